Background: an optimization exercise with open tools, aiming at small area. Do not read the settings as production practice.
At most, simulation tests tie the RTL to the original design; equivalence was not proved.
Order is by start time. A run may have started before the one above it ended, and the first run may already hold edits.
Some runs may be left out. An edit can pass the tests and still lose a function that they never use.
For runs 2 and 3, only the layout was checked, not whether the RTL still works.
The flow treats the clock pin as an ideal source, which a real chip does not have.
Power figures rest on the tool's default switching activity, not on a simulated workload.

**flow/constraint.sdc**
```tcl
create_clock -name core_clock -period 7.0 [get_ports {clk_i}]
set_input_delay 1.4000 -clock core_clock [delete_from_list [all_inputs] [get_ports {clk_i}]]
set_output_delay 1.4000 -clock core_clock [all_outputs]
set_load 0.01 [all_outputs]
```
**flow/config.mk**
```make
export PLATFORM = sky130hd
export DESIGN_NAME = pipe_regfile
export DESIGN_NICKNAME = pipe_regfile
export VERILOG_FILES = /design/flow/design.v
export SDC_FILE = /design/flow/constraint.sdc
export NUM_CORES = 4
export LEC_CHECK = 0
export CAP_MARGIN = 20
export CORE_MARGIN = 2
export CORE_UTILIZATION = 35
export SETUP_SLACK_MARGIN = 0.4
export SLEW_MARGIN = 20
```
**flow/design.v**
```verilog
module pipe_regfile #(
   parameter int unsigned       DATA_W     = 64,
   parameter int unsigned       REG_AW     = 4,
   parameter int unsigned       NREGS      = 15,
   parameter int unsigned       PEND_W     = 2,
   parameter logic [DATA_W-1:0] STACK_INIT = 64'h0000_0000_0000_0200
) (
   input  logic              clk_i,
   input  logic              rst_i,
   input  logic [3:0]        icode_i,
   input  logic [REG_AW-1:0] rA_i,
   input  logic [REG_AW-1:0] rB_i,
   input  logic              dec_valid_i,
   output logic              dec_ready_o,
   output logic [REG_AW-1:0] srcA_o,
   output logic [REG_AW-1:0] srcB_o,
   output logic [REG_AW-1:0] dstE_o,
   output logic [REG_AW-1:0] dstM_o,
   output logic [DATA_W-1:0] valA_o,
   output logic [DATA_W-1:0] valB_o,
   input  logic              wb_valid_i,
   input  logic [REG_AW-1:0] wb_dstE_i,
   input  logic [REG_AW-1:0] wb_dstM_i,
   input  logic              wb_cnd_i,
   input  logic [DATA_W-1:0] wb_valE_i,
   input  logic [DATA_W-1:0] wb_valM_i,
   output logic              err_o
);
   typedef enum logic [3:0] {
      I_RRMOVQ = 4'h2,
      I_IRMOVQ = 4'h3,
      I_RMMOVQ = 4'h4,
      I_MRMOVQ = 4'h5,
      I_OPQ    = 4'h6,
      I_CALL   = 4'h8,
      I_RET    = 4'h9,
      I_PUSHQ  = 4'hA,
      I_POPQ   = 4'hB
   } icode_e;
   localparam logic [REG_AW-1:0] NREG = '1;
   localparam logic [REG_AW-1:0] RSP  = REG_AW'(4);
   localparam logic [PEND_W-1:0] PMAX = '1;
   logic [DATA_W-1:0] regs [NREGS];
   logic [PEND_W-1:0] pend [NREGS];
   logic              err_q;
   logic [REG_AW-1:0] src_a, src_b, dst_e, dst_m;
   logic [DATA_W-1:0] arr_a, arr_b;
   logic [NREGS-1:0]  ret, inc, busy, full;
   logic              stall, issue, we_e, we_m;
   always_comb begin
      src_a = NREG;
      src_b = NREG;
      dst_e = NREG;
      dst_m = NREG;
      case (icode_i)
         I_RRMOVQ: begin src_a = rA_i; dst_e = rB_i; end
         I_IRMOVQ: dst_e = rB_i;
         I_RMMOVQ: begin src_a = rA_i; src_b = rB_i; end
         I_MRMOVQ: begin src_b = rB_i; dst_m = rA_i; end
         I_OPQ:    begin src_a = rA_i; src_b = rB_i; dst_e = rB_i; end
         I_CALL:   begin src_b = RSP; dst_e = RSP; end
         I_RET:    begin src_a = RSP; src_b = RSP; dst_e = RSP; end
         I_PUSHQ:  begin src_a = rA_i; src_b = RSP; dst_e = RSP; end
         I_POPQ:   begin src_a = RSP; src_b = RSP; dst_e = RSP; dst_m = rA_i; end
         default:  ;
      endcase
   end
   function automatic logic [DATA_W-1:0] read_port(
      input logic [REG_AW-1:0] src,
      input logic [DATA_W-1:0] arr,
      input logic              wb_valid,
      input logic              wb_cnd,
      input logic [REG_AW-1:0] wb_dst_e,
      input logic [REG_AW-1:0] wb_dst_m,
      input logic [DATA_W-1:0] val_e,
      input logic [DATA_W-1:0] val_m
   );
      if (src == NREG)                                read_port = '0;
      else if (wb_valid && wb_dst_m == src)           read_port = val_m;
      else if (wb_valid && wb_cnd && wb_dst_e == src) read_port = val_e;
      else                                            read_port = arr;
   endfunction
   always_comb begin
      arr_a = '0;
      arr_b = '0;
      ret   = '0;
      busy  = '0;
      full  = '0;
      stall = 1'b0;
      for (int unsigned r = 0; r < NREGS; r++) begin
         if (src_a == REG_AW'(r)) arr_a = regs[r];
         if (src_b == REG_AW'(r)) arr_b = regs[r];
         ret[r]  = wb_valid_i &&
                   (wb_dstE_i == REG_AW'(r) || wb_dstM_i == REG_AW'(r));
         busy[r] = pend[r] > {{(PEND_W-1){1'b0}}, ret[r]};
         full[r] = (pend[r] == PMAX) && !ret[r];
         if ((src_a == REG_AW'(r) || src_b == REG_AW'(r)) && busy[r]) stall = 1'b1;
         if ((dst_e == REG_AW'(r) || dst_m == REG_AW'(r)) && full[r]) stall = 1'b1;
      end
   end
   assign issue = dec_valid_i && !stall;
   assign we_e  = wb_valid_i && wb_cnd_i && (wb_dstE_i != NREG);
   assign we_m  = wb_valid_i && (wb_dstM_i != NREG);
   always_comb begin
      inc = '0;
      for (int unsigned r = 0; r < NREGS; r++)
         inc[r] = issue && (dst_e == REG_AW'(r) || dst_m == REG_AW'(r));
   end
   always_ff @(posedge clk_i or negedge rst_i) begin
      if (!rst_i) begin
         for (int unsigned r = 0; r < NREGS; r++) begin
            regs[r] <= (r == 4) ? STACK_INIT : '0;
            pend[r] <= '0;
         end
         err_q <= 1'b0;
      end else begin
         for (int unsigned r = 0; r < NREGS; r++) begin
            if (we_e && wb_dstE_i == REG_AW'(r)) regs[r] <= wb_valE_i;
            if (we_m && wb_dstM_i == REG_AW'(r)) regs[r] <= wb_valM_i;
            if (inc[r] && !ret[r]) begin
               if (pend[r] != PMAX) pend[r] <= pend[r] + 1'b1;
            end else if (ret[r] && !inc[r]) begin
               if (pend[r] == '0) err_q   <= 1'b1;
               else               pend[r] <= pend[r] - 1'b1;
            end
         end
      end
   end
   assign srcA_o      = src_a;
   assign srcB_o      = src_b;
   assign dstE_o      = dst_e;
   assign dstM_o      = dst_m;
   assign dec_ready_o = !stall;
   assign err_o       = err_q;
   assign valA_o = read_port(src_a, arr_a, wb_valid_i, wb_cnd_i,
                                 wb_dstE_i, wb_dstM_i, wb_valE_i, wb_valM_i);
   assign valB_o = read_port(src_b, arr_b, wb_valid_i, wb_cnd_i,
                                 wb_dstE_i, wb_dstM_i, wb_valE_i, wb_valM_i);
endmodule
```
**flow/run.sh**
```bash
#!/bin/bash
# synth_recipe.tcl (not shown) runs the flow's synth.tcl, then flattens the netlist and writes it again
# the make line also repeats each setting of config.mk as NAME=value (left out here)
make -C /OpenROAD-flow-scripts/flow DESIGN_CONFIG=/design/flow/config.mk WORK_HOME=/design/flow/orfs CLKGATE_MAP_FILE= SYNTH_SCRIPT=/design/flow/synth_recipe.tcl finish
```
==> results of run 1 <==
-- cell type report --
cell class | instances | share of cell area (%)
Multi-Input combinational cell | 5814 | 45.9
Sequential cell | 991 | 29.8
Timing Repair Buffer | 1225 | 15.1
Clock buffer | 184 | 4.50
Tap cell | 2480 | 3.73
Clock inverter | 43 | 0.584
Inverter | 68 | 0.307
Antenna cell | 28 | 0.0842
-- registers in the layout, summed over array words and instances (netlist names) --
name / count
pend: 30
regs: 960
err_q: 1
-- cells in the final DEF (no fill, tap or decap), types with 39 or more instances in the layout --
| cell type | count |
|---|---|
| a22o_1 | 83 |
| o221ai_1 | 58 |
| dfrtp_1 | 990 |
| nand4_1 | 54 |
| clkbuf_16 | 138 |
| o22ai_1 | 108 |
| or3_1 | 43 |
| inv_1 | 64 |
| nor2_1 | 959 |
| mux2i_1 | 981 |
| a22oi_1 | 181 |
| nand3_1 | 71 |
| a211oi_1 | 39 |
| o211ai_1 | 77 |
| a221oi_1 | 155 |
| clkdlybuf4s50_1 | 273 |
| nand2_1 | 526 |
| a222oi_1 | 81 |
| buf_12 | 179 |
| o21ai_0 | 609 |
| ha_1 | 45 |
| nor3_1 | 67 |
| a21oi_1 | 1013 |
| a31oi_1 | 48 |
| buf_4 | 697 |
-- metal layers --
layer | up-vias | share of wire [%] | wire length, um
met5 | - | 0.039 | 180
met4 | 28 | 8.3 | 38300
met3 | 1717 | 13 | 59700
met2 | 6654 | 40 | 184000
met1 | 37108 | 39 | 177000
li1 | 29673 | - | -
-- logic make-up (layout without fill, tap and decap cells) --
group,Yosys count,after routing,share of synthesized area (%)
AOI/OAI and AO/OA,2775,2775,26.7
xor gates and xnor gates,7,7,0.0937
adders and majority gates,45,45,0.860
buffers and inverters,1019,1520,6.08
DFF,991,991,37.9
muxes,992,992,15.3
other,0,28,0
and+or+nand+nor,1994,1995,13.1
-- final timing paths --
path	startpoint	endpoint	slack (ns)	cells past startpoint
setup / recovery	rA_i[2]	valA_o[15]	0.31	14
hold / removal	pend[3][0]$_DFFE_PN0P_	pend[3][0]$_DFFE_PN0P_	0.50	1
setup reg to reg	pend[10][0]$_DFFE_PN0P_	err_q$_DFF_PN0_	3.31	15
hold reg to reg	pend[3][0]$_DFFE_PN0P_	pend[3][0]$_DFFE_PN0P_	0.50	1
max in group asynchronous	rst_i	regs[6][53]$_DFFE_PN0P_	4.80	2
min in group asynchronous	rst_i	pend[7][1]$_DFFE_PN0P_	0.63	1
-- metrics by stage --
step | hold WS (ns) | setup TNS (ns) | utilization, %
floorplan | 0.461 | 0 | -
global placement | 0.480 | -4.16 | 41.3
detailed placement | 0.489 | -2.98 | 41.4
CTS | 0.496 | 0 | 44.2
global route | 0.516 | 0 | 44.8
finish | 0.497 | 0 | 44.8
-- worst max-delay path: cells and delay by family --
family | cells | cell delay [ns]
simple gates | 4 | 1.23
compound gates | 4 | 0.65
buf+inv | 6 | 1.98
-- power breakdown --
part           internal, mW  switching [mW]
logic                  1.99            2.72
clock network          3.95            2.97
registers              7.20            1.80
total                  13.1            7.50
-- repair_timing --
| action | 4_1_cts | 5_1_grt |
|---|---|---|
| cloned | 6 | 4 |
| resized for setup | 120 | 116 |
| pin swaps | 23 | 32 |
| endpoints found under the setup margin | 129 | 118 |
| setup buffers | 41 | 49 |
==> impl_results.md, run 1 <==
* Total chip power at 20.6 mW
* Post-route cell area at roughly 83000 um^2
* Final Skew at 0.0130 ns
* Area occupied by multi-input gates at 38200 um^2
* Area growth, synth to finish at 27.1%
* Measured slew at the worst slew-check pin at roughly 1.2 ns
* GP Congestion at roughly 1.0
* GR Util met1 at 60.0%
* Max clock buf depth at 3
* Final hold violation count at 0
* Total global routing overflow at 0
* Pre-CTS WS at -0.365 ns
* Crit Path Category: input port to output port
* Met2 GRT Util at 64.3%
* Yosys warns at 3
* Crit path time final at 6.69 ns
* Reg area at roughly 25000 um^2
* Clock latency (worst-skew pair) at 0.81 ns
* Outcome: finished clean
* Largest net degree at the start of global routing at approximately 150
* Most used cell, CP: buf_4
* Reg clk slew, reported paths at roughly 0.050 ns
* Num CTS Buffers at 130
* Largest stage delay, worst path at about 0.64 ns
* Antenna violations before repair at 45
* Global Route Usage Sum at 46.1%
* First-pass GRT wire length at 610000 um
* CTS tree: done
* Final WL at 458000 um
* Dpl cell area at 76800 um^2
* Total vias in the final route at 75180
* Startpoint types: input port
* Pre-antenna DRT Iters at 9
* GR Util met3 at 15.3%
* Slowest library cell on the worst path: dlygate4sd2_1
* Routed len/inst at 42.3 um
* Netlist cell types at 89
* HPWL after DPL at 305000 um
* Cell taking the most area after synthesis: dfrtp_1
* Syn avg cell area at 8.37 um^2
* PwrDens at 248 nW/um^2
* Critical Path AT at 5.29 ns
* Worst setup EP type: output port
* FILL cells at roughly 18000
* Synthesized Nets at 8021
* Ratio of cells with drive above 1 in the final layout at 16.6%
* Dominant cells by area after synthesis: dfrtp_1 38%, mux2i_1 15%, a21oi_1 7.9%
* Ports at 299
* Vias/cell at 6.94
* Peak supply drop at 0.186 mV
* Crit path max fanout at 6
* RSZ-0062 raised after global routing: yes
* Fin crit share at 95.5%
* Register bit count reported by yosys at 991
* Post-synth top area share at 37.9%
* Most used routing layer: met2
* Worst Path Required at roughly 5.6 ns
* Worst path cell trace: dlygate4sd2_1 -> nand2b_1 -> nor4_2 -> buf_4 -> buf_4 -> a21oi_4 -> buf_12 -> o21ai_0 -> o221ai_1 -> a21oi_1 -> nor2_1 -> nor3_2 -> buf_4 -> clkdlybuf4s50_1
* Setup violations, final at 0
* Die area at approximately 190000 um^2
* Mapped Area at 65500 um^2
* Area of the core at 186000 um^2
* PortBufs at just under 300
* # DRC at 0
* Max Cap Viol at 0
* Clk sinks at 991
* FFs w/ async S/R, synth at 100%
* PnR worst setup slack at a little over 0.3 ns
* Initial DRC count at roughly 14000
* EDFF count, synth at 0
* Post-Syn Instances at 7823
* Sequential share of the synthesized area at 37.9%
* Root Driver: clkbuf_16
* H-tree Lvls at 4
* Placed cell count at 10478
* HP Class: flop to flop
* Final Non-Filler Cells at 10833
* Slew headroom at 20.5%
* Primary FF master, synth: dfrtp_1
* Layout Nets at 8428
* Count leader, synth: a21oi_1
* Pleak at 33.0 nW
* Cts hold-fix bufs at 0
* Die height at 436 um
* Vias in the first global route at 68758
* Rows at 158
* Initial core utilization at between 30% and 40%
* Antenna viol nets, final at 0
* Max Clk Rate at about 0.15 GHz
* Commonest cells in the synthesized netlist: 1028 x a21oi_1, 990 x dfrtp_1, 990 x nor2_1
* Max-slew violation total from the final report at 0
* DIE WIDTH at between 400 and 500 um
==> run 2, diff against run 1 <==
--- a/flow/design.v
+++ b/flow/design.v
@@ -1,3 +1,70 @@
+module prf_aoi222 (
+   input  logic a1, a2, b1, b2, c1, c2,
+   output logic y
+);
+   assign y = ~((a1 & a2) | (b1 & b2) | (c1 & c2));
+endmodule
+module prf_inv (
+   input  logic a,
+   output logic y
+);
+   assign y = ~a;
+endmodule
+module prf_nand4 (
+   input  logic a, b, c, d,
+   output logic y
+);
+   assign y = ~(a & b & c & d);
+endmodule
+module prf_nand2b (
+   input  logic an, b,
+   output logic y
+);
+   assign y = an | ~b;
+endmodule
+module prf_nand3b (
+   input  logic an, b, c,
+   output logic y
+);
+   assign y = an | ~b | ~c;
+endmodule
+module prf_rdbit (
+   input  logic [14:0] sel,
+   input  logic [14:0] d,
+   input  logic        ini_n,    
+   output logic        y
+);
+   logic [4:0] g;
+   logic       h;
+   for (genvar k = 0; k < 5; k++) begin : g_aoi
+      prf_aoi222 u_aoi (
+         .a1(sel[3*k]),   .a2(d[3*k]),
+         .b1(sel[3*k+1]), .b2(d[3*k+1]),
+         .c1(sel[3*k+2]), .c2(d[3*k+2]),
+         .y (g[k])
+      );
+   end
+   prf_nand4  u_n4 (.a(g[0]), .b(g[1]), .c(g[2]), .d(g[3]), .y(h));
+   prf_nand3b u_n3 (.an(h), .b(g[4]), .c(ini_n), .y(y));
+endmodule
+module prf_rdbit0 (
+   input  logic [14:0] sel,
+   input  logic [14:0] d,
+   output logic        y
+);
+   logic [4:0] g;
+   logic       h;
+   for (genvar k = 0; k < 5; k++) begin : g_aoi
+      prf_aoi222 u_aoi (
+         .a1(sel[3*k]),   .a2(d[3*k]),
+         .b1(sel[3*k+1]), .b2(d[3*k+1]),
+         .c1(sel[3*k+2]), .c2(d[3*k+2]),
+         .y (g[k])
+      );
+   end
+   prf_nand4  u_n4 (.a(g[0]), .b(g[1]), .c(g[2]), .d(g[3]), .y(h));
+   prf_nand2b u_n2 (.an(h), .b(g[4]), .y(y));
+endmodule
 module pipe_regfile #(
    parameter int unsigned       DATA_W     = 64,
    parameter int unsigned       REG_AW     = 4,
@@ -40,13 +107,18 @@
    localparam logic [REG_AW-1:0] NREG = '1;
    localparam logic [REG_AW-1:0] RSP  = REG_AW'(4);
    localparam logic [PEND_W-1:0] PMAX = '1;
-   logic [DATA_W-1:0] regs [NREGS];
-   logic [PEND_W-1:0] pend [NREGS];
-   logic              err_q;
+   logic [NREGS-1:0][DATA_W-1:0] regs_q;    
+   logic [NREGS-1:0][DATA_W-1:0] regs_d;    
+   logic [NREGS-1:0][DATA_W-1:0] regs_dn;
+   logic [NREGS-1:0]             wr_q;      
+   logic [PEND_W-1:0]            pend [NREGS];
+   logic                         err_q;
    logic [REG_AW-1:0] src_a, src_b, dst_e, dst_m;
-   logic [DATA_W-1:0] arr_a, arr_b;
    logic [NREGS-1:0]  ret, inc, busy, full;
-   logic              stall, issue, we_e, we_m;
+   logic [NREGS-1:0]  hit_m, hit_e, w_m, w_e, w_h;
+   logic [NREGS-1:0]  rs_a, rs_b;
+   logic              stall, issue;
+   logic              ini_a_n, ini_b_n;
    always_comb begin
       src_a = NREG;
       src_b = NREG;
@@ -65,31 +137,49 @@
          default:  ;
       endcase
    end
-   function automatic logic [DATA_W-1:0] read_port(
-      input logic [REG_AW-1:0] src,
-      input logic [DATA_W-1:0] arr,
-      input logic              wb_valid,
-      input logic              wb_cnd,
-      input logic [REG_AW-1:0] wb_dst_e,
-      input logic [REG_AW-1:0] wb_dst_m,
-      input logic [DATA_W-1:0] val_e,
-      input logic [DATA_W-1:0] val_m
-   );
-      if (src == NREG)                                read_port = '0;
-      else if (wb_valid && wb_dst_m == src)           read_port = val_m;
-      else if (wb_valid && wb_cnd && wb_dst_e == src) read_port = val_e;
-      else                                            read_port = arr;
-   endfunction
-   always_comb begin
-      arr_a = '0;
-      arr_b = '0;
+   always_comb begin
+      for (int unsigned r = 0; r < NREGS; r++) begin
+         hit_m[r] = wb_valid_i && (wb_dstM_i == REG_AW'(r));
+         hit_e[r] = wb_valid_i && wb_cnd_i && (wb_dstE_i == REG_AW'(r));
+         w_m[r]   = hit_m[r];
+         w_e[r]   = hit_e[r] && !hit_m[r];
+         w_h[r]   = !(hit_m[r] || hit_e[r]);
+         rs_a[r]  = (src_a == REG_AW'(r)) && (wr_q[r] || !w_h[r]);
+         rs_b[r]  = (src_b == REG_AW'(r)) && (wr_q[r] || !w_h[r]);
+      end
+      ini_a_n = !((src_a == RSP) && !wr_q[4] && w_h[4]);
+      ini_b_n = !((src_b == RSP) && !wr_q[4] && w_h[4]);
+   end
+   for (genvar r = 0; r < NREGS; r++) begin : g_reg
+      for (genvar i = 0; i < DATA_W; i++) begin : g_bit
+         prf_aoi222 u_wr (
+            .a1(w_m[r]), .a2(wb_valM_i[i]),
+            .b1(w_e[r]), .b2(wb_valE_i[i]),
+            .c1(w_h[r]), .c2(regs_q[r][i]),
+            .y (regs_dn[r][i])
+         );
+         prf_inv u_wi (.a(regs_dn[r][i]), .y(regs_d[r][i]));
+      end
+   end
+   for (genvar i = 0; i < DATA_W; i++) begin : g_rd
+      logic [NREGS-1:0] d_col;
+      for (genvar r = 0; r < NREGS; r++) begin : g_col
+         assign d_col[r] = regs_d[r][i];
+      end
+      if (STACK_INIT[i]) begin : g_one
+         prf_rdbit u_a (.sel(rs_a), .d(d_col), .ini_n(ini_a_n), .y(valA_o[i]));
+         prf_rdbit u_b (.sel(rs_b), .d(d_col), .ini_n(ini_b_n), .y(valB_o[i]));
+      end else begin : g_zero
+         prf_rdbit0 u_a (.sel(rs_a), .d(d_col), .y(valA_o[i]));
+         prf_rdbit0 u_b (.sel(rs_b), .d(d_col), .y(valB_o[i]));
+      end
+   end
+   always_comb begin
       ret   = '0;
       busy  = '0;
       full  = '0;
       stall = 1'b0;
       for (int unsigned r = 0; r < NREGS; r++) begin
-         if (src_a == REG_AW'(r)) arr_a = regs[r];
-         if (src_b == REG_AW'(r)) arr_b = regs[r];
          ret[r]  = wb_valid_i &&
                    (wb_dstE_i == REG_AW'(r) || wb_dstM_i == REG_AW'(r));
          busy[r] = pend[r] > {{(PEND_W-1){1'b0}}, ret[r]};
@@ -99,24 +189,23 @@
       end
    end
    assign issue = dec_valid_i && !stall;
-   assign we_e  = wb_valid_i && wb_cnd_i && (wb_dstE_i != NREG);
-   assign we_m  = wb_valid_i && (wb_dstM_i != NREG);
    always_comb begin
       inc = '0;
       for (int unsigned r = 0; r < NREGS; r++)
          inc[r] = issue && (dst_e == REG_AW'(r) || dst_m == REG_AW'(r));
    end
+   always_ff @(posedge clk_i) begin
+      regs_q <= regs_d;
+   end
    always_ff @(posedge clk_i or negedge rst_i) begin
       if (!rst_i) begin
-         for (int unsigned r = 0; r < NREGS; r++) begin
-            regs[r] <= (r == 4) ? STACK_INIT : '0;
+         wr_q <= '0;
+         for (int unsigned r = 0; r < NREGS; r++)
             pend[r] <= '0;
-         end
          err_q <= 1'b0;
       end else begin
+         wr_q <= wr_q | hit_m | hit_e;
          for (int unsigned r = 0; r < NREGS; r++) begin
-            if (we_e && wb_dstE_i == REG_AW'(r)) regs[r] <= wb_valE_i;
-            if (we_m && wb_dstM_i == REG_AW'(r)) regs[r] <= wb_valM_i;
             if (inc[r] && !ret[r]) begin
                if (pend[r] != PMAX) pend[r] <= pend[r] + 1'b1;
             end else if (ret[r] && !inc[r]) begin
@@ -132,8 +221,4 @@
    assign dstM_o      = dst_m;
    assign dec_ready_o = !stall;
    assign err_o       = err_q;
-   assign valA_o = read_port(src_a, arr_a, wb_valid_i, wb_cnd_i,
-                                 wb_dstE_i, wb_dstM_i, wb_valE_i, wb_valM_i);
-   assign valB_o = read_port(src_b, arr_b, wb_valid_i, wb_cnd_i,
-                                 wb_dstE_i, wb_dstM_i, wb_valE_i, wb_valM_i);
-endmodule
+endmodule
--- a/flow/config.mk
+++ b/flow/config.mk
@@ -7,6 +7,7 @@
 export LEC_CHECK = 0
 export CAP_MARGIN = 20
 export CORE_MARGIN = 2
-export CORE_UTILIZATION = 35
-export SETUP_SLACK_MARGIN = 0.4
+export CORE_UTILIZATION = 55
+export SETUP_SLACK_MARGIN = 0.0
 export SLEW_MARGIN = 20
+export SYNTH_HIERARCHICAL = 1
==> run 2 against run 1 <==
The layout now fails its checks (setup timing). Clock power decreased by 17%. Routed wire length down 50%. Via count down 29%. First-iteration DRC count rose by 31%. Core utilization grew 24 points. Count of clock-buffer cells in the layout is 18 lower. Critical endpoint is now valA_o[10]. Highest routed layer unchanged.
==> impl_results.md, run 2 <==
* Routed len/inst at 36.8 um (was 42.3 um)
* Buf/Inv on CP at 4 (was 6)
* Most common cell after layout, fill and taps aside: a222oi_1 (was a21oi_1)
* Mux contribution to synthesized area at 0.0442% (was 15.3%)
* PnR worst setup slack at -0.0735 ns (was 0.312 ns)
* CTS tree: done (unchanged)
* Sequential share of the synthesized area at 44.9% (was 37.9%)
* Adder-Cell Fraction of Synth Area at 1.24% (was 0.860%)
* FFs w/ async S/R, synth at 4.57% (was 100%)
* Compound-Gate Fraction of Synth Area at 37.6% (was 26.7%)
* Dpl cell area at 52800 um^2 (was 76800 um^2)
* R2R cell count at 15 (unchanged)
* Measured slew at the worst slew-check pin at 1.29 ns (was 1.19 ns)
* PwrDens at 302 nW/um^2 (was 248 nW/um^2)
* Post-synthesis simple-gate area fraction at 7.30% (was 13.1%)
* Fin crit share at 101% (was 95.5%)
* Primary FF master, synth: dfxtp_1 (was dfrtp_1)
* Initial core utilization at 55.4% (was 35.3%)
* Syn avg cell area at 10.2 um^2 (was 8.37 um^2)
* Critical Path AT at 5.67 ns (was 5.29 ns)
* Cell taking the most area after synthesis: dfxtp_1 (was dfrtp_1)
* Reg2Reg Setup Slack at 3.20 ns (was 3.31 ns)
* Final Non-Filler Cells at 6218 (was 10833)
* Netlist cell types at 60 (was 89)
* Clock latency (worst-skew pair) at 0.70 ns (was 0.81 ns)
* Post-route cell area at 56400 um^2 (was 83200 um^2)
* Peak supply drop at 0.250 mV (was 0.186 mV)
* Pleak at 25.3 nW (was 33.0 nW)
* Antenna viol nets, final at 0 (unchanged)
* Worst setup path startpoint: wb_cnd_i (was rA_i[2])
* Largest stage delay, worst path at 1.02 ns (was 0.64 ns)
* Most frequent cells in the layout: 1600 x a222oi_1, 1024 x inv_1, 960 x dfxtp_1, 297 x clkdlybuf4s50_1, 179 x buf_4 (was 1013 x a21oi_1, 990 x dfrtp_1, 981 x mux2i_1, 959 x nor2_1, 697 x buf_4)
* Commonest cells in the synthesized netlist: 1600 x a222oi_1, 1024 x inv_1, 960 x dfxtp_1 (was 1028 x a21oi_1, 990 x dfrtp_1, 990 x nor2_1)
* Startpoint types: input port (unchanged)
* Outcome: failed layout checks (was finished clean)
* HPWL after DPL at 125000 um (was 305000 um)
* Slew headroom at 13.6% (was 20.5%)
* Post-synth top area share at 42.4% (was 37.9%)
* Layout Check Fails: setup timing
* Pre-antenna DRT Iters at 22 (was 9)
* Largest regs: regs_q x960, pend x30, wr_q x15 (was regs x960, pend x30, err_q x1)
* Worst Path Required at 5.60 ns (about the same)
* R2R Path Start: pend[3][0]$_DFFE_PN0P_ (was pend[10][0]$_DFFE_PN0P_)
* Largest reg by FF count: regs_q (was regs)
* Post-Syn Instances at 4444 (was 7823)
* Ports at 299 (unchanged)
* FILL cells at 6458 (was 18202)
* Slowest library cell on the worst path: nor3_4 (was dlygate4sd2_1)
* Crit path max fanout at 23 (was 6)
* Clk sinks at 1006 (was 991)
* Worst Setup EP: valA_o[10] (was valA_o[15])
* Worst R2R End: err_q$_DFF_PN0_ (unchanged)
* Placed cell count at 6023 (was 10478)
* Yosys warns at 8 (was 3)
* Final hold violation count at 0 (unchanged)
* CP delay by family, top: simple AND/OR/NAND/NOR gates (was buffers and inverters)
* Register bit count reported by yosys at 1006 (was 991)
* Vias in the first global route at 49833 (was 68758)
* Rows at 105 (was 158)
* Cts hold-fix bufs at 0 (unchanged)
* Die height at 291 um (was 436 um)
* Setup violations, final at 2 (was 0)
* Synthesized Nets at 4642 (was 8021)
* Max Clk Rate at 0.141 GHz (was 0.150 GHz)
* Final WL at 229000 um (was 458000 um)
* PortBufs at 298 (unchanged)
* Reg clk slew, reported paths at 0.06 ns (was 0.05 ns)
* Mapped Area at 45300 um^2 (was 65500 um^2)
* Area of the core at 81800 um^2 (was 186000 um^2)
* Layout Nets at 5261 (was 8428)
* Largest family of logic cells by synthesized area: compound AO/OA/AOI/OAI gates (unchanged)
* H-tree Lvls at 3 (was 4)
* Setup_tns at -0.102 ns (was 0 ns)
* GP Congestion at 0.915 (was 1.04)
* Total global routing overflow at 0 (unchanged)
* Dominant cells by area after synthesis: dfxtp_1 42%, a222oi_1 35%, inv_1 8.5% (was dfrtp_1 38%, mux2i_1 15%, a21oi_1 7.9%)
* Levels on crit path at 10 (was 14)
* Count leader, synth: a222oi_1 (was a21oi_1)
* Worst setup EP type: output port (unchanged)
* Total vias in the final route at 53344 (was 75180)
* Num CTS Buffers at 106 (was 130)
* Max Cap Viol at 0 (unchanged)
* Max clock buf depth at 3 (unchanged)
* Antenna violations before repair at 6 (was 45)
* Die area at 84700 um^2 (was 190000 um^2)
* RSZ-0062 raised after global routing: no (was yes)
* Flip-flop count of the largest register after layout at 960 (unchanged)
* DIE WIDTH at 291 um (was 436 um)
* # DRC at 0 (unchanged)
* Crit Path Category: input port to output port (unchanged)
* Root Driver: clkbuf_16 (unchanged)
* EDFF count, synth at 0 (unchanged)
* HP Class: flop to flop (unchanged)
* Largest net degree at the start of global routing at 65 (was 154)
* Initial DRC count at 18392 (was 14030)
* Worst path cell trace: clkdlybuf4s50_1 -> or3b_2 -> nor3_4 -> buf_4 -> a222oi_1 -> inv_1 -> a222oi_1 -> nand4_1 -> nand2b_1 -> clkdlybuf4s50_1 (was dlygate4sd2_1 -> nand2b_1 -> nor4_2 -> buf_4 -> buf_4 -> a21oi_4 -> buf_12 -> o21ai_0 -> o221ai_1 -> a21oi_1 -> nor2_1 -> nor3_2 -> buf_4 -> clkdlybuf4s50_1)
* Max-slew violation total from the final report at 0 (unchanged)
* Vias/cell at 8.58 (was 6.94)
* Area growth, synth to finish at 24.4% (was 27.1%)
* Global Route Usage Sum at 50.5% (was 46.1%)
* Crit path time final at 7.07 ns (was 6.69 ns)
* Final Skew at 0.0104 ns (was 0.0130 ns)
* Post-synthesis xor/xnor area fraction at 0% (was 0.0937%)
* Ratio of cells with drive above 1 in the final layout at 9.83% (was 16.6%)
* First-pass GRT wire length at 327000 um (was 610000 um)
-- run 2: cell count changes in the layout (fill, tap and decap cells not counted), sizes merged, moves of 113 or more --
cell,delta
nand2b,+113
nand2,-526
buf,-676
a222oi,+1519
dfxtp,+960
nor2,-901
a22oi,-179
a221oi,-162
mux2i,-979
inv,+956
a21oi,-990
dfrtp,-944
o21ai,-594
-- run 2: cell type report --
class	instances	area, um^2	area share (%)
diodes	1	2.50	0.00444
inverters	1024	3840	6.81
well taps	1070	1340	2.37
multi-input cells	2381	21700	38.4
clock buffers	166	3230	5.73
repair buffers	544	5650	10.0
flip-flops and latches	1006	20400	36.1
clock inverters	26	293	0.519
-- run 2: how the worst min path moves through the flow --
stage	end	slack [ns]	startpoint	cells after the start
6_report	pend[0][0]$_DFFE_PN0P_	0.47	pend[0][0]$_DFFE_PN0P_	1
5_1_grt	pend[4][0]$_DFFE_PN0P_	0.51	pend[4][0]$_DFFE_PN0P_	1
4_1_cts	pend[0][0]$_DFFE_PN0P_	0.48	pend[0][0]$_DFFE_PN0P_	1
3_5_place_dp	pend[0][0]$_DFFE_PN0P_	0.47	pend[0][0]$_DFFE_PN0P_	1
3_3_place_gp	regs_q[410]$_DFF_P_	0.47	regs_q[410]$_DFF_P_	2
2_1_floorplan	pend[0][0]$_DFFE_PN0P_	0.45	pend[0][0]$_DFFE_PN0P_	1
-- run 2: per-layer routing --
| layer | routed length (um) | share of wire [%] | global-route usage (%) |
|---|---|---|---|
| met1 | 75400 | 33 | 64.7 |
| met4 | 19800 | 8.6 | 32.7 |
| met3 | 44900 | 20 | 19.0 |
| met5 | 50 | 0.022 | 0 |
| met2 | 88700 | 39 | 71.1 |
-- run 2: repair_timing --
| item | CTS | global route |
|---|---|---|
| resized for setup | 0 | 0 |
| setup endpoints to repair | 0 | 2 |
| setup buffers | 0 | 0 |
-- run 2: where the power goes --
| part | switching [mW] | total, mW | leakage (nW) | internal (mW) |
|---|---|---|---|---|
| sequential | 0.392 | 7.52 | 8.53 | 7.12 |
| combinational | 2.26 | 3.76 | 15.0 | 1.50 |
| clock | 2.50 | 5.78 | 1.74 | 3.28 |
-- run 2: metrics by stage --
step	hold WS [ns]	utilization (%)	total power [mW]	worst slack, ns
floorplan	0.453	-	9.93	-0.684
global placement	0.468	64.5	11.0	0.303
detailed placement	0.472	64.6	11.2	0.268
CTS	0.480	68.9	16.8	0.233
global route	0.505	68.9	17.6	0.00344
finish	0.474	68.9	17.1	-0.0735
-- run 2: modules after synthesis (local to each module, per instance), a selection --
module | flip-flops and latches | cells inside | times used
prf_nand2b | 0 | 1 | 126
pipe_regfile | 1006 | 1628 | 1
prf_aoi222 | 0 | 1 | 1600
prf_nand4 | 0 | 1 | 128
prf_nand3b | 0 | 1 | 2
prf_inv | 0 | 1 | 960
-- run 2: cells by family after synthesis --
group	count (synthesis)
AOI/OAI and AO/OA	1765
DFF	1006
buffers and inverters	1057
and+or+nand+nor	569
adders and majority gates	45
muxes	2
==> run 3, diff against run 2 <==
--- a/flow/design.v
+++ b/flow/design.v
@@ -113,6 +113,7 @@
    logic [NREGS-1:0]             wr_q;      
    logic [PEND_W-1:0]            pend [NREGS];
    logic                         err_q;
+   logic [NREGS-1:0]             pend_zero;
    logic [REG_AW-1:0] src_a, src_b, dst_e, dst_m;
    logic [NREGS-1:0]  ret, inc, busy, full;
    logic [NREGS-1:0]  hit_m, hit_e, w_m, w_e, w_h;
@@ -176,13 +177,15 @@
    end
    always_comb begin
       ret   = '0;
+      pend_zero = '0;
       busy  = '0;
       full  = '0;
       stall = 1'b0;
       for (int unsigned r = 0; r < NREGS; r++) begin
          ret[r]  = wb_valid_i &&
                    (wb_dstE_i == REG_AW'(r) || wb_dstM_i == REG_AW'(r));
-         busy[r] = pend[r] > {{(PEND_W-1){1'b0}}, ret[r]};
+         pend_zero[r] = (pend[r] == '0);
+         busy[r] = pend[r][1] || (pend[r][0] && !ret[r]);
          full[r] = (pend[r] == PMAX) && !ret[r];
          if ((src_a == REG_AW'(r) || src_b == REG_AW'(r)) && busy[r]) stall = 1'b1;
          if ((dst_e == REG_AW'(r) || dst_m == REG_AW'(r)) && full[r]) stall = 1'b1;
@@ -206,13 +209,12 @@
       end else begin
          wr_q <= wr_q | hit_m | hit_e;
          for (int unsigned r = 0; r < NREGS; r++) begin
-            if (inc[r] && !ret[r]) begin
-               if (pend[r] != PMAX) pend[r] <= pend[r] + 1'b1;
-            end else if (ret[r] && !inc[r]) begin
-               if (pend[r] == '0) err_q   <= 1'b1;
-               else               pend[r] <= pend[r] - 1'b1;
-            end
+            if (inc[r] && !ret[r])
+               pend[r] <= {pend[r][1] | pend[r][0], pend[r][1] | !pend[r][0]};
+            else if (ret[r] && !inc[r])
+               pend[r] <= {pend[r][1] & pend[r][0], pend[r][1] & !pend[r][0]};
          end
+         if (|(ret & ~inc & pend_zero)) err_q <= 1'b1;
       end
    end
    assign srcA_o      = src_a;
==> flow/flow/run.sh (new file) <==
#!/bin/bash
# Standard ORFS layout (standard.sh) with two changes:
#  - port buffers use the smallest buffer, sky130_fd_sc_hd__buf_1, rather than
#    the delay cell buffer_ports picks by default;
#  - CTS clusters up to 24 sinks per leaf buffer and inserts no dummy loads.
set -euo pipefail
export BUFFER_PORTS_ARGS="-buffer_cell sky130_fd_sc_hd__buf_1"
export CTS_ARGS="-sink_clustering_enable -repair_clock_nets -dont_use_dummy_load -sink_clustering_size 24 -sink_clustering_max_diameter 60"
bash standard.sh finish > standard_flow.log 2>&1
==> flow/standard.sh (new file) <==
#!/bin/bash
# synth_recipe.tcl (not shown) runs the flow's synth.tcl, then flattens the netlist and writes it again
# the make line also repeats each setting of config.mk as NAME=value (left out here)
make -C /OpenROAD-flow-scripts/flow DESIGN_CONFIG=/design/flow/config.mk WORK_HOME=/design/flow/orfs CLKGATE_MAP_FILE= SYNTH_SCRIPT=/design/flow/synth_recipe.tcl "${@:-finish}"
--- a/flow/config.mk
+++ b/flow/config.mk
@@ -7,7 +7,7 @@
 export LEC_CHECK = 0
 export CAP_MARGIN = 20
 export CORE_MARGIN = 2
-export CORE_UTILIZATION = 55
-export SETUP_SLACK_MARGIN = 0.0
+export CORE_UTILIZATION = 40
+export SETUP_SLACK_MARGIN = 0.1
 export SLEW_MARGIN = 20
 export SYNTH_HIERARCHICAL = 1
removed: flow/run.sh
==> run 3 against run 2 <==
Now clean on timing, DRC and antenna. Maximum frequency up 6.1%. Count of clock-buffer cells in the layout down 69. Non-clock buffer count down 73. Cell area down 5.7%. Register-to-register slack better by 0.66 ns. Combinational power down 6.9%. First-iteration DRC count down 14%. Synthesized area up 0.12%. Die area up 37%. Critical path type unchanged. Largest power group unchanged.
==> impl_results.md, run 3 <==
* Outcome: finished clean (was failed layout checks)
* FILL cells at 10671 (was 6458)
* Syn avg cell area at 10.2 um^2 (about the same)
* Mapped Area at 45400 um^2 (was 45300 um^2)
* Die height at 341 um (was 291 um)
* Register bit count reported by yosys at 1006 (unchanged)
* Ratio of cells with drive above 1 in the final layout at 7.19% (was 9.83%)
* Post-route cell area at 53200 um^2 (was 56400 um^2)
* Synthesized Nets at 4642 (unchanged)
* Most common cell after layout, fill and taps aside: a222oi_1 (unchanged)
* Setup violations, final at 0 (was 2)
* Pre-CTS WS at 0.592 ns (was 0.268 ns)
* Primary FF master, synth: dfxtp_1 (unchanged)
* Clk sinks at 1006 (unchanged)
* FFs w/ async S/R, synth at 4.57% (unchanged)
* Peak supply drop at 0.197 mV (was 0.250 mV)
* Initial core utilization at 40.3% (was 55.4%)
* PostCTS Resize Cnt at 0 (unchanged)
* WHS at 0.486 ns (was 0.474 ns)
* Largest reg by FF count: regs_q (unchanged)
* Vias/cell at 7.96 (was 8.58)
* Post-synth top area share at 42.3% (was 42.4%)
* PortBufs at 298 (unchanged)
* Final hold violation count at 0 (unchanged)
* Die area at 116000 um^2 (was 84700 um^2)
* Max Clk Rate at 0.150 GHz (was 0.141 GHz)
* Netlist cell types at 61 (was 60)
* Worst setup EP type: output port (unchanged)
* Vias in the first global route at 48637 (was 49833)
* HPWL after DPL at 130000 um (was 125000 um)
* Crit Path Category: input port to output port (unchanged)
* Crit path max fanout at 36 (was 23)
* Total vias in the final route at 51769 (was 53344)
* Final Non-Filler Cells at 6502 (was 6218)
* Rows at 123 (was 105)
* Crit path time final at 6.67 ns (was 7.07 ns)
* Fin crit share at 95.3% (was 101%)
* Num CTS Buffers at 97 (was 106)
* Initial DRC count at 15866 (was 18392)
* Dpl cell area at 50700 um^2 (was 52800 um^2)
* CTS tree: done (unchanged)
* Total global routing overflow at 0 (unchanged)
* Slew headroom at 18.3% (was 13.6%)
* Worst Path Required at 5.60 ns (about the same)
* Routed len/inst at 36.9 um (was 36.8 um)
* Area growth, synth to finish at 17.2% (was 24.4%)
* Antenna violations before repair at 16 (was 6)
* Pleak at 23.7 nW (was 25.3 nW)
* Pre-antenna DRT Iters at 17 (was 22)
* GP Congestion at 0.907 (was 0.915)
* Final WL at 240000 um (was 229000 um)
* Placed cell count at 6395 (was 6023)
* Area of the core at 112000 um^2 (was 81800 um^2)
* RSZ-0062 raised after global routing: no (unchanged)
* Total chip power at 15.6 mW (was 17.1 mW)
* HP Class: flop to flop (unchanged)
* Measured slew at the worst slew-check pin at 1.22 ns (was 1.29 ns)
* Sequential share of the synthesized area at 44.9% (about the same)
* Count leader, synth: a222oi_1 (unchanged)
* Area occupied by multi-input gates at 21800 um^2 (was 21700 um^2)
* Max clock buf depth at 3 (unchanged)
* Setup bufs post-CTS at 0 (unchanged)
* First-pass GRT wire length at 337000 um (was 327000 um)
* Ports at 299 (unchanged)
* Largest regs: regs_q x960, pend x30, wr_q x15 (unchanged)
* Root Driver: clkbuf_16 (unchanged)
* Post-Syn Instances at 4459 (was 4444)
* Clock latency (worst-skew pair) at 0.66 ns (was 0.70 ns)
* Cell taking the most area after synthesis: dfxtp_1 (unchanged)
* DIE WIDTH at 341 um (was 291 um)
* Reg area at 20400 um^2 (unchanged)
* H-tree Lvls at 3 (unchanged)
* Max-slew violation total from the final report at 0 (unchanged)
* # DRC at 0 (unchanged)
* Reg clk slew, reported paths at 0.03 ns (was 0.06 ns)
* PnR worst setup slack at 0.330 ns (was -0.0735 ns)
* Largest net degree at the start of global routing at 68 (was 65)
* Max Cap Viol at 0 (unchanged)
* Final Skew at 0.0345 ns (was 0.0104 ns)
* Most frequent cells in the layout: 1601 x a222oi_1, 1002 x inv_1, 960 x dfxtp_1, 297 x buf_1, 147 x nand4_1 (was 1600 x a222oi_1, 1024 x inv_1, 960 x dfxtp_1, 297 x clkdlybuf4s50_1, 179 x buf_4)
* Global Route Usage Sum at 38.6% (was 50.5%)
* Cts hold-fix bufs at 0 (unchanged)
* Antenna viol nets, final at 0 (unchanged)
* PwrDens at 294 nW/um^2 (was 302 nW/um^2)
* Critical Path AT at 5.27 ns (was 5.67 ns)
* Dominant cells by area after synthesis: dfxtp_1 42%, a222oi_1 35%, inv_1 8.3% (was dfxtp_1 42%, a222oi_1 35%, inv_1 8.5%)
* Startpoint types: input port (unchanged)
* Yosys warns at 8 (unchanged)
* Flip-flop count of the largest register after layout at 960 (unchanged)
* EDFF count, synth at 0 (unchanged)
* Layout Nets at 5178 (was 5261)
* Commonest cells in the synthesized netlist: 1601 x a222oi_1, 1002 x inv_1, 960 x dfxtp_1 (was 1600 x a222oi_1, 1024 x inv_1, 960 x dfxtp_1)
[run 3: changes by cell type after synthesis, moves of 14 or more]
cell / change
a211oi_1: -16
o21ai_0: +14
inv_1: -22
nor2b_1: +22
ha_1: -15
nand2_1: +20
nor3_1: -23
and3_1: +19
[run 3: critical path, cell delays in order]
cell,delay (ns)
buf_1,0.49
nand2_1,0.39
nor2_4,0.32
buf_4,0.69
buf_4,0.74
a222oi_1,0.24
inv_1,0.16
a222oi_1,0.12
nand4_1,0.18
nand2b_1,0.31
buf_1,0.19
[run 3: per-layer routing]
layer | up-vias | GRT usage (%) | share of wire [%]
met5 | - | 0 | 0.046
met1 | 24889 | 49.7 | 35
met3 | 1100 | 12.3 | 17
met2 | 5106 | 57.8 | 42
li1 | 20658 | - | -
met4 | 16 | 20.2 | 6.2
[run 3: final cells by class]
type,count,area share [%]
repair buffers,471,5.55
well taps,1500,3.53
flip-flops and latches,1006,38.3
inverters,1002,7.07
diodes,9,0.0423
multi-input cells,2417,41.0
clock buffers,97,4.56
[run 3: kinds of logic (layout without fill, tap and decap cells)]
logic type	count (synthesis)	after routing	synth area share, %
and+or+nand+nor	602	602	7.64
adders and majority gates	30	30	0.827
muxes	14	14	0.309
DFF	1006	1006	44.9
buffers and inverters	1036	1570	8.62
other	0	9	0
AOI/OAI and AO/OA	1771	1771	37.7
[run 3: worst paths after layout]
path                                        start                     end  slack, ns  cells past startpoint
max                                  wb_dstM_i[0]              valB_o[39]       0.33                     11
min                           regs_q[447]$_DFF_P_     regs_q[447]$_DFF_P_       0.49                      2
max reg2reg                pend[4][0]$_DFFE_PN0P_       err_q$_DFFE_PN0P_       3.86                     12
min reg2reg                   regs_q[447]$_DFF_P_     regs_q[447]$_DFF_P_       0.49                      2
max in group asynchronous                   rst_i      wr_q[11]$_DFF_PN0_       5.68                      2
min in group asynchronous                   rst_i  pend[3][1]$_DFFE_PN0P_       0.86                      2
[run 3: where the power goes]
part           internal (mW)  total [mW]  switching [mW]
Sequential              7.11        7.48           0.375
Combinational           1.29        3.50            2.21
Clock                   2.42        4.64            2.22
Total                   10.8        15.6            4.81
[run 3: per-stage QoR]
stage / TNS (ns) / util [%]
finish: 0 / 47.3
detailed placement: 0 / 45.1
global route: 0 / 47.3
global placement: 0 / 45.0
floorplan: -87.99 / -
CTS: 0 / 47.2
[run 3: modules after synthesis, one instance, submodules excluded, a selection]
module	cells	flip-flops and latches	times used	area (um^2)
prf_nand3b	1	0	2	7.51
prf_aoi222	1	0	1600	10.0
prf_nand4	1	0	128	6.26
prf_inv	1	0	960	3.75
prf_nand2b	1	0	126	6.26
pipe_regfile	1643	1006	1	24200
==> run 4, diff against run 3 <==
--- a/flow/design.v
+++ b/flow/design.v
@@ -113,12 +113,12 @@
    logic [NREGS-1:0]             wr_q;      
    logic [PEND_W-1:0]            pend [NREGS];
    logic                         err_q;
-   logic [NREGS-1:0]             pend_zero;
    logic [REG_AW-1:0] src_a, src_b, dst_e, dst_m;
-   logic [NREGS-1:0]  ret, inc, busy, full;
+   logic [15:0]       oh_sa, oh_sb, oh_de, oh_dm, oh_wm, oh_we;
+   logic [NREGS-1:0]  ret, inc, busy, full, pend_nz;
    logic [NREGS-1:0]  hit_m, hit_e, w_m, w_e, w_h;
    logic [NREGS-1:0]  rs_a, rs_b;
-   logic              stall, issue;
+   logic              stall;
    logic              ini_a_n, ini_b_n;
    always_comb begin
       src_a = NREG;
@@ -139,17 +139,32 @@
       endcase
    end
    always_comb begin
+      for (int unsigned r = 0; r < 16; r++) begin
+         oh_sa[r] = (src_a == REG_AW'(r));
+         oh_sb[r] = (src_b == REG_AW'(r));
+         oh_de[r] = (dst_e == REG_AW'(r));
+         oh_dm[r] = (dst_m == REG_AW'(r));
+         oh_wm[r] = (wb_dstM_i == REG_AW'(r));
+         oh_we[r] = (wb_dstE_i == REG_AW'(r));
+      end
       for (int unsigned r = 0; r < NREGS; r++) begin
-         hit_m[r] = wb_valid_i && (wb_dstM_i == REG_AW'(r));
-         hit_e[r] = wb_valid_i && wb_cnd_i && (wb_dstE_i == REG_AW'(r));
-         w_m[r]   = hit_m[r];
-         w_e[r]   = hit_e[r] && !hit_m[r];
-         w_h[r]   = !(hit_m[r] || hit_e[r]);
-         rs_a[r]  = (src_a == REG_AW'(r)) && (wr_q[r] || !w_h[r]);
-         rs_b[r]  = (src_b == REG_AW'(r)) && (wr_q[r] || !w_h[r]);
-      end
-      ini_a_n = !((src_a == RSP) && !wr_q[4] && w_h[4]);
-      ini_b_n = !((src_b == RSP) && !wr_q[4] && w_h[4]);
+         hit_m[r]   = wb_valid_i && oh_wm[r];
+         hit_e[r]   = wb_valid_i && wb_cnd_i && oh_we[r];
+         ret[r]     = wb_valid_i && (oh_wm[r] || oh_we[r]);
+         w_m[r]     = hit_m[r];
+         w_e[r]     = hit_e[r] && !hit_m[r];
+         w_h[r]     = !(hit_m[r] || hit_e[r]);
+         rs_a[r]    = oh_sa[r] && (wr_q[r] || !w_h[r]);
+         rs_b[r]    = oh_sb[r] && (wr_q[r] || !w_h[r]);
+         pend_nz[r] = pend[r][1] || pend[r][0];
+         busy[r]    = pend[r][1] || (pend[r][0] && !ret[r]);
+         full[r]    = pend[r][1] && pend[r][0] && !ret[r];
+      end
+      ini_a_n = !(oh_sa[RSP] && !wr_q[RSP] && w_h[RSP]);
+      ini_b_n = !(oh_sb[RSP] && !wr_q[RSP] && w_h[RSP]);
+      stall   = |(((oh_sa[NREGS-1:0] | oh_sb[NREGS-1:0]) & busy) |
+                  ((oh_de[NREGS-1:0] | oh_dm[NREGS-1:0]) & full));
+      inc     = {NREGS{dec_valid_i && !stall}} & (oh_de[NREGS-1:0] | oh_dm[NREGS-1:0]);
    end
    for (genvar r = 0; r < NREGS; r++) begin : g_reg
       for (genvar i = 0; i < DATA_W; i++) begin : g_bit
@@ -175,28 +190,6 @@
          prf_rdbit0 u_b (.sel(rs_b), .d(d_col), .y(valB_o[i]));
       end
    end
-   always_comb begin
-      ret   = '0;
-      pend_zero = '0;
-      busy  = '0;
-      full  = '0;
-      stall = 1'b0;
-      for (int unsigned r = 0; r < NREGS; r++) begin
-         ret[r]  = wb_valid_i &&
-                   (wb_dstE_i == REG_AW'(r) || wb_dstM_i == REG_AW'(r));
-         pend_zero[r] = (pend[r] == '0);
-         busy[r] = pend[r][1] || (pend[r][0] && !ret[r]);
-         full[r] = (pend[r] == PMAX) && !ret[r];
-         if ((src_a == REG_AW'(r) || src_b == REG_AW'(r)) && busy[r]) stall = 1'b1;
-         if ((dst_e == REG_AW'(r) || dst_m == REG_AW'(r)) && full[r]) stall = 1'b1;
-      end
-   end
-   assign issue = dec_valid_i && !stall;
-   always_comb begin
-      inc = '0;
-      for (int unsigned r = 0; r < NREGS; r++)
-         inc[r] = issue && (dst_e == REG_AW'(r) || dst_m == REG_AW'(r));
-   end
    always_ff @(posedge clk_i) begin
       regs_q <= regs_d;
    end
@@ -207,14 +200,14 @@
             pend[r] <= '0;
          err_q <= 1'b0;
       end else begin
-         wr_q <= wr_q | hit_m | hit_e;
+         wr_q <= wr_q | ~w_h;
          for (int unsigned r = 0; r < NREGS; r++) begin
             if (inc[r] && !ret[r])
                pend[r] <= {pend[r][1] | pend[r][0], pend[r][1] | !pend[r][0]};
             else if (ret[r] && !inc[r])
                pend[r] <= {pend[r][1] & pend[r][0], pend[r][1] & !pend[r][0]};
          end
-         if (|(ret & ~inc & pend_zero)) err_q <= 1'b1;
+         if (|(ret & ~inc & ~pend_nz)) err_q <= 1'b1;
       end
    end
    assign srcA_o      = src_a;
==> flow/flow/run.sh (replaced) <==
#!/bin/bash
# Standard ORFS layout (standard.sh) with two changes:
#  - port buffers use the smallest buffer, sky130_fd_sc_hd__buf_1, rather than
#    the delay cell buffer_ports picks by default;
#  - CTS clusters up to 26 sinks per leaf buffer and inserts no dummy loads.
set -euo pipefail
export BUFFER_PORTS_ARGS="-buffer_cell sky130_fd_sc_hd__buf_1"
export CTS_ARGS="-sink_clustering_enable -repair_clock_nets -dont_use_dummy_load -sink_clustering_size 26 -sink_clustering_max_diameter 100"
bash standard.sh finish > standard_flow.log 2>&1
--- a/flow/config.mk
+++ b/flow/config.mk
@@ -8,6 +8,7 @@
 export CAP_MARGIN = 20
 export CORE_MARGIN = 2
 export CORE_UTILIZATION = 40
+export PLACE_DENSITY = 0.5
 export SETUP_SLACK_MARGIN = 0.1
 export SLEW_MARGIN = 20
 export SYNTH_HIERARCHICAL = 1
==> run 4 against run 3 <==
Via count fell by 2.4%. Non-clock buffer count rose by 43. Clock power fell by about 30%. Sequential power fell by 0.7%. Routed wire length rose by 1.9%. Die area rose by 0.16%. Hold slack improved by 0.012 ns. Critical endpoint is now valA_o[53]. Cell area fell by 1.6%. Largest cell class unchanged. Clock skew rose by 0.0073 ns.
==> impl_results.md, run 4 <==
* Outcome: finished clean (unchanged)
* Synthesized Nets at 4630 (was 4642)
* Crit Path Category: input port to output port (unchanged)
* CP delay by family, top: simple AND/OR/NAND/NOR gates (was buffers and inverters)
* Num CTS Buffers at 48 (was 97)
* Measured slew at the worst slew-check pin at 1.21 ns (was 1.22 ns)
* Dominant cells by area after synthesis: dfxtp_1 42%, a222oi_1 35%, inv_1 8.2% (was dfxtp_1 42%, a222oi_1 35%, inv_1 8.3%)
* Ratio of cells with drive above 1 in the final layout at 7.33% (was 7.19%)
* # DRC at 0 (unchanged)
* Metal3 WL at 33400 um (was 41100 um)
* Slowest library cell on the worst path: or3b_2 (was buf_4)
* Post-synth top area share at 42.3% (about the same)
* WL met2 at 108000 um (was 100000 um)
* Max Cap Viol at 0 (unchanged)
* Switching Share at 32.0% (was 30.8%)
* Reg clk slew, reported paths at 0.06 ns (was 0.03 ns)
* Max Clk Rate at 0.148 GHz (was 0.150 GHz)
* Largest reg by FF count: regs_q (unchanged)
* HP Class: flop to flop (unchanged)
* CTS tree: done (unchanged)
* Die height at 341 um (about the same)
* Largest regs: regs_q x960, pend x30, wr_q x15 (unchanged)
* H-tree Lvls at 2 (was 3)
* Clock power frac at 23.1% (was 29.7%)
* Primary FF master, synth: dfxtp_1 (unchanged)
* Largest net degree at the start of global routing at 65 (was 68)
* Total chip power at 14.1 mW (was 15.6 mW)
* Setup bufs post-CTS at 0 (unchanged)
* FILL cells at 10923 (was 10671)
* Worst setup EP type: output port (unchanged)
* Total global routing overflow at 0 (unchanged)
* Ports at 299 (unchanged)
* HPWL after DPL at 138000 um (was 130000 um)
* Total vias in the final route at 50505 (was 51769)
* Die area at 116000 um^2 (about the same)
* Fin crit share at 96.6% (was 95.3%)
* PortBufs at 298 (unchanged)
* R2R Path Start: pend[7][1]$_DFFE_PN0P_ (was pend[4][0]$_DFFE_PN0P_)
* Yosys warns at 8 (unchanged)
* Rows at 123 (unchanged)
* Cell taking the most area after synthesis: dfxtp_1 (unchanged)
* Pre-antenna DRT Iters at 14 (was 17)
* Final Skew at 0.0418 ns (was 0.0345 ns)
* Initial core utilization at 40.4% (was 40.3%)
* Most common cell after layout, fill and taps aside: a222oi_1 (unchanged)
* Register bit count reported by yosys at 1006 (unchanged)
* Mapped Area at 45500 um^2 (was 45400 um^2)
* Final hold violation count at 0 (unchanged)
* Sequential share of the synthesized area at 44.8% (was 44.9%)
* Top Metal Used: met5 (unchanged)
* Global Route Usage Sum at 39.6% (was 38.6%)
* Flip-flop count of the largest register after layout at 960 (unchanged)
* Syn avg cell area at 10.2 um^2 (about the same)
* DRT met1 WL at 90500 um (was 83500 um)
* Buf/Inv on CP at 4 (was 5)
* Vias in the first global route at 47703 (was 48637)
* Worst R2R End: err_q$_DFFE_PN0P_ (unchanged)
* Count leader, synth: a222oi_1 (unchanged)
* Sequential share of power at 52.7% (was 47.9%)
* Final WL at 244000 um (was 240000 um)
* Slew headroom at 19.0% (was 18.3%)
* Antenna violations before repair at 12 (was 16)
* PwrDens at 269 nW/um^2 (was 294 nW/um^2)
* Critical Path AT at 5.36 ns (was 5.27 ns)
* Vias/cell at 7.80 (was 7.96)
* Commonest cells in the synthesized netlist: 1601 x a222oi_1, 997 x inv_1, 960 x dfxtp_1 (was 1601 x a222oi_1, 1002 x inv_1, 960 x dfxtp_1)
* FFs w/ async S/R, synth at 4.57% (unchanged)
* DIE WIDTH at 341 um (about the same)
* Hold path startpoint: regs_q[742]$_DFF_P_ (was regs_q[447]$_DFF_P_)
* Initial DRC count at 14197 (was 15866)
* Post-Syn Instances at 4447 (was 4459)
* Crit path max fanout at 22 (was 36)
* Worst Path Required at 5.60 ns (about the same)
* Startpoint types: input port (unchanged)
* Cts hold-fix bufs at 0 (unchanged)
* P_int at 9.58 mW (was 10.8 mW)
* Layout Nets at 5153 (was 5178)
* R2R cell count at 9 (was 12)
* EDFF count, synth at 0 (unchanged)
* Peak supply drop at 0.167 mV (was 0.197 mV)
* Reg2Reg Setup Slack at 3.84 ns (was 3.86 ns)
* GP Congestion at 0.865 (was 0.907)
* RSZ-0062 raised after global routing: no (unchanged)
* Max-slew violation total from the final report at 0 (unchanged)
* Root Driver: clkbuf_16 (unchanged)
* Area growth, synth to finish at 15.1% (was 17.2%)
* Most frequent cells in the layout: 1601 x a222oi_1, 997 x inv_1, 960 x dfxtp_1, 297 x buf_1, 171 x buf_4 (was 1601 x a222oi_1, 1002 x inv_1, 960 x dfxtp_1, 297 x buf_1, 147 x nand4_1)
* Worst path cell trace: buf_1 -> or3b_2 -> nor2_4 -> nor2_4 -> buf_4 -> a222oi_1 -> inv_1 -> a222oi_1 -> nand4_1 -> nand2b_1 -> buf_1 (was buf_1 -> nand2_1 -> nor2_4 -> buf_4 -> buf_4 -> a222oi_1 -> inv_1 -> a222oi_1 -> nand4_1 -> nand2b_1 -> buf_1)
* First-pass GRT wire length at 342000 um (was 337000 um)
* Max clock buf depth at 3 (unchanged)
* Netlist cell types at 64 (was 61)
* Crit path time final at 6.76 ns (was 6.67 ns)
* Antenna viol nets, final at 0 (unchanged)
* Clk sinks at 1006 (unchanged)
* NetSw at 4.51 mW (was 4.81 mW)
* Routed len/inst at 37.7 um (was 36.9 um)
* Setup_tns at 0 ns (unchanged)
* Clock latency (worst-skew pair) at 0.68 ns (was 0.66 ns)
* Worst hold stages at 2 (unchanged)
* Pleak at 23.2 nW (was 23.7 nW)
* Gate power share at 24.2% (was 22.4%)
* Setup violations, final at 0 (unchanged)
* Hold EP: regs_q[742]$_DFF_P_ (was regs_q[447]$_DFF_P_)
* Area of the core at 113000 um^2 (was 112000 um^2)
* Largest stage delay, worst path at 0.70 ns (was 0.74 ns)
[run 4: cell count changes after synthesis, moves of 5 or more]
cell,delta
a21oi_1,-22
and3_1,-16
and2_1,+10
o21ai_0,-10
nand4_1,+9
a2111oi_0,+6
buf_6,+6
nand3_1,-6
o22ai_1,+6
inv_1,-5
o21bai_1,+5
o32a_1,-5
[run 4: cell type report]
cell class                 count  area, um^2  share of cell area (%)
timing repair buffer         514        3340                    6.39
clock buffer                  48        1200                    2.30
antenna                        8        20.0                  0.0383
multi-input combinational   2403       21800                    41.6
tap                         1500        1880                    3.59
sequential                  1006       20400                    38.9
inverter                     997        3740                    7.15
[run 4: modules after synthesis, one instance, submodules excluded, a selection]
| module | flip-flops and latches | copies in the design | cells | area, um^2 |
|---|---|---|---|---|
| pipe_regfile | 1006 | 1 | 1631 | 24200 |
| prf_aoi222 | 0 | 1600 | 1 | 10.0 |
| prf_inv | 0 | 960 | 1 | 3.75 |
| prf_nand2b | 0 | 126 | 1 | 6.26 |
| prf_nand3b | 0 | 2 | 1 | 7.51 |
| prf_nand4 | 0 | 128 | 1 | 6.26 |
[run 4: layer usage]
metal / vias to the layer above / track usage (%)
met5: - / 0
met1: 24890 / 51.4
met2: 4248 / 61.5
li1: 20592 / -
met4: 14 / 20.2
met3: 761 / 9.07
[run 4: worst max path at each step]
stage	start	end	slack [ns]	depth (start not counted)
5_1_grt	wb_valid_i	valB_o[53]	0.13	12
6_report	wb_valid_i	valA_o[53]	0.24	11
3_3_place_gp	wb_valid_i	valA_o[44]	0.41	10
3_5_place_dp	wb_valid_i	valB_o[44]	0.42	11
4_1_cts	wb_valid_i	valB_o[44]	0.40	11
2_1_floorplan	wb_dstM_i[3]	valA_o[9]	0.08	8
[run 4: tightest hold or removal path, cell delays in order, from the launching register on]
cell and delay (ns):
dfxtp_1 0.31, a222oi_1 0.07, inv_1 0.09
[run 4: through the flow]
step	cell area, um^2	setup slack, ns	utilization, %	hold slack, ns	instances
3_3_place_gp	50900	0.411	45.2	0.469	6414
3_5_place_dp	51100	0.424	45.4	0.476	6420
2_1_floorplan	45700	0.0825	-	0.438	4447
4_1_cts	52300	0.403	46.4	0.495	6468
5_1_grt	52300	0.130	46.4	0.516	6472
6_report	52300	0.236	46.4	0.498	6476
[run 4: timing repair]
action,in CTS,in global routing
resized for setup,0,1
hold endpoints to repair,0,0
setup endpoints to repair,0,2
[run 4: cell families after synthesis]
group / after synthesis / synth area share (%)
AO/OA/AOI/OAI: 1764 / 37.7
AND/OR/NAND/NOR: 594 / 7.55
multiplexers: 15 / 0.330
flip-flops: 1006 / 44.8
buffers and inverters: 1038 / 8.74
adder cells (fa/ha/maj): 30 / 0.826
[run 4: power groups by stage]
stage          registers, mW  clock network, mW  logic (mW)
3_5_place_dp            7.55                  0        3.29
5_1_grt                 7.54               3.45        3.72
2_1_floorplan           7.45                  0        2.32
3_3_place_gp            7.51                  0        3.22
4_1_cts                 7.42               3.28        3.30
6_report                7.43               3.25        3.41
==> run 5, diff against run 4 <==
--- a/flow/design.v
+++ b/flow/design.v
@@ -113,58 +113,69 @@
    logic [NREGS-1:0]             wr_q;      
    logic [PEND_W-1:0]            pend [NREGS];
    logic                         err_q;
+   logic [NREGS-1:0]             pend_nz;
    logic [REG_AW-1:0] src_a, src_b, dst_e, dst_m;
-   logic [15:0]       oh_sa, oh_sb, oh_de, oh_dm, oh_wm, oh_we;
-   logic [NREGS-1:0]  ret, inc, busy, full, pend_nz;
+   logic              a_ra, a_sp, b_rb, b_sp, e_rb, e_sp, m_ra;
+   logic [15:0]       oh_ra, oh_rb, oh_wm, oh_we;
+   logic [NREGS-1:0]  oh_sa, oh_sb, oh_de, oh_dm, oh_d;
+   logic [NREGS-1:0]  ret, inc, up, dn, busy, full, v_e;
    logic [NREGS-1:0]  hit_m, hit_e, w_m, w_e, w_h;
    logic [NREGS-1:0]  rs_a, rs_b;
-   logic              stall;
+   logic              stall, issue;
    logic              ini_a_n, ini_b_n;
    always_comb begin
-      src_a = NREG;
-      src_b = NREG;
-      dst_e = NREG;
-      dst_m = NREG;
+      a_ra = 1'b0; a_sp = 1'b0; b_rb = 1'b0; b_sp = 1'b0;
+      e_rb = 1'b0; e_sp = 1'b0; m_ra = 1'b0;
       case (icode_i)
-         I_RRMOVQ: begin src_a = rA_i; dst_e = rB_i; end
-         I_IRMOVQ: dst_e = rB_i;
-         I_RMMOVQ: begin src_a = rA_i; src_b = rB_i; end
-         I_MRMOVQ: begin src_b = rB_i; dst_m = rA_i; end
-         I_OPQ:    begin src_a = rA_i; src_b = rB_i; dst_e = rB_i; end
-         I_CALL:   begin src_b = RSP; dst_e = RSP; end
-         I_RET:    begin src_a = RSP; src_b = RSP; dst_e = RSP; end
-         I_PUSHQ:  begin src_a = rA_i; src_b = RSP; dst_e = RSP; end
-         I_POPQ:   begin src_a = RSP; src_b = RSP; dst_e = RSP; dst_m = rA_i; end
+         I_RRMOVQ: begin a_ra = 1'b1; e_rb = 1'b1; end
+         I_IRMOVQ: e_rb = 1'b1;
+         I_RMMOVQ: begin a_ra = 1'b1; b_rb = 1'b1; end
+         I_MRMOVQ: begin b_rb = 1'b1; m_ra = 1'b1; end
+         I_OPQ:    begin a_ra = 1'b1; b_rb = 1'b1; e_rb = 1'b1; end
+         I_CALL:   begin b_sp = 1'b1; e_sp = 1'b1; end
+         I_RET:    begin a_sp = 1'b1; b_sp = 1'b1; e_sp = 1'b1; end
+         I_PUSHQ:  begin a_ra = 1'b1; b_sp = 1'b1; e_sp = 1'b1; end
+         I_POPQ:   begin a_sp = 1'b1; b_sp = 1'b1; e_sp = 1'b1; m_ra = 1'b1; end
          default:  ;
       endcase
+      src_a = a_ra ? rA_i : (a_sp ? RSP : NREG);
+      src_b = b_rb ? rB_i : (b_sp ? RSP : NREG);
+      dst_e = e_rb ? rB_i : (e_sp ? RSP : NREG);
+      dst_m = m_ra ? rA_i : NREG;
    end
    always_comb begin
       for (int unsigned r = 0; r < 16; r++) begin
-         oh_sa[r] = (src_a == REG_AW'(r));
-         oh_sb[r] = (src_b == REG_AW'(r));
-         oh_de[r] = (dst_e == REG_AW'(r));
-         oh_dm[r] = (dst_m == REG_AW'(r));
+         oh_ra[r] = (rA_i == REG_AW'(r));
+         oh_rb[r] = (rB_i == REG_AW'(r));
          oh_wm[r] = (wb_dstM_i == REG_AW'(r));
          oh_we[r] = (wb_dstE_i == REG_AW'(r));
       end
       for (int unsigned r = 0; r < NREGS; r++) begin
-         hit_m[r]   = wb_valid_i && oh_wm[r];
-         hit_e[r]   = wb_valid_i && wb_cnd_i && oh_we[r];
-         ret[r]     = wb_valid_i && (oh_wm[r] || oh_we[r]);
-         w_m[r]     = hit_m[r];
-         w_e[r]     = hit_e[r] && !hit_m[r];
-         w_h[r]     = !(hit_m[r] || hit_e[r]);
-         rs_a[r]    = oh_sa[r] && (wr_q[r] || !w_h[r]);
-         rs_b[r]    = oh_sb[r] && (wr_q[r] || !w_h[r]);
+         oh_sa[r] = (a_ra && oh_ra[r]) || (a_sp && r == RSP);
+         oh_sb[r] = (b_rb && oh_rb[r]) || (b_sp && r == RSP);
+         oh_de[r] = (e_rb && oh_rb[r]) || (e_sp && r == RSP);
+         oh_dm[r] = m_ra && oh_ra[r];
+         oh_d[r]  = oh_de[r] || oh_dm[r];
+         hit_m[r] = wb_valid_i && oh_wm[r];
+         v_e[r]   = wb_valid_i && oh_we[r];
+         hit_e[r] = wb_cnd_i && v_e[r];
+         ret[r]   = hit_m[r] || v_e[r];
+         w_m[r]   = hit_m[r];
+         w_e[r]   = hit_e[r] && !hit_m[r];
+         w_h[r]   = !(hit_m[r] || hit_e[r]);
+         rs_a[r]  = oh_sa[r] && (wr_q[r] || !w_h[r]);
+         rs_b[r]  = oh_sb[r] && (wr_q[r] || !w_h[r]);
          pend_nz[r] = pend[r][1] || pend[r][0];
-         busy[r]    = pend[r][1] || (pend[r][0] && !ret[r]);
-         full[r]    = pend[r][1] && pend[r][0] && !ret[r];
+         busy[r]  = pend[r][1] || (pend[r][0] && !ret[r]);
+         full[r]  = pend[r][1] && pend[r][0] && !ret[r];
       end
       ini_a_n = !(oh_sa[RSP] && !wr_q[RSP] && w_h[RSP]);
       ini_b_n = !(oh_sb[RSP] && !wr_q[RSP] && w_h[RSP]);
-      stall   = |(((oh_sa[NREGS-1:0] | oh_sb[NREGS-1:0]) & busy) |
-                  ((oh_de[NREGS-1:0] | oh_dm[NREGS-1:0]) & full));
-      inc     = {NREGS{dec_valid_i && !stall}} & (oh_de[NREGS-1:0] | oh_dm[NREGS-1:0]);
+      stall   = |(((oh_sa | oh_sb) & busy) | (oh_d & full));
+      issue   = dec_valid_i && !stall;
+      inc     = {NREGS{issue}} & oh_d;
+      up      = inc & ~ret;
+      dn      = ret & ~inc;
    end
    for (genvar r = 0; r < NREGS; r++) begin : g_reg
       for (genvar i = 0; i < DATA_W; i++) begin : g_bit
@@ -202,12 +213,11 @@
       end else begin
          wr_q <= wr_q | ~w_h;
          for (int unsigned r = 0; r < NREGS; r++) begin
-            if (inc[r] && !ret[r])
-               pend[r] <= {pend[r][1] | pend[r][0], pend[r][1] | !pend[r][0]};
-            else if (ret[r] && !inc[r])
-               pend[r] <= {pend[r][1] & pend[r][0], pend[r][1] & !pend[r][0]};
+            pend[r][1] <= (pend[r][1] && (pend[r][0] || !dn[r])) || (up[r] && pend[r][0]);
+            if (up[r] || dn[r])
+               pend[r][0] <= pend[r][0] ? (up[r] && pend[r][1]) : (up[r] || pend[r][1]);
          end
-         if (|(ret & ~inc & ~pend_nz)) err_q <= 1'b1;
+         if (|(dn & ~pend_nz)) err_q <= 1'b1;
       end
    end
    assign srcA_o      = src_a;
==> run 5 against run 4 <==
Core utilization down 0.083 points. Via count up 0.15%. Routed wire length up 0.71%. First-iteration DRC count up 1.7%. Cell area shrank 0.45%. Cell count decreased by 0.22%. Maximum frequency grew 4.6%. Highest routed layer unchanged.
==> impl_results.md, run 5 <==
* RSZ-0062 raised after global routing: no (unchanged)
* Final Non-Filler Cells at 6462 (was 6476)
* Antenna viol nets, final at 0 (unchanged)
* Largest regs: regs_q x960, pend x30, wr_q x15 (unchanged)
* GP Congestion at 0.891 (was 0.865)
* Peak supply drop at 0.190 mV (was 0.167 mV)
* Crit path time final at 6.47 ns (was 6.76 ns)
* Primary FF master, synth: dfxtp_1 (unchanged)
* First-pass GRT wire length at 344000 um (was 342000 um)
* Synthesized Nets at 4634 (was 4630)
* Pre-antenna DRT Iters at 17 (was 14)
* Root Driver: clkbuf_16 (unchanged)
* Total chip power at 14.2 mW (was 14.1 mW)
* PostCTS Resize Cnt at 0 (unchanged)
* Netlist cell types at 54 (was 64)
* Placed cell count at 6408 (was 6420)
* Most frequent cells in the layout: 1600 x a222oi_1, 1020 x inv_1, 960 x dfxtp_1, 297 x buf_1, 157 x buf_4 (was 1601 x a222oi_1, 997 x inv_1, 960 x dfxtp_1, 297 x buf_1, 171 x buf_4)
* Rows at 123 (unchanged)
* H-tree Lvls at 2 (unchanged)
* EDFF count, synth at 0 (unchanged)
* CTS tree: done (unchanged)
* DIE WIDTH at 341 um (about the same)
* Fin crit share at 92.4% (was 96.6%)
* Clock latency (worst-skew pair) at 0.66 ns (was 0.68 ns)
* Total global routing overflow at 0 (unchanged)
* Cell taking the most area after synthesis: dfxtp_1 (unchanged)
* Num CTS Buffers at 47 (was 48)
* Outcome: finished clean (unchanged)
* Ratio of cells with drive above 1 in the final layout at 7.02% (was 7.33%)
* Total vias in the final route at 50583 (was 50505)
* Worst hold stages at 2 (unchanged)
* Crit path max fanout at 23 (was 22)
* Die area at 116000 um^2 (about the same)
* Initial core utilization at 40.3% (was 40.4%)
* Pleak at 22.8 nW (was 23.2 nW)
* Worst setup EP type: output port (unchanged)
* Reg clk slew, reported paths at 0.06 ns (about the same)
* Max-slew violation total from the final report at 0 (unchanged)
* R2R cell count at 10 (was 9)
* Routed len/inst at 38.1 um (was 37.7 um)
* Final Skew at 0.0358 ns (was 0.0418 ns)
* Register bit count reported by yosys at 1006 (unchanged)
* Vias/cell at 7.83 (was 7.80)
* Setup bufs post-CTS at 0 (unchanged)
* Layout Nets at 5144 (was 5153)
* Fin util at 46.4% (about the same)
* Critical Path AT at 5.07 ns (was 5.36 ns)
* Max clock buf depth at 3 (unchanged)
* Post-Syn Instances at 4451 (was 4447)
* HPWL after DPL at 139000 um (was 138000 um)
* Syn avg cell area at 10.2 um^2 (about the same)
* Flip-flop count of the largest register after layout at 960 (unchanged)
* FFs w/ async S/R, synth at 4.57% (unchanged)
* Area of the core at 112000 um^2 (was 113000 um^2)
* Global Route Usage Sum at 39.8% (was 39.6%)
* Mapped Area at 45300 um^2 (was 45500 um^2)
* Setup violations, final at 0 (unchanged)
* Max Cap Viol at 0 (unchanged)
* Vias in the first global route at 47317 (was 47703)
* Cts hold-fix bufs at 0 (unchanged)
* HP Class: flop to flop (unchanged)
* Count leader, synth: a222oi_1 (unchanged)
* Largest net degree at the start of global routing at 65 (unchanged)
* Initial DRC count at 14440 (was 14197)
* # DRC at 0 (unchanged)
* Clk sinks at 1006 (unchanged)
* Max Clk Rate at 0.155 GHz (was 0.148 GHz)
* Antenna violations before repair at 9 (was 12)
* PwrDens at 272 nW/um^2 (was 269 nW/um^2)
* Final hold violation count at 0 (unchanged)
* Area growth, synth to finish at 15.0% (was 15.1%)
* Post-synth top area share at 42.4% (was 42.3%)
* Die height at 341 um (about the same)
* PortBufs at 298 (unchanged)
* Slew headroom at 14.1% (was 19.0%)
* Largest reg by FF count: regs_q (unchanged)
* Setup_tns at 0 ns (unchanged)
* Worst Path Required at 5.60 ns (about the same)
* Sequential share of the synthesized area at 45.0% (was 44.8%)
* Final WL at 246000 um (was 244000 um)
* Startpoint types: input port (unchanged)
* Most common cell after layout, fill and taps aside: a222oi_1 (unchanged)
* Commonest cells in the synthesized netlist: 1600 x a222oi_1, 1020 x inv_1, 960 x dfxtp_1 (was 1601 x a222oi_1, 997 x inv_1, 960 x dfxtp_1)
* Crit Path Category: input port to output port (unchanged)
* Measured slew at the worst slew-check pin at 1.29 ns (was 1.21 ns)
* Yosys warns at 8 (unchanged)
* Ports at 299 (unchanged)
* Dominant cells by area after synthesis: dfxtp_1 42%, a222oi_1 35%, inv_1 8.5% (was dfxtp_1 42%, a222oi_1 35%, inv_1 8.2%)
[run 5: cells by family after synthesis]
kind of cell               share of synthesized area, %
and+or+nand+nor                                    7.31
AOI/OAI and AO/OA                                  37.9
adders and majority gates                         0.829
buffers and inverters                              8.97
DFF                                                45.0
[run 5: path summary, 6_finish.rpt]
check                      slack [ns]              startpoint                endpoint
max                              0.53              wb_valid_i               valA_o[6]
min                              0.50     regs_q[432]$_DFF_P_     regs_q[432]$_DFF_P_
max reg2reg                      3.57  pend[9][0]$_DFFE_PN0P_       err_q$_DFFE_PN0P_
min reg2reg                      0.50     regs_q[432]$_DFF_P_     regs_q[432]$_DFF_P_
max in group asynchronous        5.66                   rst_i  pend[0][0]$_DFFE_PN0P_
min in group asynchronous        0.84                   rst_i       wr_q[0]$_DFF_PN0_
[run 5: final cells by class]
| cell class | instances | area [um^2] |
|---|---|---|
| fill | 10957 | 60300 |
| multi-input combinational | 2377 | 21500 |
| sequential | 1006 | 20400 |
| inverter | 1022 | 3840 |
| timing repair buffer | 507 | 3340 |
| tap | 1500 | 1880 |
| clock buffer | 47 | 1180 |
| antenna | 3 | 7.51 |
[run 5: layer usage]
metal / share of wire, % / GRT usage, % / wire, um
met3: 15 / 10.3 / 35700
met2: 43 / 59.9 / 105000
met4: 4.8 / 17.6 / 11900
met1: 38 / 53.7 / 93600
met5: 0.014 / 0 / 34
[run 5: Yosys stat by module (local to each module, per instance), excerpt]
module | cells | copies in the design | flip-flops and latches
prf_nand2b | 1 | 126 | 0
prf_nand3b | 1 | 2 | 0
prf_nand4 | 1 | 128 | 0
prf_aoi222 | 1 | 1600 | 0
prf_inv | 1 | 960 | 0
pipe_regfile | 1635 | 1 | 1006
[run 5: through the flow]
stage | setup WS [ns] | hold slack [ns] | cell area [um^2]
floorplan | 0.0969 | 0.438 | 45500
global placement | 0.667 | 0.468 | 50800
detailed placement | 0.643 | 0.476 | 50800
CTS | 0.644 | 0.498 | 52000
global route | 0.469 | 0.518 | 52100
finish | 0.535 | 0.498 | 52100
[run 5: worst max-delay path, cell delays in order]
cell      delay, ns
buf_1          0.18
or3b_1         0.69
nor2_1         0.21
nor2_4         0.97
buf_4          0.61
a222oi_1       0.17
inv_1          0.15
a222oi_1       0.10
nand4_1        0.24
nand2b_1       0.13
buf_1          0.15
[run 5: report_power, final]
group / switching, mW / total, mW / internal (mW)
logic: 2.20 / 3.48 / 1.28
clock network: 2.01 / 3.22 / 1.21
registers: 0.371 / 7.47 / 7.10
==> run 6, diff against run 5 <==
==> flow/flow/run.sh (replaced) <==
#!/bin/bash
# Standard ORFS layout (standard.sh) with these changes:
#  - port buffers use the smallest buffer, sky130_fd_sc_hd__buf_1, rather than
#    the delay cell buffer_ports picks by default;
#  - at the start of CTS, flow/rebuffer.tcl replaces the placement repair's
#    buffer trees on high-fanout nets with one buf_8 per net;
#  - CTS clusters up to 26 sinks per leaf buffer and inserts no dummy loads.
set -euo pipefail
export BUFFER_PORTS_ARGS="-buffer_cell sky130_fd_sc_hd__buf_1"
export PRE_CTS_TCL="$PWD/flow/rebuffer.tcl"
export CTS_ARGS="-sink_clustering_enable -repair_clock_nets -dont_use_dummy_load -sink_clustering_size 26 -sink_clustering_max_diameter 100"
bash standard.sh finish > standard_flow.log 2>&1
==> flow/flow/rebuffer.tcl (new file) <==
# Sourced at the start of CTS (PRE_CTS_TCL), on the placed design.
# The placement-stage repair buffers high-fanout select nets with trees of
# small buffers. Collapse those trees (only the repair's own "place*"
# buffers; port buffers are kept) and give each net with many loads a single
# buf_8 instead. repair_design then fixes anything left over and the cells
# are legalised again.
set block [ord::get_db_block]
set n 0
foreach i [$block getInsts] {
  if {![string match "place*" [$i getName]]} continue
  set in {}
  set out {}
  foreach it [$i getITerms] {
    if {[$it isInputSignal]} { set in [$it getNet] }
    if {[$it isOutputSignal]} { set out [$it getNet] }
  }
  if {$in eq "" || $out eq "" || $in eq "NULL" || $out eq "NULL"} continue
  if {[llength [$out getBTerms]] > 0 || [llength [$in getBTerms]] > 0} continue
  foreach it [$out getITerms] {
    if {[$it getInst] eq $i} continue
    $it disconnect
    $it connect $in
  }
  foreach it [$i getITerms] { $it disconnect }
  odb::dbInst_destroy $i
  odb::dbNet_destroy $out
  incr n
}
puts "rebuffer: collapsed $n repair buffers"
set hf {}
foreach net [$block getNets] {
  if {[$net getSigType] ne "SIGNAL"} continue
  if {[llength [$net getBTerms]] > 0} continue
  if {[llength [$net getITerms]] - 1 >= 24} { lappend hf [$net getName] }
}
puts "rebuffer: [llength $hf] high-fanout nets get one buf_8"
foreach nn $hf {
  insert_buffer -buffer_cell sky130_fd_sc_hd__buf_8 -net [get_nets $nn]
}
estimate_parasitics -placement
repair_design -cap_margin $::env(CAP_MARGIN) -slew_margin $::env(SLEW_MARGIN)
detailed_placement
==> run 6 against run 5 <==
Still clean. Die area stayed put. Clock power hardly changed. Core utilization is 0.80 points lower. Routed wire length is 1.5% lower. Sequential power hardly changed. Maximum frequency is 6.1% lower. Global-route usage is 0.73 points lower. Largest power group unchanged.
==> impl_results.md, run 6 <==
* Compound-Gate Fraction of Synth Area at 37.9% (unchanged)
* Max Clk Rate at 0.145 GHz (was 0.155 GHz)
* Primary FF master, synth: dfxtp_1 (unchanged)
* Largest family of logic cells by synthesized area: compound AO/OA/AOI/OAI gates (unchanged)
* Worst setup EP type: output port (unchanged)
* CP delay by family, top: simple AND/OR/NAND/NOR gates (unchanged)
* Crit path max fanout at 67 (was 23)
* Yosys warns at 8 (unchanged)
* Measured slew at the worst slew-check pin at 1.07 ns (was 1.29 ns)
* Clk sinks at 1006 (unchanged)
* Post-synth top area share at 42.4% (unchanged)
* Vias in the first global route at 47068 (was 47317)
* Flip-flop count of the largest register after layout at 960 (unchanged)
* Worst Path Required at 5.60 ns (about the same)
* Netlist cell types at 54 (unchanged)
* Final Non-Filler Cells at 6342 (was 6462)
* EDFF count, synth at 0 (unchanged)
* Buf/Inv on CP at 4 (unchanged)
* Vias/cell at 7.86 (was 7.83)
* Layout Nets at 5022 (was 5144)
* RSZ-0062 raised after global routing: no (unchanged)
* HPWL after DPL at 139000 um (unchanged)
* Post-synthesis xor/xnor area fraction at 0% (unchanged)
* Ports at 299 (unchanged)
* Adder-Cell Fraction of Synth Area at 0.829% (unchanged)
* Fin crit share at 98.3% (was 92.4%)
* Dominant cells by area after synthesis: dfxtp_1 42%, a222oi_1 35%, inv_1 8.5% (unchanged)
* Die area at 116000 um^2 (unchanged)
* Post-Syn Instances at 4451 (unchanged)
* Commonest cells in the synthesized netlist: 1600 x a222oi_1, 1020 x inv_1, 960 x dfxtp_1 (unchanged)
* CTS tree: done (unchanged)
* Largest reg by FF count: regs_q (unchanged)
* Final WL at 242000 um (was 246000 um)
* Cell taking the most area after synthesis: dfxtp_1 (unchanged)
* Max Cap Viol at 0 (unchanged)
* Placed cell count at 6408 (unchanged)
* Max-slew violation total from the final report at 0 (unchanged)
* Final hold violation count at 0 (unchanged)
* Largest net degree at the start of global routing at 69 (was 65)
* Count leader, synth: a222oi_1 (unchanged)
* Area of the core at 112000 um^2 (unchanged)
* Crit path time final at 6.88 ns (was 6.47 ns)
* Hold path startpoint: regs_q[445]$_DFF_P_ (was regs_q[432]$_DFF_P_)
* Final Skew at 0.0430 ns (was 0.0358 ns)
* Setup_tns at 0 ns (unchanged)
* DIE WIDTH at 341 um (unchanged)
* Post-synthesis simple-gate area fraction at 7.31% (unchanged)
* Critical Path AT at 5.48 ns (was 5.07 ns)
* Synthesized Nets at 4634 (unchanged)
* Num CTS Buffers at 48 (was 47)
* R2R Path Start: pend[8][0]$_DFFE_PN0P_ (was pend[9][0]$_DFFE_PN0P_)
* Largest stage delay, worst path at 0.90 ns (was 0.97 ns)
* Total global routing overflow at 0 (unchanged)
* Mux contribution to synthesized area at 0% (unchanged)
* Initial DRC count at 15515 (was 14440)
* Syn avg cell area at 10.2 um^2 (unchanged)
* Pre-antenna DRT Iters at 14 (was 17)
* Crit Path Category: input port to output port (unchanged)
* Setup violations, final at 0 (unchanged)
* Total vias in the final route at 49841 (was 50583)
* Routed len/inst at 38.2 um (was 38.1 um)
* PnR worst setup slack at 0.117 ns (was 0.535 ns)
* First-pass GRT wire length at 338000 um (was 344000 um)
* Outcome: finished clean (unchanged)
* Slowest library cell on the worst path: nor3_1 (was nor2_4)
* Startpoint types: input port (unchanged)
* Most frequent cells in the layout: 1600 x a222oi_1, 1020 x inv_1, 960 x dfxtp_1, 297 x buf_1, 154 x nand4_1 (was 1600 x a222oi_1, 1020 x inv_1, 960 x dfxtp_1, 297 x buf_1, 157 x buf_4)
* Reg clk slew, reported paths at 0.07 ns (was 0.06 ns)
* Worst setup path startpoint: wb_dstM_i[0] (was wb_valid_i)
* Ratio of cells with drive above 1 in the final layout at 4.71% (was 7.02%)
* # DRC at 0 (unchanged)
* Clock latency (worst-skew pair) at 0.69 ns (was 0.66 ns)
* Global Route Usage Sum at 39.1% (was 39.8%)
* Register bit count reported by yosys at 1006 (unchanged)
* Die height at 341 um (unchanged)
* PortBufs at 298 (unchanged)
* Largest regs: regs_q x960, pend x30, wr_q x15 (unchanged)
* Sequential share of the synthesized area at 45.0% (unchanged)
* Antenna violations before repair at 8 (was 9)
* HP Class: flop to flop (unchanged)
* Antenna viol nets, final at 0 (unchanged)
* Rows at 123 (unchanged)
* Slew headroom at 28.5% (was 14.1%)
* PwrDens at 277 nW/um^2 (was 272 nW/um^2)
* Peak supply drop at 0.168 mV (was 0.190 mV)
* FFs w/ async S/R, synth at 4.57% (unchanged)
* Area growth, synth to finish at 13.0% (was 15.0%)
* GP Congestion at 0.891 (unchanged)
* Most common cell after layout, fill and taps aside: a222oi_1 (unchanged)
* Pre-CTS WS at 0.643 ns (unchanged)
* Worst path cell trace: buf_1 -> nand2b_1 -> nor2_4 -> buf_8 -> nor3_1 -> nor3_4 -> buf_8 -> a222oi_1 -> nand4_1 -> nand2b_1 -> buf_1 (was buf_1 -> or3b_1 -> nor2_1 -> nor2_4 -> buf_4 -> a222oi_1 -> inv_1 -> a222oi_1 -> nand4_1 -> nand2b_1 -> buf_1)
* Mapped Area at 45300 um^2 (unchanged)
* Pleak at 22.2 nW (was 22.8 nW)
* Initial core utilization at 40.3% (unchanged)
* Total chip power at 14.2 mW (about the same)
run 6: timing repair:
item,CTS,global route
gates resized for setup,0,4
setup buffers,0,4
hold buffers,0,0
endpoints found under the setup margin,0,13
run 6: metal layers:
layer	vias up	track usage [%]	part of all wire, %
met2	4280	59.3	43
met3	634	9.58	15
met5	-	0	0.010
li1	20361	-	-
met1	24562	52.7	38
met4	4	17.0	4.5
run 6: area by class of cell, without the clock buffers:
cell class	count	area (um^2)
antenna	5	12.5
fill	11012	61100
inverter	1022	3840
multi-input combinational	2377	21500
sequential	1006	20400
tap	1500	1880
timing repair buffer	384	2400
run 6: tightest hold or removal path: stages (launching register included):
cell	delay [ns]
dfxtp_1	0.31
a222oi_1	0.07
inv_1	0.09
run 6: path summary, 6_finish.rpt:
check,to,slack [ns],depth (start not counted)
max,valA_o[39],0.12,11
min reg2reg,regs_q[445]$_DFF_P_,0.50,2
min in group asynchronous,pend[8][0]$_DFFE_PN0P_,0.73,2
max reg2reg,err_q$_DFFE_PN0P_,3.35,9
max in group asynchronous,pend[4][0]$_DFFE_PN0P_,5.93,2
min,regs_q[445]$_DFF_P_,0.50,2
run 6: logic make-up after synthesis:
| logic type | after synthesis |
|---|---|
| buf+inv | 1068 |
| compound gates | 1763 |
| fa+ha+maj | 30 |
| simple gates | 584 |
| flops | 1006 |
run 6: Yosys stat by module, one instance, submodules excluded, a selection:
module	cells inside	cell area, um^2	copies in the design	flip-flops and latches
prf_inv	1	3.75	960	0
prf_nand4	1	6.26	128	0
prf_nand2b	1	6.26	126	0
pipe_regfile	1635	24100	1	1006
prf_nand3b	1	7.51	2	0
prf_aoi222	1	10.0	1600	0
run 6: where the power goes:
part	internal (mW)	total (mW)	switching (mW)
clock	1.23	3.25	2.02
combinational	1.26	3.46	2.20
sequential	7.10	7.48	0.379
total	9.59	14.2	4.59
run 6: per-stage QoR:
stage          instance area (um^2)  util (%)  hold WS [ns]
5_1_grt                       51200      45.6         0.517
3_5_place_dp                  50800      45.2         0.476
2_1_floorplan                 45500         -         0.438
6_report                      51200      45.6         0.502
3_3_place_gp                  50800      45.2         0.468
4_1_cts                       51100      45.5         0.496
==> run 7, diff against run 6 <==
--- a/flow/flow/run.sh
+++ b/flow/flow/run.sh
@@ -3,7 +3,7 @@
 #  - port buffers use the smallest buffer, sky130_fd_sc_hd__buf_1, rather than
 #    the delay cell buffer_ports picks by default;
 #  - at the start of CTS, flow/rebuffer.tcl replaces the placement repair's
-#    buffer trees on high-fanout nets with one buf_8 per net;
+#    buffer trees on high-fanout nets with one buf_8 per net, driven by a size-1 gate;
 #  - CTS clusters up to 26 sinks per leaf buffer and inserts no dummy loads.
 set -euo pipefail
 export BUFFER_PORTS_ARGS="-buffer_cell sky130_fd_sc_hd__buf_1"
--- a/flow/flow/rebuffer.tcl
+++ b/flow/flow/rebuffer.tcl
@@ -2,7 +2,7 @@
 # The placement-stage repair buffers high-fanout select nets with trees of
 # small buffers. Collapse those trees (only the repair's own "place*"
 # buffers; port buffers are kept) and give each net with many loads a single
-# buf_8 instead. repair_design then fixes anything left over and the cells
+# buf_8 instead, driven by a size-1 gate. repair_design then fixes anything left over and the cells
 # are legalised again.
 set block [ord::get_db_block]
 set n 0
@@ -37,6 +37,35 @@
 foreach nn $hf {
   insert_buffer -buffer_cell sky130_fd_sc_hd__buf_8 -net [get_nets $nn]
 }
+# The net's driver now sees only the buf_8: take it back to drive strength 1
+# where the library has that size.
+set nd 0
+foreach nn $hf {
+  set net [$block findNet $nn]
+  set drv {}
+  foreach it [$net getITerms] {
+    if {[$it isOutputSignal]} { set drv [$it getInst] }
+  }
+  # insert_buffer may leave the net's name on either side of the new buffer
+  if {$drv ne "" && [[$drv getMaster] getName] eq "sky130_fd_sc_hd__buf_8"} {
+    foreach it [$drv getITerms] {
+      if {[$it isInputSignal]} { set net [$it getNet] }
+    }
+  }
+  foreach it [$net getITerms] {
+    if {![$it isOutputSignal]} continue
+    set inst [$it getInst]
+    set mname [[$inst getMaster] getName]
+    if {[regexp {^(sky130_fd_sc_hd__\w+)_([0-9]+)$} $mname -> base sz] && $sz > 1} {
+      set small [get_lib_cells -quiet ${base}_1]
+      if {$small ne "" && ![string match "*buf*" $base]} {
+        replace_cell [get_cells [$inst getName]] $small
+        incr nd
+      }
+    }
+  }
+}
+puts "rebuffer: $nd drivers taken back to size 1"
 estimate_parasitics -placement
 repair_design -cap_margin $::env(CAP_MARGIN) -slew_margin $::env(SLEW_MARGIN)
 detailed_placement
==> run 7 against run 6 <==
Cell area fell by 1.3%. Still clean on timing, DRC and antenna. Largest power group unchanged. Sequential share of layout area up 0.52 points. Die area unchanged.
==> impl_results.md, run 7 <==
* Clock power frac at 22.9% (about the same)
* Die area at 116000 um^2 (unchanged)
* Largest stage delay, worst path at 0.63 ns (was 0.90 ns)
* Syn avg cell area at 10.2 um^2 (unchanged)
* Measured slew at the worst slew-check pin at 1.07 ns (about the same)
* Total global routing overflow at 0 (unchanged)
* Final Non-Filler Cells at 6336 (was 6342)
* Reg clk slew, reported paths at 0.09 ns (was 0.07 ns)
* Largest regs: regs_q x960, pend x30, wr_q x15 (unchanged)
* Routed len/inst at 38.2 um (about the same)
* Fin crit share at 98.6% (was 98.3%)
* Register bit count reported by yosys at 1006 (unchanged)
* Initial DRC count at 15571 (was 15515)
* Hold EP: wr_q[11]$_DFF_PN0_ (was regs_q[445]$_DFF_P_)
* Global Route Usage Sum at 39.0% (was 39.1%)
* Clock latency (worst-skew pair) at 0.69 ns (about the same)
* Area growth, synth to finish at 11.6% (was 13.0%)
* Cell taking the most area after synthesis: dfxtp_1 (unchanged)
* Placed cell count at 6408 (unchanged)
* Vias/cell at 7.88 (was 7.86)
* Reg area at 20400 um^2 (unchanged)
* NetSw at 4.56 mW (was 4.59 mW)
* Startpoint types: input port (unchanged)
* R2R Path Start: pend[8][0]$_DFFE_PN0P_ (unchanged)
* Final Skew at 0.0432 ns (was 0.0430 ns)
* Sequential share of the synthesized area at 45.0% (unchanged)
* Initial core utilization at 40.3% (unchanged)
* FFs w/ async S/R, synth at 4.57% (unchanged)
* Commonest cells in the synthesized netlist: 1600 x a222oi_1, 1020 x inv_1, 960 x dfxtp_1 (unchanged)
* Crit Path Category: input port to output port (unchanged)
* Post-synth top area share at 42.4% (unchanged)
* PortBufs at 298 (unchanged)
* Peak supply drop at 0.172 mV (was 0.168 mV)
* Flip-flop count of the largest register after layout at 960 (unchanged)
* Setup violations, final at 0 (unchanged)
* Pre-CTS WS at 0.643 ns (unchanged)
* Largest reg by FF count: regs_q (unchanged)
* Worst Path Required at 5.60 ns (about the same)
* Area of the core at 112000 um^2 (unchanged)
* Area occupied by multi-input gates at 20900 um^2 (was 21500 um^2)
* Switching Share at 32.2% (was 32.4%)
* HP Class: flop to flop (unchanged)
* Vias in the first global route at 46923 (was 47068)
* Rows at 123 (unchanged)
* Max-slew violation total from the final report at 0 (unchanged)
* Reg2Reg Setup Slack at 3.39 ns (was 3.35 ns)
* Final hold violation count at 0 (unchanged)
* Yosys warns at 8 (unchanged)
* R2R cell count at 9 (unchanged)
* Antenna viol nets, final at 0 (unchanged)
* DIE WIDTH at 341 um (unchanged)
* Setup_tns at 0 ns (unchanged)
* Antenna violations before repair at 6 (was 8)
* Worst setup EP type: output port (unchanged)
* Count leader, synth: a222oi_1 (unchanged)
* Largest net degree at the start of global routing at 69 (unchanged)
* # DRC at 0 (unchanged)
* Total vias in the final route at 49911 (was 49841)
* Ports at 299 (unchanged)
* Gate power share at 24.3% (was 24.4%)
* Layout Nets at 5018 (was 5022)
* Outcome: finished clean (unchanged)
* Max Clk Rate at 0.145 GHz (about the same)
* Ratio of cells with drive above 1 in the final layout at 3.02% (was 4.71%)
* Final WL at 242000 um (about the same)
* EDFF count, synth at 0 (unchanged)
* Netlist cell types at 54 (unchanged)
* Hold path startpoint: wr_q[11]$_DFF_PN0_ (was regs_q[445]$_DFF_P_)
* Sequential share of power at 52.9% (was 52.7%)
* Slew headroom at 28.6% (was 28.5%)
* Pleak at 22.1 nW (was 22.2 nW)
* Synthesized Nets at 4634 (unchanged)
* Worst setup path startpoint: wb_valid_i (was wb_dstM_i[0])
* FILL cells at 11106 (was 11012)
* PwrDens at 280 nW/um^2 (was 277 nW/um^2)
* Cts hold-fix bufs at 0 (unchanged)
* WHS at 0.476 ns (was 0.502 ns)
* Mapped Area at 45300 um^2 (unchanged)
* RSZ-0062 raised after global routing: yes (was no)
* Max Cap Viol at 0 (unchanged)
* Clk sinks at 1006 (unchanged)
* Most common cell after layout, fill and taps aside: a222oi_1 (unchanged)
* Primary FF master, synth: dfxtp_1 (unchanged)
* Dominant cells by area after synthesis: dfxtp_1 42%, a222oi_1 35%, inv_1 8.5% (unchanged)
* Die height at 341 um (unchanged)
* Crit path time final at 6.90 ns (was 6.88 ns)
* Worst hold stages at 2 (unchanged)
* Critical Path AT at 5.50 ns (was 5.48 ns)
* Post-Syn Instances at 4451 (unchanged)
* P_int at 9.58 mW (was 9.59 mW)
* GP Congestion at 0.891 (unchanged)
* Crit path max fanout at 67 (unchanged)
* Worst path cell trace: buf_1 -> or3b_1 -> nor2_1 -> buf_8 -> nor3_1 -> buf_8 -> a222oi_1 -> inv_1 -> a222oi_1 -> nand4_1 -> nand2b_1 -> buf_1 (was buf_1 -> nand2b_1 -> nor2_4 -> buf_8 -> nor3_1 -> nor3_4 -> buf_8 -> a222oi_1 -> nand4_1 -> nand2b_1 -> buf_1)
* Pre-antenna DRT Iters at 17 (was 14)
* Worst R2R End: err_q$_DFFE_PN0P_ (unchanged)
* Most frequent cells in the layout: 1600 x a222oi_1, 1020 x inv_1, 960 x dfxtp_1, 297 x buf_1, 154 x nand4_1 (unchanged)
* First-pass GRT wire length at 338000 um (about the same)
* Slowest library cell on the worst path: or3b_1 (was nor3_1)
* Num CTS Buffers at 48 (unchanged)
* CTS tree: done (unchanged)
* HPWL after DPL at 139000 um (unchanged)
* PnR worst setup slack at 0.100 ns (was 0.117 ns)
-- run 7: cell types whose count changed in the layout (fill, tap and decap cells not counted), sizes merged --
cell | previous run | this run
buf | 383 | 379
diode | 5 | 3
-- run 7: repair_timing --
action                                  4_1_cts  5_1_grt
endpoints found under the hold margin         0        0
resized for setup                             0        5
setup buffers                                 0        0
endpoints found under the setup margin        0       14
-- run 7: worst max-delay path, delay by kind of cell --
kind	cells	cell delay [ns]
AND/OR/NAND/NOR	5	1.74
buffers and inverters	5	1.44
AO/OA/AOI/OAI	2	0.72
-- run 7: worst max-delay path by stage --
stage,end,slack (ns)
5_1_grt,valB_o[59],0.09
6_report,valA_o[25],0.10
3_5_place_dp,valA_o[28],0.64
3_3_place_gp,valA_o[28],0.67
2_1_floorplan,valA_o[9],0.1
4_1_cts,valB_o[39],0.20
-- run 7: kinds of logic after synthesis --
| group | after synthesis | share of synthesized area [%] |
|---|---|---|
| AO/OA/AOI/OAI | 1763 | 37.9 |
| adder cells (fa/ha/maj) | 30 | 0.829 |
| flip-flops | 1006 | 45.0 |
| AND/OR/NAND/NOR | 584 | 7.31 |
| buffers and inverters | 1068 | 8.97 |
-- run 7: area by class of cell, without the clock buffers --
cell class	instances	share of cell area [%]
Multi-Input combinational cell	2377	41.3
Sequential cell	1006	40.3
Inverter	1022	7.59
Timing Repair Buffer	380	4.71
Tap cell	1500	3.71
Antenna cell	3	0.0149
-- run 7: layer usage --
metal | vias up | track usage [%] | part of all wire (%)
met5 | - | 0 | 0.0099
met4 | 4 | 16.2 | 4.3
met3 | 637 | 9.60 | 15
met2 | 4331 | 59.6 | 43
met1 | 24604 | 52.5 | 38
li1 | 20335 | - | -
-- run 7: power groups by stage --
stage	registers, mW	logic [mW]	clock network (mW)
final	7.48	3.43	3.24
after global routing	7.58	3.73	3.44
after CTS	7.46	3.32	3.27
after detailed placement	7.59	3.36	0
after global placement	7.55	3.30	0
after floorplan	7.48	2.37	0
-- run 7: modules after synthesis (local to each module, per instance), excerpt --
module	cell area (um^2)	flip-flops and latches	copies in the design	cells
prf_aoi222	10.0	0	1600	1
prf_inv	3.75	0	960	1
prf_nand4	6.26	0	128	1
prf_nand3b	7.51	0	2	1
prf_nand2b	6.26	0	126	1
pipe_regfile	24100	1006	1	1635
-- run 7: through the flow --
step | area (um^2) | power, mW | utilization, %
2_1_floorplan | 45500 | 9.85 | -
3_3_place_gp | 50800 | 10.8 | 45.2
3_5_place_dp | 50800 | 10.9 | 45.2
4_1_cts | 50500 | 14.0 | 44.9
5_1_grt | 50500 | 14.8 | 45.0
6_report | 50500 | 14.1 | 45.0
==> run 8, diff against run 7 <==
--- a/flow/config.mk
+++ b/flow/config.mk
@@ -9,6 +9,6 @@
 export CORE_MARGIN = 2
 export CORE_UTILIZATION = 40
 export PLACE_DENSITY = 0.5
-export SETUP_SLACK_MARGIN = 0.1
+export SETUP_SLACK_MARGIN = 0.3
 export SLEW_MARGIN = 20
 export SYNTH_HIERARCHICAL = 1
==> run 8 against run 7 <==
Worst setup slack better by 0.21 ns. Register-to-register slack improved by 0.17 ns. Global-route usage increased by 1.1 points. Cell area is 0.41% higher. Sequential cell count is the same. Routed wire length up 1.9%. Critical path depth unchanged. Clock power about the same. Largest cell class unchanged.
==> impl_results.md, run 8 <==
* Metal3 WL at 35700 um (was 35300 um)
* FILL cells at 11001 (was 11106)
* Area occupied by multi-input gates at 20900 um^2 (about the same)
* Final WL at 247000 um (was 242000 um)
* Setup_tns at 0 ns (unchanged)
* HP Class: flop to flop (unchanged)
* Area growth, synth to finish at 12.0% (was 11.6%)
* Syn avg cell area at 10.2 um^2 (unchanged)
* Buf/Inv on CP at 5 (unchanged)
* Fin crit share at 95.6% (was 98.6%)
* Rows at 123 (unchanged)
* Crit path time final at 6.69 ns (was 6.90 ns)
* Area of the core at 112000 um^2 (unchanged)
* Largest family of logic cells by synthesized area: compound AO/OA/AOI/OAI gates (unchanged)
* Vias/cell at 7.95 (was 7.88)
* HPWL after DPL at 141000 um (was 139000 um)
* EDFF count, synth at 0 (unchanged)
* Die height at 341 um (unchanged)
* Fin util at 45.2% (was 45.0%)
* Largest stage delay, worst path at 0.63 ns (about the same)
* Worst hold stages at 2 (unchanged)
* Setup violations, final at 0 (unchanged)
* Antenna violations before repair at 11 (was 6)
* Crit path max fanout at 67 (unchanged)
* Largest reg by FF count: regs_q (unchanged)
* Yosys warns at 8 (unchanged)
* Ratio of cells with drive above 1 in the final layout at 3.41% (was 3.02%)
* Worst Path Required at 5.60 ns (about the same)
* Netlist cell types at 54 (unchanged)
* Max Clk Rate at 0.149 GHz (was 0.145 GHz)
* Post-Syn Instances at 4451 (unchanged)
* Total global routing overflow at 0 (unchanged)
* Largest regs: regs_q x960, pend x30, wr_q x15 (unchanged)
* Cell taking the most area after synthesis: dfxtp_1 (unchanged)
* Mapped Area at 45300 um^2 (unchanged)
* Clock latency (worst-skew pair) at 0.67 ns (was 0.69 ns)
* Global Route Usage Sum at 40.1% (was 39.0%)
* Adder-Cell Fraction of Synth Area at 0.829% (unchanged)
* CP delay by family, top: simple AND/OR/NAND/NOR gates (unchanged)
* WHS at 0.481 ns (was 0.476 ns)
* Ports at 299 (unchanged)
* Slew headroom at 25.4% (was 28.6%)
* WL met2 at 106000 um (was 105000 um)
* Most frequent cells in the layout: 1600 x a222oi_1, 1020 x inv_1, 960 x dfxtp_1, 296 x buf_1, 154 x nand4_1 (was 1600 x a222oi_1, 1020 x inv_1, 960 x dfxtp_1, 297 x buf_1, 154 x nand4_1)
* Crit Path Category: input port to output port (unchanged)
* Synthesized Nets at 4634 (unchanged)
* Worst setup EP type: output port (unchanged)
* GP Congestion at 0.932 (was 0.891)
* Initial core utilization at 40.3% (unchanged)
* Worst R2R End: err_q$_DFFE_PN0P_ (unchanged)
* R2R Path Start: pend[0][0]$_DFFE_PN0P_ (was pend[8][0]$_DFFE_PN0P_)
* Top Metal Used: met5 (unchanged)
* Layout Nets at 5028 (was 5018)
* Mux contribution to synthesized area at 0% (unchanged)
* Commonest cells in the synthesized netlist: 1600 x a222oi_1, 1020 x inv_1, 960 x dfxtp_1 (unchanged)
* Routed len/inst at 38.9 um (was 38.2 um)
* Pleak at 22.2 nW (was 22.1 nW)
* Num CTS Buffers at 47 (was 48)
* Compound-Gate Fraction of Synth Area at 37.9% (unchanged)
* Startpoint types: input port (unchanged)
* Reg area at 20400 um^2 (unchanged)
* Slowest library cell on the worst path: buf_8 (was or3b_1)
* Reg2Reg Setup Slack at 3.56 ns (was 3.39 ns)
* Register bit count reported by yosys at 1006 (unchanged)
* Final hold violation count at 0 (unchanged)
* Largest net degree at the start of global routing at 69 (unchanged)
* # DRC at 0 (unchanged)
* Hold EP: wr_q[11]$_DFF_PN0_ (unchanged)
* Max Cap Viol at 0 (unchanged)
* Dominant cells by area after synthesis: dfxtp_1 42%, a222oi_1 35%, inv_1 8.5% (unchanged)
* Count leader, synth: a222oi_1 (unchanged)
* Die area at 116000 um^2 (unchanged)
* Post-synthesis xor/xnor area fraction at 0% (unchanged)
* Final Skew at 0.0304 ns (was 0.0432 ns)
* Post-synth top area share at 42.4% (unchanged)
* PwrDens at 278 nW/um^2 (was 280 nW/um^2)
* Max-slew violation total from the final report at 0 (unchanged)
* Measured slew at the worst slew-check pin at 1.12 ns (was 1.07 ns)
* Worst path cell trace: clkbuf_2 -> or3b_4 -> nor2_1 -> buf_8 -> nor2_1 -> buf_8 -> a222oi_1 -> inv_1 -> a222oi_1 -> nand4_1 -> nand2b_1 -> buf_1 (was buf_1 -> or3b_1 -> nor2_1 -> buf_8 -> nor3_1 -> buf_8 -> a222oi_1 -> inv_1 -> a222oi_1 -> nand4_1 -> nand2b_1 -> buf_1)
* Most common cell after layout, fill and taps aside: a222oi_1 (unchanged)
* RSZ-0062 raised after global routing: no (was yes)
* Critical Path AT at 5.29 ns (was 5.50 ns)
* Primary FF master, synth: dfxtp_1 (unchanged)
* Initial DRC count at 15872 (was 15571)
* R2R cell count at 10 (was 9)
* Hold path startpoint: wr_q[11]$_DFF_PN0_ (unchanged)
* Vias in the first global route at 47739 (was 46923)
* Peak supply drop at 0.191 mV (was 0.172 mV)
* First-pass GRT wire length at 346000 um (was 338000 um)
* CTS tree: done (unchanged)
* Flip-flop count of the largest register after layout at 960 (unchanged)
* Reg clk slew, reported paths at 0.06 ns (was 0.09 ns)
* Post-synthesis simple-gate area fraction at 7.31% (unchanged)
* Sequential share of the synthesized area at 45.0% (unchanged)
* Outcome: finished clean (unchanged)
* Pre-antenna DRT Iters at 15 (was 17)
* Clk sinks at 1006 (unchanged)
* DIE WIDTH at 341 um (unchanged)
* Total vias in the final route at 50433 (was 49911)
* FFs w/ async S/R, synth at 4.57% (unchanged)
* DRT met1 WL at 92400 um (was 91700 um)
* Antenna viol nets, final at 0 (unchanged)
* PortBufs at 298 (unchanged)
run 8: cell counts after synthesis:
No cell type changed its count.
run 8: cell type report, without the clock buffers:
type                            instances  share of cell area, %
Antenna cell                            3                 0.0148
Timing Repair Buffer                  390                   5.05
Tap cell                             1500                   3.70
Sequential cell                      1006                   40.1
Inverter                             1022                   7.56
Multi-Input combinational cell       2378                   41.2
run 8: power breakdown:
part / switching, mW / internal [mW] / total [mW]
registers: 0.372 / 7.10 / 7.47
clock network: 2.01 / 1.21 / 3.22
logic: 2.18 / 1.26 / 3.44
run 8: kinds of logic after synthesis:
kind of cell               count (synthesis)
adders and majority gates                 30
AOI/OAI and AO/OA                       1763
DFF                                     1006
buffers and inverters                   1068
and+or+nand+nor                          584
run 8: worst max-delay path by stage:
stage	startpoint	to	cells past startpoint	slack, ns
6_report	wb_valid_i	valA_o[14]	12	0.31
5_1_grt	wb_dstM_i[0]	valA_o[14]	12	0.31
4_1_cts	wb_valid_i	valA_o[9]	12	0.33
3_5_place_dp	icode_i[2]	valA_o[58]	9	0.73
3_3_place_gp	wb_valid_i	valA_o[24]	12	0.77
2_1_floorplan	wb_dstM_i[0]	valA_o[9]	8	0.25
run 8: worst reg2reg max path, stage by stage, from the launching register on:
cell       delay, ns
dfrtp_1         0.46
o221ai_1        0.16
a22oi_1         0.13
nor3_1          0.45
nand4_1         0.20
buf_8           0.21
or4_1           0.52
ha_1            0.21
and3_1          0.19
a2111oi_0       0.61
nand4_1         0.17
run 8: layer usage:
| layer | GRT usage [%] | vias to the layer above |
|---|---|---|
| li1 | - | 20362 |
| met1 | 53.0 | 24913 |
| met2 | 60.7 | 4343 |
| met3 | 10.6 | 803 |
| met5 | 0.817 | - |
| met4 | 19.0 | 12 |
run 8: per-stage QoR:
stage	instances	total power, mW	setup WS [ns]	area, um^2
after floorplan	4451	9.85	0.249	45500
after global placement	6420	10.8	0.765	50800
after detailed placement	6425	10.9	0.728	51000
after CTS	6339	14.0	0.332	50700
after global routing	6345	14.8	0.314	50700
final	6346	14.1	0.309	50700
run 8: what timing repair did:
item	in CTS	in global routing
gates resized for setup	11	4
setup buffers	0	4
setup endpoints to repair	125	68
pin swaps	1	3
hold buffers	0	0
cloned	2	0
run 8: Yosys stat by module (local to each module, per instance), excerpt:
| module | area [um^2] | flip-flops and latches | copies in the design |
|---|---|---|---|
| prf_inv | 3.75 | 0 | 960 |
| prf_aoi222 | 10.0 | 0 | 1600 |
| prf_nand4 | 6.26 | 0 | 128 |
| prf_nand3b | 7.51 | 0 | 2 |
| pipe_regfile | 24100 | 1006 | 1 |
| prf_nand2b | 6.26 | 0 | 126 |
==> run 9, diff against run 8 <==
--- a/flow/design.v
+++ b/flow/design.v
@@ -64,6 +64,43 @@
    end
    prf_nand4  u_n4 (.a(g[0]), .b(g[1]), .c(g[2]), .d(g[3]), .y(h));
    prf_nand2b u_n2 (.an(h), .b(g[4]), .y(y));
+endmodule
+module prf_regctl (
+   input  logic wm,       
+   input  logic we,       
+   input  logic wb_valid,
+   input  logic wb_cnd,
+   input  logic sa,       
+   input  logic sb,
+   input  logic d,        
+   input  logic issue,
+   input  logic p1, p0,   
+   input  logic wr,       
+   output logic w_m, w_e, w_h,
+   output logic rs_a, rs_b,
+   output logic stall,    
+   output logic p1_n, p0_n,
+   output logic wr_n,
+   output logic err       
+);
+   logic hit_m, v_e, hit_e, ret, inc, up, dn;
+   assign hit_m = wb_valid && wm;
+   assign v_e   = wb_valid && we;
+   assign hit_e = wb_cnd && v_e;
+   assign ret   = hit_m || v_e;
+   assign w_m   = hit_m;
+   assign w_e   = hit_e && !hit_m;
+   assign w_h   = !(hit_m || hit_e);
+   assign rs_a  = sa && (wr || !w_h);
+   assign rs_b  = sb && (wr || !w_h);
+   assign stall = ((sa || sb) && (p1 || (p0 && !ret))) || (d && p1 && p0 && !ret);
+   assign inc   = issue && d;
+   assign up    = inc && !ret;
+   assign dn    = ret && !inc;
+   assign p1_n  = (p1 && (p0 || !dn)) || (up && p0);
+   assign p0_n  = (up || dn) ? (p0 ? (up && p1) : (up || p1)) : p0;
+   assign wr_n  = wr || !w_h;
+   assign err   = dn && !p1 && !p0;
 endmodule
 module pipe_regfile #(
    parameter int unsigned       DATA_W     = 64,
@@ -113,13 +150,12 @@
    logic [NREGS-1:0]             wr_q;      
    logic [PEND_W-1:0]            pend [NREGS];
    logic                         err_q;
-   logic [NREGS-1:0]             pend_nz;
    logic [REG_AW-1:0] src_a, src_b, dst_e, dst_m;
    logic              a_ra, a_sp, b_rb, b_sp, e_rb, e_sp, m_ra;
    logic [15:0]       oh_ra, oh_rb, oh_wm, oh_we;
    logic [NREGS-1:0]  oh_sa, oh_sb, oh_de, oh_dm, oh_d;
-   logic [NREGS-1:0]  ret, inc, up, dn, busy, full, v_e;
-   logic [NREGS-1:0]  hit_m, hit_e, w_m, w_e, w_h;
+   logic [NREGS-1:0]  w_m, w_e, w_h, st, wr_n, er;
+   logic [1:0]        p_n [NREGS];
    logic [NREGS-1:0]  rs_a, rs_b;
    logic              stall, issue;
    logic              ini_a_n, ini_b_n;
@@ -156,26 +192,20 @@
          oh_de[r] = (e_rb && oh_rb[r]) || (e_sp && r == RSP);
          oh_dm[r] = m_ra && oh_ra[r];
          oh_d[r]  = oh_de[r] || oh_dm[r];
-         hit_m[r] = wb_valid_i && oh_wm[r];
-         v_e[r]   = wb_valid_i && oh_we[r];
-         hit_e[r] = wb_cnd_i && v_e[r];
-         ret[r]   = hit_m[r] || v_e[r];
-         w_m[r]   = hit_m[r];
-         w_e[r]   = hit_e[r] && !hit_m[r];
-         w_h[r]   = !(hit_m[r] || hit_e[r]);
-         rs_a[r]  = oh_sa[r] && (wr_q[r] || !w_h[r]);
-         rs_b[r]  = oh_sb[r] && (wr_q[r] || !w_h[r]);
-         pend_nz[r] = pend[r][1] || pend[r][0];
-         busy[r]  = pend[r][1] || (pend[r][0] && !ret[r]);
-         full[r]  = pend[r][1] && pend[r][0] && !ret[r];
       end
       ini_a_n = !(oh_sa[RSP] && !wr_q[RSP] && w_h[RSP]);
       ini_b_n = !(oh_sb[RSP] && !wr_q[RSP] && w_h[RSP]);
-      stall   = |(((oh_sa | oh_sb) & busy) | (oh_d & full));
+      stall   = |st;
       issue   = dec_valid_i && !stall;
-      inc     = {NREGS{issue}} & oh_d;
-      up      = inc & ~ret;
-      dn      = ret & ~inc;
+   end
+   for (genvar r = 0; r < NREGS; r++) begin : g_ctl
+      prf_regctl u_ctl (
+         .wm(oh_wm[r]), .we(oh_we[r]), .wb_valid(wb_valid_i), .wb_cnd(wb_cnd_i),
+         .sa(oh_sa[r]), .sb(oh_sb[r]), .d(oh_d[r]), .issue(issue),
+         .p1(pend[r][1]), .p0(pend[r][0]), .wr(wr_q[r]),
+         .w_m(w_m[r]), .w_e(w_e[r]), .w_h(w_h[r]), .rs_a(rs_a[r]), .rs_b(rs_b[r]),
+         .stall(st[r]), .p1_n(p_n[r][1]), .p0_n(p_n[r][0]), .wr_n(wr_n[r]), .err(er[r])
+      );
    end
    for (genvar r = 0; r < NREGS; r++) begin : g_reg
       for (genvar i = 0; i < DATA_W; i++) begin : g_bit
@@ -211,13 +241,10 @@
             pend[r] <= '0;
          err_q <= 1'b0;
       end else begin
-         wr_q <= wr_q | ~w_h;
-         for (int unsigned r = 0; r < NREGS; r++) begin
-            pend[r][1] <= (pend[r][1] && (pend[r][0] || !dn[r])) || (up[r] && pend[r][0]);
-            if (up[r] || dn[r])
-               pend[r][0] <= pend[r][0] ? (up[r] && pend[r][1]) : (up[r] || pend[r][1]);
-         end
-         if (|(dn & ~pend_nz)) err_q <= 1'b1;
+         wr_q <= wr_n;
+         for (int unsigned r = 0; r < NREGS; r++)
+            pend[r] <= p_n[r];
+         if (|er) err_q <= 1'b1;
       end
    end
    assign srcA_o      = src_a;
--- a/flow/flow/run.sh
+++ b/flow/flow/run.sh
@@ -3,7 +3,7 @@
 #  - port buffers use the smallest buffer, sky130_fd_sc_hd__buf_1, rather than
 #    the delay cell buffer_ports picks by default;
 #  - at the start of CTS, flow/rebuffer.tcl replaces the placement repair's
-#    buffer trees on high-fanout nets with one buf_8 per net, driven by a size-1 gate;
+#    buffer trees on high-fanout nets with one buf_6 per net, driven by a size-1 gate;
 #  - CTS clusters up to 26 sinks per leaf buffer and inserts no dummy loads.
 set -euo pipefail
 export BUFFER_PORTS_ARGS="-buffer_cell sky130_fd_sc_hd__buf_1"
--- a/flow/flow/rebuffer.tcl
+++ b/flow/flow/rebuffer.tcl
@@ -33,9 +33,9 @@
   if {[llength [$net getBTerms]] > 0} continue
   if {[llength [$net getITerms]] - 1 >= 24} { lappend hf [$net getName] }
 }
-puts "rebuffer: [llength $hf] high-fanout nets get one buf_8"
+puts "rebuffer: [llength $hf] high-fanout nets get one buf_6"
 foreach nn $hf {
-  insert_buffer -buffer_cell sky130_fd_sc_hd__buf_8 -net [get_nets $nn]
+  insert_buffer -buffer_cell sky130_fd_sc_hd__buf_6 -net [get_nets $nn]
 }
 # The net's driver now sees only the buf_8: take it back to drive strength 1
 # where the library has that size.
@@ -47,7 +47,7 @@
     if {[$it isOutputSignal]} { set drv [$it getInst] }
   }
   # insert_buffer may leave the net's name on either side of the new buffer
-  if {$drv ne "" && [[$drv getMaster] getName] eq "sky130_fd_sc_hd__buf_8"} {
+  if {$drv ne "" && [[$drv getMaster] getName] eq "sky130_fd_sc_hd__buf_6"} {
     foreach it [$drv getITerms] {
       if {[$it isInputSignal]} { set net [$it getNet] }
     }
==> run 9 against run 8 <==
Sequential cell count is the same. Via count shrank 0.40%. Sequential power grew 1%. Power grew 1.5%. Synthesized cell count shrank 1.9%. Worst setup slack lost 0.029 ns. Critical path depth is the same. Maximum frequency shrank 0.43%. First-iteration DRC count grew 8.7%. Register-to-register slack is essentially flat. Critical path type unchanged. Critical endpoint is now valA_o[61]. Highest routed layer unchanged.
==> impl_results.md, run 9 <==
* Outcome: finished clean (unchanged)
* Total global routing overflow at 0 (unchanged)
* Rows at 123 (unchanged)
* Largest reg by FF count: regs_q (unchanged)
* Reg clk slew, reported paths at 0.08 ns (was 0.06 ns)
* Initial DRC count at 17249 (was 15872)
* GP Congestion at 0.900 (was 0.932)
* PnR worst setup slack at 0.280 ns (was 0.309 ns)
* Fin util at 44.8% (was 45.2%)
* Netlist cell types at 52 (was 54)
* Worst Path Required at 5.60 ns (about the same)
* Worst path cell trace: buf_1 -> nand2b_1 -> nor3_1 -> a21o_1 -> nand2_1 -> buf_6 -> a222oi_1 -> inv_1 -> a222oi_1 -> nand4_1 -> nand2b_1 -> buf_1 (was clkbuf_2 -> or3b_4 -> nor2_1 -> buf_8 -> nor2_1 -> buf_8 -> a222oi_1 -> inv_1 -> a222oi_1 -> nand4_1 -> nand2b_1 -> buf_1)
* Clk sinks at 1006 (unchanged)
* Max-slew violation total from the final report at 0 (unchanged)
* Ports at 299 (unchanged)
* Dominant cells by area after synthesis: dfxtp_1 43%, a222oi_1 36%, inv_1 8.1% (was dfxtp_1 42%, a222oi_1 35%, inv_1 8.5%)
* Ratio of cells with drive above 1 in the final layout at 4.02% (was 3.41%)
* Flip-flop count of the largest register after layout at 960 (unchanged)
* Final WL at 246000 um (was 247000 um)
* CTS tree: done (unchanged)
* Critical Path AT at 5.32 ns (was 5.29 ns)
* Total vias in the final route at 50232 (was 50433)
* Clock latency (worst-skew pair) at 0.69 ns (was 0.67 ns)
* Die area at 115000 um^2 (was 116000 um^2)
* Worst setup EP type: output port (unchanged)
* Primary FF master, synth: dfxtp_1 (unchanged)
* Vias in the first global route at 46773 (was 47739)
* Buf/Inv on CP at 4 (was 5)
* Largest net degree at the start of global routing at 91 (was 69)
* HP Class: flop to flop (unchanged)
* FFs w/ async S/R, synth at 4.57% (unchanged)
* WHS at 0.462 ns (was 0.481 ns)
* Num CTS Buffers at 48 (was 47)
* Pleak at 22.2 nW (about the same)
* First-pass GRT wire length at 342000 um (was 346000 um)
* Pre-CTS WS at 0.810 ns (was 0.728 ns)
* Slowest library cell on the worst path: nor3_1 (was buf_8)
* Post-synth top area share at 42.6% (was 42.4%)
* Area of the core at 112000 um^2 (about the same)
* PwrDens at 285 nW/um^2 (was 278 nW/um^2)
* Mapped Area at 45100 um^2 (was 45300 um^2)
* Syn avg cell area at 10.3 um^2 (was 10.2 um^2)
* PortBufs at 298 (unchanged)
* Synthesized Nets at 4520 (was 4634)
* Area growth, synth to finish at 11.4% (was 12.0%)
* Crit path max fanout at 64 (was 67)
* Largest stage delay, worst path at 0.81 ns (was 0.63 ns)
* Setup violations, final at 0 (unchanged)
* Count leader, synth: a222oi_1 (unchanged)
* Measured slew at the worst slew-check pin at 1.22 ns (was 1.12 ns)
* Crit path time final at 6.72 ns (was 6.69 ns)
* Placed cell count at 6351 (was 6425)
* Peak supply drop at 0.178 mV (was 0.191 mV)
* Most common cell after layout, fill and taps aside: a222oi_1 (unchanged)
* Post-Syn Instances at 4367 (was 4451)
* Fin crit share at 96.0% (was 95.6%)
* Initial core utilization at 40.2% (was 40.3%)
* Die height at 340 um (was 341 um)
* EDFF count, synth at 0 (unchanged)
* Register bit count reported by yosys at 1006 (unchanged)
* RSZ-0062 raised after global routing: yes (was no)
* Global Route Usage Sum at 39.8% (was 40.1%)
* Final Non-Filler Cells at 6282 (was 6346)
* Commonest cells in the synthesized netlist: 1600 x a222oi_1, 978 x inv_1, 960 x dfxtp_1 (was 1600 x a222oi_1, 1020 x inv_1, 960 x dfxtp_1)
* Vias/cell at 8.00 (was 7.95)
* Antenna violations before repair at 10 (was 11)
* Setup_tns at 0 ns (unchanged)
* Startpoint types: input port (unchanged)
* Antenna viol nets, final at 0 (unchanged)
* Reg2Reg Setup Slack at 3.55 ns (was 3.56 ns)
* Crit Path Category: input port to output port (unchanged)
* DIE WIDTH at 340 um (was 341 um)
* Yosys warns at 10 (was 8)
* Max Clk Rate at 0.149 GHz (about the same)
* CP delay by family, top: simple AND/OR/NAND/NOR gates (unchanged)
* Cell taking the most area after synthesis: dfxtp_1 (unchanged)
* # DRC at 0 (unchanged)
* Max Cap Viol at 0 (unchanged)
* Largest regs: regs_q x960, pend x30, wr_q x15 (unchanged)
* Sequential share of the synthesized area at 45.2% (was 45.0%)
* Final hold violation count at 0 (unchanged)
* HPWL after DPL at 142000 um (was 141000 um)
* Most frequent cells in the layout: 1600 x a222oi_1, 978 x inv_1, 960 x dfxtp_1, 296 x buf_1, 142 x nand2b_1 (was 1600 x a222oi_1, 1020 x inv_1, 960 x dfxtp_1, 296 x buf_1, 154 x nand4_1)
* Final Skew at 0.0720 ns (was 0.0304 ns)
* Routed len/inst at 39.1 um (was 38.9 um)
* Pre-antenna DRT Iters at 14 (was 15)
* Layout Nets at 4932 (was 5028)
* Slew headroom at 18.9% (was 25.4%)
run 9: cell types whose count changed in the layout (fill, tap and decap cells not counted), sizes merged, moves of 19 or more:
cell,previous run,this run
ha,30,0
inv,1022,978
nand2,39,73
nand3,12,34
nand4,154,130
nor2,103,39
nor2b,15,39
o211ai,21,2
run 9: kinds of logic (layout without fill, tap and decap cells):
kind of cell,Yosys count,in the layout,synth area share (%)
AOI/OAI and AO/OA,1801,1801,39.0
buffers and inverters,993,1403,8.30
DFF,1006,1006,45.2
other,0,5,0
and+or+nand+nor,567,567,7.54
run 9: modules after synthesis, one instance, submodules excluded, excerpt:
| module | copies in the design | cell area, um^2 | cells | flops+latches |
|---|---|---|---|---|
| prf_inv | 960 | 3.75 | 1 | 0 |
| prf_nand2b | 126 | 6.26 | 1 | 0 |
| prf_nand3b | 2 | 7.51 | 1 | 0 |
| prf_aoi222 | 1600 | 10.0 | 1 | 0 |
| pipe_regfile | 1 | 21400 | 1191 | 1006 |
| prf_nand4 | 128 | 6.26 | 1 | 0 |
| prf_regctl | 15 | 160 | 24 | 0 |
run 9: per-layer routing:
metal  global-route usage, %  up-vias  wire length [um]
li1                        -    20168                 -
met1                    54.4    24747             94100
met2                    58.4     4547            104000
met3                    10.8      762             37000
met4                    17.5        8             10700
met5                       0        -                53
run 9: final cells by class, without the clock buffers:
cell class | instances | area [um^2]
flip-flops and latches | 1006 | 20400
fillers | 10960 | 62000
diodes | 5 | 12.5
multi-input cells | 2368 | 21000
repair buffers | 377 | 2050
inverters | 978 | 3670
well taps | 1500 | 1880
run 9: what timing repair did:
item                       4_1_cts  5_1_grt
setup buffers                    0        0
setup endpoints to repair       30      128
resized for setup                5       16
pin swaps                        0        0
cloned                           0        0
hold buffers                     0        0
run 9: worst min-delay path: stages (launching register included):
cell and delay [ns]:
dfrtp_1 0.33, a21oi_1 0.06, inv_1 0.05
run 9: power by group:
group / switching [mW] / internal [mW] / leakage, nW
clock network: 2.02 / 1.23 / 0.592
registers: 0.458 / 7.13 / 8.58
logic: 2.17 / 1.32 / 13.0
total: 4.65 / 9.67 / 22.2
run 9: through the flow:
stage | area (um^2) | power (mW)
global placement | 50600 | 11.0
floorplan | 45100 | 9.97
finish | 50200 | 14.3
global route | 50200 | 14.9
CTS | 50100 | 14.2
detailed placement | 50600 | 11.1
run 9: final timing paths:
path,from,endpoint,cells after the start
worst min register to register,wr_q[5]$_DFF_PN0_,wr_q[5]$_DFF_PN0_,2
worst min-delay path,wr_q[5]$_DFF_PN0_,wr_q[5]$_DFF_PN0_,2
worst max-delay path,wb_dstE_i[0],valA_o[61],12
worst max register to register,pend[6][1]$_DFF_PN0_,err_q$_DFFE_PN0P_,12
min in group asynchronous,rst_i,pend[7][1]$_DFF_PN0_,2
max in group asynchronous,rst_i,pend[1][0]$_DFF_PN0_,2

-- port drivers added, routing unchanged --
The results above use ideal ports. As a check the final layouts listed here were re-extracted and re-timed, cells and wires unchanged.
Step 1: set_driving_cell puts a clkbuf_16 on clk_i and a buf_2 on each other input, an assumption about the parent block.
Step 2 also shifts input and output timing later by t, the mid clock arrival at the registers, as if the neighbouring blocks saw the same clock.
a / b / c = ideal ports / drivers / drivers and shift; a / b = the first two.
run	shift t [ns]	slack for setup (ns)	worst register clock-pin slew, ns
run 1	0.905	0.312 / 0.292 / 0.292	0.07 / 0.07
run 2	0.768	-0.074 / -0.099 / -0.099	0.07 / 0.07
run 3	0.751	0.330 / 0.293 / 0.293	0.09 / 0.09
run 4	0.754	0.236 / 0.214 / 0.214	0.12 / 0.12
run 5	0.744	0.535 / 0.496 / 0.496	0.12 / 0.12
run 6	0.748	0.117 / 0.093 / 0.093	0.11 / 0.11
run 7	0.746	0.100 / 0.053 / 0.053	0.11 / 0.11
run 8	0.746	0.309 / 0.287 / 0.287	0.11 / 0.11
run 9	0.752	0.280 / 0.255 / 0.255	0.12 / 0.12
The setup slack of run 7, which loses most, moves by -0.047 ns with the drivers and by -0.047 ns with both steps.
